This is an optimization exercise on Yosys and OpenROAD, whose aim is small area, not a production implementation.
Only simulation tests tie the RTL to the original design; equivalence was not proved.
Order is by start time. A run may have started before the one above it ended, and the first run may already hold edits.
Not every run is shown, and edits may drop behaviour that the tests do not exercise.
No activity file was given, so power comes from the tool's default toggle rates.

==> flow/design.v <==
package ni_pkg;
  localparam int NumVirtChn    = 4;    
  localparam int BufDepth      = 8;    
  localparam int FlitDataWidth = 32;   
  localparam int XWidth        = 4;    
  localparam int YWidth        = 4;    
  localparam logic [31:0] RxVersionLabel = 32'h0052_5831;   
endpackage
import ni_pkg::*;
module ni_rx_top
#(
  parameter logic [XWidth-1:0] router_x_id = '0,   
  parameter logic [YWidth-1:0] router_y_id = '0    
) (
  input  logic        clk_axi,        
  input  logic        arst_axi,       
  input  logic        flit_valid_i,   
  input  logic [1:0]  flit_vc_i,      
  input  logic [1:0]  flit_type_i,    
  input  logic [31:0] flit_data_i,    
  output logic        flit_ready_o,   
  input  logic        csr_valid_i,    
  input  logic        csr_wr_i,       
  input  logic [15:0] csr_addr_i,     
  input  logic [31:0] csr_wdata_i,    
  output logic [31:0] csr_rdata_o,    
  output logic        csr_err_o,      
  output logic [3:0]  irq_vcs_o,      
  output logic        irq_trig_o      
);
  logic [3:0]        push, pop, pop_req, full, empty;
  logic [3:0][3:0]   cnt;
  logic [3:0][7:0]   pkt;
  logic [3:0][7:0]   sel;
  logic [3:0][7:0][32:0] mem;
  logic [3:0]        head_old;        
  logic              head_in;
  logic              rd_req, wr_req, rd_err, err_ff, wr_err;
  logic [31:0]       rdata_ff, rdata_nxt, misc_val, pop_val;
  logic              misc_hit;
  logic [2:0]        mode_ff;
  logic [31:0]       mask_n_ff;       
  logic [31:0]       mask;
  logic              a_ok;            
  logic [4:0]        widx;            
  assign head_in = ~(flit_type_i[0] ^ flit_type_i[1]);   
  for (genvar c = 0; c < 4; c++) begin : g_vc
    assign full[c]  = cnt[c][3];
    assign empty[c] = (cnt[c] == 4'd0);
    assign push[c]  = flit_valid_i & (flit_vc_i == 2'(c)) & ~full[c];
    assign pop[c]   = pop_req[c] & ~empty[c];
    always_ff @(posedge clk_axi) begin
      if (push[c]) begin
        mem[c][0] <= {head_in, flit_data_i};
        for (int k = 1; k < 8; k++) mem[c][k] <= mem[c][k-1];
      end
    end
    always_ff @(posedge clk_axi or posedge arst_axi) begin
      if (arst_axi) begin
        cnt[c] <= '0;
        pkt[c] <= '0;
      end else begin
        case ({push[c], pop[c]})
          2'b10:   cnt[c] <= cnt[c] + 1'b1;
          2'b01:   cnt[c] <= cnt[c] - 1'b1;
          default: cnt[c] <= cnt[c];
        endcase
        if (push[c] && head_in) pkt[c] <= flit_data_i[7:0];
      end
    end
    for (genvar k = 0; k < 8; k++) begin : g_sel
      assign sel[c][k] = (cnt[c] == 4'(k + 1));
    end
    always_comb begin
      head_old[c] = 1'b0;
      for (int k = 0; k < 8; k++) head_old[c] |= sel[c][k] & mem[c][k][32];
    end
  end
  assign flit_ready_o = ~full[flit_vc_i];
  assign rd_req = csr_valid_i & ~csr_wr_i;
  assign wr_req = csr_valid_i & csr_wr_i;
  assign a_ok   = (csr_addr_i[15:7] == 9'd0) && (csr_addr_i[1:0] == 2'd0);
  assign widx   = csr_addr_i[6:2];
  assign mask   = ~mask_n_ff;
  for (genvar c = 0; c < 4; c++) begin : g_pop
    assign pop_req[c] = rd_req & a_ok & (widx == 5'(16 + c));
  end
  always_comb begin
    misc_hit = a_ok;
    misc_val = '0;
    case (widx)
      5'd0:  misc_val = RxVersionLabel;
      5'd1:  misc_val = 32'(router_x_id);
      5'd2:  misc_val = 32'(router_y_id);
      5'd3:  misc_val = 32'(irq_vcs_o);
      5'd4:  misc_val = 32'(mode_ff);
      5'd5:  misc_val = mask;
      5'd6:  misc_val = 32'(full);
      5'd8:  misc_val = 32'(pkt[0]);
      5'd9:  misc_val = 32'(pkt[1]);
      5'd10: misc_val = 32'(pkt[2]);
      5'd11: misc_val = 32'(pkt[3]);
      default: misc_hit = 1'b0;
    endcase
  end
  always_comb begin
    pop_val = '0;
    for (int c = 0; c < 4; c++)
      for (int k = 0; k < 8; k++)
        if (pop[c] && sel[c][k]) pop_val |= mem[c][k][31:0];
  end
  assign rd_err    = ~(misc_hit | (|pop));
  assign rdata_nxt = (rd_req & misc_hit) ? misc_val :
                     (|pop)              ? pop_val  : rdata_ff;
  assign wr_err    = wr_req & ~((csr_addr_i == 16'h0010) | (csr_addr_i == 16'h0014));
  always_ff @(posedge clk_axi or posedge arst_axi) begin
    if (arst_axi) begin
      err_ff    <= 1'b0;
      rdata_ff  <= '0;
      mode_ff   <= '0;
      mask_n_ff <= '0;
    end else begin
      if (rd_req) err_ff <= rd_err;
      rdata_ff <= rdata_nxt;
      if (wr_req && csr_addr_i == 16'h0010) mode_ff   <= csr_wdata_i[2:0];
      if (wr_req && csr_addr_i == 16'h0014) mask_n_ff <= ~csr_wdata_i;
    end
  end
  assign csr_rdata_o = rdata_ff;
  assign csr_err_o   = err_ff | wr_err;
  always_comb begin
    for (int c = 0; c < 4; c++) begin
      case (mode_ff)
        3'd1:    irq_vcs_o[c] = ~empty[c] & mask[0];
        3'd2:    irq_vcs_o[c] = full[c] & mask[0];
        3'd3:    irq_vcs_o[c] = (mask[31:4] == 28'd0) && (cnt[c] >= mask[3:0]);
        3'd4:    irq_vcs_o[c] = head_old[c];
        default: irq_vcs_o[c] = ~empty[c];
      endcase
    end
  end
  assign irq_trig_o = |irq_vcs_o;
endmodule
==> flow/run.sh <==
#!/bin/bash
# synth_recipe.tcl (not shown) runs the flow's synth.tcl, then flattens the netlist and writes it again
# the make line also repeats each setting of config.mk as NAME=value (left out here)
make -C /OpenROAD-flow-scripts/flow DESIGN_CONFIG=/design/flow/config.mk WORK_HOME=/design/flow/orfs CLKGATE_MAP_FILE= SYNTH_SCRIPT=/design/flow/synth_recipe.tcl finish
==> flow/config.mk <==
export PLATFORM = sky130hd
export DESIGN_NAME = ni_rx_top
export DESIGN_NICKNAME = ni_rx_top
export VERILOG_FILES = /design/flow/design.v
export SDC_FILE = /design/flow/constraint.sdc
export NUM_CORES = 4
export LEC_CHECK = 0
export CAP_MARGIN = 20
export CORE_MARGIN = 2
export CORE_UTILIZATION = 70
export SLEW_MARGIN = 20
==> flow/constraint.sdc <==
create_clock -name core_clock -period 5.0 [get_ports {clk_axi}]
set_input_delay 1.0000 -clock core_clock [delete_from_list [all_inputs] [get_ports {clk_axi}]]
set_output_delay 1.0000 -clock core_clock [all_outputs]
set_load 0.01 [all_outputs]
==> results.sh, run 1 <==
export IMPL_status="finished clean"
export IMPL_vias=28800
export IMPL_synth_area_sq_um=44800
export IMPL_finalCritPeriodShare=0.972
export IMPL_grt_overflow=0
export IMPL_num_nets_final=2927
export IMPL_rows=92
export IMPL_start_util=0.709
export IMPL_drt_pass1_iter_count=9
export IMPL_routabilityCongestion=0.934
export IMPL_rsz0062_at_grt="false"
export IMPL_post_route_util=0.815
export IMPL_synth_edf_count=1056
export IMPL_clockBufferDepth=3
export IMPL_slew_headroom=0.275
export IMPL_final_min_clock_period_ns=4.86
export IMPL_arrival_ns=3.86
export IMPL_yosysSeqAreaShare=0.772
export IMPL_hold_violations=0
export IMPL_ys_seq_elements=1172
export IMPL_routed_wl_um=137000
export IMPL_clockPowerShare=0.403
export IMPL_cts_tree="built"
export IMPL_pwr_share_seq=0.528
export IMPL_die_area_sq_um=66100
export IMPL_cts_buffers=111
export IMPL_worstPathRequired_ns=4.00
export IMPL_critPathCaptureType="output pin"
export IMPL_pwr_density_cell_nw_per_um2=422
export IMPL_ant_nets=0
export IMPL_drtIter0Drc=5388
export IMPL_routedWlPerCell_um=36.6
export IMPL_place_ws_ns=0.534
export IMPL_yosysWarnings=1
export IMPL_p_sw_uw=4960
export IMPL_peakVddDrop_mv=0.351
export IMPL_clock_latency_ns=0.69
export IMPL_maxCapViolCount=0
export IMPL_antenna_found_initial=6
export IMPL_worstSetupStartpointType="flop"
export IMPL_power_frac_comb=0.069
export IMPL_area_growth_pct=15.0
export IMPL_swShare=0.228
export IMPL_die_w_um=257
export IMPL_htreeDepth=3
export IMPL_clkTransAtPathRegs_ns=0.06
export IMPL_ioPinCount=128
export IMPL_hpwl_um=81500
export IMPL_critPathKind="reg -> out"
export IMPL_synth_ff_type="edfxtp_1"
export IMPL_finalClockSkew_ns=0.0223
export IMPL_fmax_mhz=206
export IMPL_grt_max_degree=145
export IMPL_via_per_inst=7.69
export IMPL_synth_async_sr_flop_share=0.0990
export IMPL_grt_usage=0.416
export IMPL_post_route_drc_count=0
export IMPL_ys_types=83
export IMPL_setup_violations=0
export IMPL_drv_slew=0
export IMPL_portBuffers=127
export IMPL_drive_gt1_frac=0.139
export IMPL_syn_num_nets=2727
export IMPL_cts_sinks=1172
export IMPL_post_synth_cell_area_avg_sq_um=17.2
export IMPL_worst_slack_ns=0.139
export IMPL_hold_class="reg -> reg"
export IMPL_grt_pass1_wl_um=196000
export IMPL_die_y_um=257
export IMPL_worstMarginPinSlew_ns=1.09
export IMPL_cts_root_buf="clkbuf_16"
export IMPL_internal_power_uw=16800
export IMPL_p_leak_uw=0.0170
export IMPL_core_area_sq_um=63200
export IMPL_synthCells=2602
export IMPL_path_max_fanout=9
export IMPL_first_global_vias=28500
[layer usage]
| layer | track usage | routed length (um) |
|---|---|---|
| met1 | 0.569 | 46100 |
| met2 | 0.617 | 60800 |
| met3 | 0.116 | 20800 |
| met4 | 0.224 | 9100 |
| met5 | 0 | 53 |
[power groups by stage]
stage	sequential [uW]	clock, uW	combinational (uW)
global route	11500	9110	1560
floorplan	11600	0	906
finish	11500	8760	1490
CTS	11500	8760	1450
global placement	11600	0	1400
detailed placement	11600	0	1440
[what timing repair did]
item                                    4_1_cts  5_1_grt
setup buffers                                 0        0
endpoints found under the setup margin        0        1
endpoints found under the hold margin         0        0
hold buffers                                  0        0
resized for setup                             0        3
[per-stage QoR]
| step | instance area [sq um] | hold slack (ns) | std cells | total power, uW | setup TNS, ns |
|---|---|---|---|---|---|
| 6_report | 51500 | 0.437 | 3744 | 21700 | 0 |
| 5_1_grt | 51500 | 0.451 | 3743 | 22200 | 0 |
| 4_1_cts | 51500 | 0.433 | 3743 | 21700 | 0 |
| 3_5_place_dp | 47700 | 0.434 | 3535 | 13100 | 0 |
| 3_3_place_gp | 47700 | 0.425 | 3535 | 13000 | 0 |
| 2_1_floorplan | 44900 | 0.417 | 2602 | 12500 | -3029.85 |
[cell usage after synthesis (all sizes together), types with 5 or more instances]
library cell	n	area [sq um]
edfxtp	1056	31700
a22oi	200	1520
dfrtp	116	2900
a22o	97	850
nand2	97	367
a221oi	93	815
buf	91	523
nand4	73	457
a21oi	68	340
nor2	68	255
a222oi	64	641
clkbuf	64	243
o21ai	53	265
mux2	45	507
ha	36	450
inv	36	135
nor3	26	166
nor4	25	280
o22a	24	210
o2bb2ai	23	201
nand3	19	108
and3	16	106
and4	15	131
a211oi	14	105
nor2b	11	71.3
xnor2	11	96.3
mux2i	10	100
nand2b	10	62.6
or4	10	75.1
and2	8	52.6
o22ai	8	50.1
xor2	8	70.1
a2111oi	7	61.3
a221o	7	70.1
nand3b	7	52.6
nand4b	7	61.3
o2111ai	6	52.6
a211o	5	43.8
a2bb2oi	5	43.8
a311oi	5	43.8
nor3b	5	37.5
[cell type report]
cell class / count / area, sq um
antenna: 1 / 2.50
clock buffer: 143 / 3090
clock inverter: 65 / 712
fill: 3079 / 11700
inverter: 36 / 150
multi-input combinational: 1239 / 9500
sequential: 1172 / 34600
tap: 846 / 1060
timing repair buffer: 242 / 2400
[worst max-delay path: stages (launching register included)]
cell and delay, ns:
dfrtp_1 0.49, ha_1 0.73, nand2_1 0.14, a311oi_1 0.38
nor3_1 0.10, o32ai_1 0.60, or4_1 0.22, clkdlybuf4s50_1 0.53
[path summary, 6_finish.rpt]
check	from	to	slack, ns	cells after the start
setup / recovery	cnt[1]	irq_trig_o	0.14	7
hold / removal	mem[301]	mem[334]	0.44	0
setup reg to reg	cnt[4]	rdata_ff[25]	1.25	10
hold reg to reg	mem[301]	mem[334]	0.44	0
max in group asynchronous	arst_axi	cnt[6]	3.27	3
min in group asynchronous	arst_axi	mask_n_ff[7]	0.92	2
[flip-flops by register name, indices dropped and copies added (netlist names)]
| name | flops |
|---|---|
| mem | 1056 |
| cnt | 16 |
| mode_ff | 3 |
| mask_n_ff | 32 |
| err_ff | 1 |
| rdata_ff | 32 |
| pkt | 32 |
[cell families (layout without fill, tap and decap cells)]
family | Yosys count | count (layout) | share of synthesized area
flops | 1172 | 1172 | 0.772
mux | 55 | 55 | 0.0135
xor+xnor | 19 | 19 | 0.00371
compound gates | 710 | 710 | 0.125
fa+ha+maj | 36 | 36 | 0.0101
simple gates | 419 | 419 | 0.0550
buf+inv | 191 | 486 | 0.0201
other cells | 0 | 1 | 0
[layout by cell type, fill, tap and decap left out, types with 11 or more instances in the layout]
cell / n
nand4_1: 73
bufinv_16: 14
nor2_1: 67
clkbuf_16: 115
buf_4: 94
mux2_2: 36
a21oi_1: 68
clkinv_1: 15
ha_1: 33
o2bb2ai_1: 23
a221oi_1: 93
buf_12: 21
o21ai_0: 46
a211oi_1: 14
a222oi_1: 64
o22a_1: 24
edfxtp_1: 1056
a22o_1: 97
inv_1: 33
nand2_1: 94
xnor2_1: 11
clkbuf_1: 17
clkbuf_8: 11
nand3_1: 16
dfrtp_1: 115
a22oi_1: 197
and3_1: 14
clkdlybuf4s50_1: 127
nor3_1: 17
clkinv_2: 27
==> run 2: changes to the inputs <==
--- a/flow/config.mk
+++ b/flow/config.mk
@@ -8,4 +8,7 @@
 export CAP_MARGIN = 20
 export CORE_MARGIN = 2
 export CORE_UTILIZATION = 70
+export CTS_BUF_LIST = sky130_fd_sc_hd__clkbuf_8
+export CTS_CLUSTER_DIAMETER = 50
+export CTS_CLUSTER_SIZE = 16
 export SLEW_MARGIN = 20
==> run 2 against run 1 <==
Compared with the run above:
- count of clock-buffer cells in the layout fell by 40
- power fell by 14%
- via count fell by 2.2%
- die area did not move
- maximum frequency fell by 0.43%
- largest cell class unchanged
- register-to-register slack improved by 0.05 ns
- still clean on timing, DRC and antenna
- clock power fell by 35%
- highest routed layer unchanged
==> results.sh, run 2 <==
export IMPL_start_util=0.709
export IMPL_worstPathRequired_ns=4.00
export IMPL_p_leak_uw=0.0163
export IMPL_dpl_cell_area_sq_um=47700
export IMPL_synthCells=2602
export IMPL_hold_violations=0
export IMPL_fmax_mhz=205
export IMPL_cts_root_buf="clkbuf_8"
export IMPL_drv_slew=0
export IMPL_synth_edf_count=1056
export IMPL_syn_num_nets=2727
export IMPL_synth_ff_type="edfxtp_1"
export IMPL_worstSetupStartpointType="flop"
export IMPL_layout_common_cells="edfxtp_1 (1056), a22oi_1 (197), clkdlybuf4s50_1 (127)"
export IMPL_cts_setup_buffers=0
export IMPL_grt_usage=0.404
export IMPL_via_per_inst=7.57
export IMPL_clockBufferDepth=3
export IMPL_clock_latency_ns=0.76
export IMPL_synth_top_area_frac=0.708
export IMPL_cts_sinks=1172
export IMPL_hpwl_um=81500
export IMPL_vias=28200
export IMPL_clkTransAtPathRegs_ns=0.11
export IMPL_routed_wl_um=133000
export IMPL_finalClockSkew_ns=0.0241
export IMPL_maxCapViolCount=0
export IMPL_cts_tree="built"
export IMPL_post_route_drc_count=0
export IMPL_final_common_cell="edfxtp_1"
export IMPL_cts_hold_fix_buffers=0
export IMPL_peakVddDrop_mv=0.309
export IMPL_grt_overflow=0
export IMPL_timing_hold_ws_ns=0.440
export IMPL_worstMarginPinSlew_ns=1.09
export IMPL_rsz0062_at_grt="false"
export IMPL_core_area_sq_um=63200
export IMPL_ant_nets=0
export IMPL_final_min_clock_period_ns=4.88
export IMPL_drtIter0Drc=5067
export IMPL_largest_reg_flops=1056
export IMPL_path_max_fanout=8
export IMPL_die_area_sq_um=66100
export IMPL_yosysSeqAreaShare=0.772
export IMPL_ys_seq_elements=1172
export IMPL_htreeDepth=3
export IMPL_routedWlPerCell_um=35.8
export IMPL_area_growth_pct=11.2
export IMPL_ys_types=83
export IMPL_cts_buffers=99
export IMPL_hold_class="reg -> reg"
export IMPL_drt_pass1_iter_count=9
export IMPL_finalCritPeriodShare=0.976
export IMPL_critPathKind="reg -> out"
export IMPL_yosysWarnings=1
export IMPL_num_nets_final=2915
export IMPL_fin_area_sq_um=49800
export IMPL_pwr_density_cell_nw_per_um2=374
export IMPL_rows=92
export IMPL_critPathCaptureType="output pin"
export IMPL_portBuffers=127
export IMPL_synth_top_area_cell="edfxtp_1"
export IMPL_status="finished clean"
export IMPL_die_y_um=257
export IMPL_grt_max_degree=145
export IMPL_synthTopCellsByCount="edfxtp_1 (1056), a22oi_1 (197), dfrtp_1 (116)"
export IMPL_synth_area_sq_um=44800
export IMPL_grt_pass1_wl_um=191000
export IMPL_antenna_found_initial=4
export IMPL_synth_async_sr_flop_share=0.0990
export IMPL_fillCellCount=3351
export IMPL_post_synth_cell_area_avg_sq_um=17.2
export IMPL_ioPinCount=128
export IMPL_first_global_vias=27800
export IMPL_routabilityCongestion=0.934
export IMPL_die_w_um=257
export IMPL_setup_violations=0
export IMPL_slew_headroom=0.272
export IMPL_yosysMostFrequentCell="edfxtp_1"
export IMPL_drive_gt1_frac=0.133
export IMPL_arrival_ns=3.88
export IMPL_regMostFlops="mem"
export IMPL_synth_area_leaders="edfxtp_1 (71%), dfrtp_1 (6.5%), a22oi_1 (3.3%)"
[run 2: worst max-delay path: stages (launching register included)]
cell and delay (ns):
dfrtp_1 0.45, inv_1 0.14, ha_1 0.40, a222oi_1 0.40, nor2_1 0.08, a2111oi_1 0.39, o221ai_2 0.26, or4_1 0.51
clkdlybuf4s50_1 0.49
[run 2: per-layer routing]
layer,routed length [um],track usage
met4,7580,0.187
met5,27,0
met3,20300,0.121
met2,59500,0.603
met1,45800,0.560
[run 2: kinds of logic (layout without fill, tap and decap cells)]
group / Yosys count / in the layout / synth area share
other: 0 / 1 / 0
AOI/OAI and AO/OA: 710 / 710 / 0.125
muxes: 55 / 55 / 0.0135
xor gates and xnor gates: 19 / 19 / 0.00371
buffers and inverters: 191 / 464 / 0.0201
and+or+nand+nor: 419 / 419 / 0.0550
DFF: 1172 / 1172 / 0.772
adders and majority gates: 36 / 36 / 0.0101
[run 2: final timing paths]
kind / startpoint / end / slack (ns) / cells after the start
hold / removal: mem[889] / mem[922] / 0.44 / 0
min in group asynchronous: arst_axi / mask_n_ff[6] / 0.83 / 2
max in group asynchronous: arst_axi / cnt[4] / 3.36 / 3
setup reg to reg: cnt[5] / rdata_ff[25] / 1.30 / 10
hold reg to reg: mem[889] / mem[922] / 0.44 / 0
setup / recovery: cnt[8] / irq_trig_o / 0.12 / 8
[run 2: area by class of cell]
type                            count  area, sq um  share of cell area
Antenna cell                        1         2.50           0.0000502
Clock buffer                      103         1420              0.0285
Clock inverter                     83          654              0.0131
Inverter                           36          150             0.00301
Multi-Input combinational cell   1239         9520               0.191
Sequential cell                  1172        34600               0.695
Tap cell                          846         1060              0.0213
Timing Repair Buffer              242         2400              0.0481
[run 2: repair_timing]
item,in CTS,in global routing
pin swaps,1,1
gates resized for setup,1,6
endpoints found under the setup margin,1,1
hold endpoints to repair,0,0
[run 2: report_power, final]
part | leakage, uW | switching, uW | total [uW] | internal [uW]
Combinational | 0.00400 | 941 | 1490 | 552
Sequential | 0.0112 | 338 | 11500 | 11100
Clock | 0.00115 | 3370 | 5700 | 2330
[run 2: metrics by stage]
stage          total power, uW  setup TNS (ns)   util  setup WS, ns  std cells
3_3_place_gp             13000               0  0.755         0.646       3535
6_report                 18600               0  0.788         0.118       3722
3_5_place_dp             13100               0  0.755         0.534       3535
2_1_floorplan            12500        -3029.85      -         -6.94       2602
4_1_cts                  18600               0  0.788       0.00161       3721
5_1_grt                  19100               0  0.788        0.0152       3722
==> run 3: changes to the inputs <==
==> flow/design.v (replaced) <==
package ni_pkg;
  localparam int NumVirtChn    = 4;    
  localparam int BufDepth      = 8;    
  localparam int FlitDataWidth = 32;   
  localparam int XWidth        = 4;    
  localparam int YWidth        = 4;    
  localparam logic [31:0] RxVersionLabel = 32'h0052_5831;   
endpackage
module ni_aoi222 (
  input  logic [2:0] s,
  input  logic [2:0] d,
  output logic       y
);
  assign y = ~(|(s & d));
endmodule
module ni_nand4 (
  input  logic [3:0] a,
  output logic       y
);
  assign y = ~(&a);
endmodule
module ni_nand3 (
  input  logic [2:0] a,
  output logic       y
);
  assign y = ~(&a);
endmodule
module ni_pop_bit (
  input  logic [32:0] s,
  input  logic [32:0] d,
  output logic [2:0]  y    
);
  logic [10:0] t;
  for (genvar i = 0; i < 11; i++) begin : g_aoi
    ni_aoi222 u_aoi (.s(s[3*i +: 3]), .d(d[3*i +: 3]), .y(t[i]));
  end
  ni_nand4 u_n0 (.a(t[3:0]),  .y(y[0]));
  ni_nand4 u_n1 (.a(t[7:4]),  .y(y[1]));
  ni_nand3 u_n2 (.a(t[10:8]), .y(y[2]));
endmodule
module ni_ao22 #(parameter int W = 1) (
  input  logic         l,
  input  logic         h,
  input  logic [W-1:0] d,
  input  logic [W-1:0] q,
  output logic [W-1:0] y
);
  assign y = ({W{l}} & d) | ({W{h}} & q);
endmodule
import ni_pkg::*;
module ni_rx_top
#(
  parameter logic [XWidth-1:0] router_x_id = '0,   
  parameter logic [YWidth-1:0] router_y_id = '0    
) (
  input  logic        clk_axi,        
  input  logic        arst_axi,       
  input  logic        flit_valid_i,   
  input  logic [1:0]  flit_vc_i,      
  input  logic [1:0]  flit_type_i,    
  input  logic [31:0] flit_data_i,    
  output logic        flit_ready_o,   
  input  logic        csr_valid_i,    
  input  logic        csr_wr_i,       
  input  logic [15:0] csr_addr_i,     
  input  logic [31:0] csr_wdata_i,    
  output logic [31:0] csr_rdata_o,    
  output logic        csr_err_o,      
  output logic [3:0]  irq_vcs_o,      
  output logic        irq_trig_o      
);
  logic [3:0][7:0][32:0] mem, mem_nxt;
  logic [3:0][3:0]       cnt;         
  logic [3:0][7:0]       pkt;         
  logic [3:0][7:0]       sel;         
  logic [3:0][3:0]       cnt_up, cnt_dn;
  logic [3:0]            hold, push, pop_req, full, empty, head_old, ge_mask;
  logic                  head_in;
  logic              rd_req, wr_req, a_ok, rd_hit, err_ff, wr_err;
  logic              s_ver, s_x, s_y, s_irq, s_mode, s_mask, s_full;
  logic [3:0]        s_pkt;
  logic [4:0]        widx;            
  logic [31:0]       rdata_ff, rdata_nxt;
  logic [2:0]        mode_ff;
  logic [31:0]       mask_n_ff;       
  logic [31:0]       mask;
  logic              mask_hi_zero;
  assign head_in = ~(flit_type_i[0] ^ flit_type_i[1]);   
  for (genvar c = 0; c < 4; c++) begin : g_vc
    assign full[c]  = cnt[c][3];
    assign empty[c] = ~(cnt[c][3] | cnt[c][2] | cnt[c][1] | cnt[c][0]);
    assign push[c]  = flit_valid_i & (flit_vc_i == 2'(c)) & ~full[c];
    for (genvar k = 0; k < 7; k++) begin : g_sel
      assign sel[c][k] = (cnt[c][2:0] == 3'(k + 1));
    end
    assign sel[c][7] = cnt[c][3];
    assign hold[c] = ~push[c];
    for (genvar k = 0; k < 8; k++) begin : g_ent
      if (k == 0) begin : g_in
        for (genvar b = 0; b < 33; b++) begin : g_b
          ni_ao22 u_ld (.l(push[c]), .h(hold[c]), .d(b == 32 ? head_in : flit_data_i[b % 32]),
                        .q(mem[c][0][b]), .y(mem_nxt[c][0][b]));
        end
      end else begin : g_sh
        for (genvar b = 0; b < 33; b++) begin : g_b
          ni_ao22 u_ld (.l(push[c]), .h(hold[c]), .d(mem[c][k-1][b]),
                        .q(mem[c][k][b]), .y(mem_nxt[c][k][b]));
        end
      end
    end
    always_ff @(posedge clk_axi) mem[c] <= mem_nxt[c];
    for (genvar b = 0; b < 4; b++) begin : g_cnt
      if (b == 0) begin : g_b0
        assign cnt_up[c][0] = ~cnt[c][0];
        assign cnt_dn[c][0] = ~cnt[c][0];
      end else begin : g_bn
        assign cnt_up[c][b] = cnt[c][b] ^ (&cnt[c][b-1:0]);
        assign cnt_dn[c][b] = cnt[c][b] ^ ~(|cnt[c][b-1:0]);
      end
    end
    always_ff @(posedge clk_axi or posedge arst_axi) begin
      if (arst_axi) begin
        cnt[c] <= '0;
        pkt[c] <= '0;
      end else begin
        if (push[c] & ~(pop_req[c] & ~empty[c])) cnt[c] <= cnt_up[c];
        if (~push[c] & pop_req[c] & ~empty[c])   cnt[c] <= cnt_dn[c];
        if (push[c] & head_in) pkt[c] <= flit_data_i[7:0];
      end
    end
    always_comb begin
      head_old[c] = 1'b0;
      for (int k = 0; k < 8; k++) head_old[c] |= sel[c][k] & mem[c][k][32];
    end
    assign ge_mask[c] =
      (cnt[c][3] & ~mask[3]) | (~(cnt[c][3] ^ mask[3]) &
      ((cnt[c][2] & ~mask[2]) | (~(cnt[c][2] ^ mask[2]) &
      ((cnt[c][1] & ~mask[1]) | (~(cnt[c][1] ^ mask[1]) &
      (cnt[c][0] | ~mask[0]))))));
  end
  assign flit_ready_o = ~full[flit_vc_i];
  assign rd_req = csr_valid_i & ~csr_wr_i;
  assign wr_req = csr_valid_i & csr_wr_i;
  assign a_ok   = ~(|csr_addr_i[15:7]) & ~(|csr_addr_i[1:0]);
  assign widx   = csr_addr_i[6:2];
  assign mask   = ~mask_n_ff;
  assign s_ver  = rd_req & a_ok & (widx == 5'd0);
  assign s_x    = rd_req & a_ok & (widx == 5'd1);
  assign s_y    = rd_req & a_ok & (widx == 5'd2);
  assign s_irq  = rd_req & a_ok & (widx == 5'd3);
  assign s_mode = rd_req & a_ok & (widx == 5'd4);
  assign s_mask = rd_req & a_ok & (widx == 5'd5);
  assign s_full = rd_req & a_ok & (widx == 5'd6);
  for (genvar c = 0; c < 4; c++) begin : g_dec
    assign s_pkt[c]   = rd_req & a_ok & (widx == 5'(8 + c));
    assign pop_req[c] = rd_req & a_ok & (widx == 5'(16 + c));
  end
  assign rd_hit = s_ver | s_x | s_y | s_irq | s_mode | s_mask | s_full | (|s_pkt) |
                  (|(pop_req & ~empty));
  logic [32:0]       psel;
  logic [31:0][32:0] pdat;      
  logic [31:0][2:0]  ppart;
  logic [31:0]       reg_val;
  for (genvar c = 0; c < 4; c++) begin : g_ps
    for (genvar k = 0; k < 8; k++) begin : g_pk
      assign psel[c*8+k] = pop_req[c] & sel[c][k];
    end
  end
  assign psel[32] = ~rd_hit;
  for (genvar b = 0; b < 32; b++) begin : g_rb
    for (genvar c = 0; c < 4; c++) begin : g_pc
      for (genvar k = 0; k < 8; k++) begin : g_pk
        assign pdat[b][c*8+k] = mem[c][k][b];
      end
    end
    assign pdat[b][32] = rdata_ff[b];
    ni_pop_bit u_pop (.s(psel), .d(pdat[b]), .y(ppart[b]));
    assign rdata_nxt[b] = (|ppart[b]) | reg_val[b];
  end
  always_comb begin
    reg_val = '0;
    reg_val |= {32{s_ver}}  & RxVersionLabel;
    reg_val |= {32{s_x}}    & 32'(router_x_id);
    reg_val |= {32{s_y}}    & 32'(router_y_id);
    reg_val |= {32{s_irq}}  & 32'(irq_vcs_o);
    reg_val |= {32{s_mode}} & 32'(mode_ff);
    reg_val |= {32{s_mask}} & mask;
    reg_val |= {32{s_full}} & 32'(full);
    for (int c = 0; c < 4; c++) reg_val |= {32{s_pkt[c]}} & 32'(pkt[c]);
  end
  assign wr_err = wr_req & ~((csr_addr_i == 16'h0010) | (csr_addr_i == 16'h0014));
  always_ff @(posedge clk_axi or posedge arst_axi) begin
    if (arst_axi) begin
      err_ff    <= 1'b0;
      rdata_ff  <= '0;
      mode_ff   <= '0;
      mask_n_ff <= '0;
    end else begin
      if (rd_req) err_ff <= ~rd_hit;
      rdata_ff <= rdata_nxt;
      if (wr_req && csr_addr_i == 16'h0010) mode_ff   <= csr_wdata_i[2:0];
      if (wr_req && csr_addr_i == 16'h0014) mask_n_ff <= ~csr_wdata_i;
    end
  end
  assign csr_rdata_o = rdata_ff;
  assign csr_err_o   = err_ff | wr_err;
  assign mask_hi_zero = ~(|mask[31:4]);
  always_comb begin
    for (int c = 0; c < 4; c++) begin
      case (mode_ff)
        3'd1:    irq_vcs_o[c] = ~empty[c] & mask[0];
        3'd2:    irq_vcs_o[c] = full[c] & mask[0];
        3'd3:    irq_vcs_o[c] = mask_hi_zero & ge_mask[c];
        3'd4:    irq_vcs_o[c] = head_old[c];
        default: irq_vcs_o[c] = ~empty[c];
      endcase
    end
  end
  assign irq_trig_o = |irq_vcs_o;
endmodule
--- a/flow/config.mk
+++ b/flow/config.mk
@@ -12,3 +12,5 @@
 export CTS_CLUSTER_DIAMETER = 50
 export CTS_CLUSTER_SIZE = 16
 export SLEW_MARGIN = 20
+export SYNTH_HIERARCHICAL = 1
+export SYNTH_MINIMUM_KEEP_SIZE = 0
==> run 3 against run 2 <==
Compared with the run above:
- first-iteration DRC count up 25%
- clock skew increased by 0.013 ns
- cell count grew 15%
- via count grew 19%
- flip-flop and latch count did not move
- worst hold slack gained 0.042 ns
- synthesized cell count up 23%
- area after synthesis shrank 8.8%
- critical path type unchanged
- combinational power is 5% lower
- register-to-register slack gained 0.06 ns
==> results.sh, run 3 <==
export IMPL_p_leak_uw=0.0177
export IMPL_drtIter0Drc=6344
export IMPL_synth_compound_area_frac=0.333
export IMPL_synthSimpleGateAreaFrac=0.0475
export IMPL_synth_edf_count=0
export IMPL_drt_pass1_iter_count=13
export IMPL_synth_top_area_frac=0.517
export IMPL_cts_setup_buffers=0
export IMPL_path_delay_family="simple AND/OR/NAND/NOR gates"
export IMPL_synth_xor_area_frac=0.00300
export IMPL_crit_chain="nand4_1 -> nor4_1 -> buf_4 -> nand2_1 -> o221ai_1 -> or4_1 -> clkdlybuf4s50_1"
export IMPL_peakVddDrop_mv=0.376
export IMPL_hpwl_um=74100
export IMPL_critPathKind="reg -> out"
export IMPL_synth_area_sq_um=40900
export IMPL_drv_slew=0
export IMPL_fmax_mhz=208
export IMPL_clock_latency_ns=0.74
export IMPL_pwr_density_cell_nw_per_um2=393
export IMPL_synth_async_sr_flop_share=0.0990
export IMPL_layout_common_cells="a22o_1 (1056), dfxtp_1 (1056), a222oi_1 (353)"
export IMPL_area_growth_pct=12.4
export IMPL_via_per_inst=7.86
export IMPL_worstPathRequired_ns=4.00
export IMPL_path_max_fanout=3
export IMPL_core_area_sq_um=57700
export IMPL_internal_power_uw=13400
export IMPL_cts_hold_fix_buffers=0
export IMPL_cts_root_buf="clkbuf_8"
export IMPL_synthCells=3194
export IMPL_tns_ns=0
export IMPL_yosysSeqAreaShare=0.588
export IMPL_status="finished clean"
export IMPL_cp_buffers_inverters=2
export IMPL_swShare=0.258
export IMPL_hold_violations=0
export IMPL_clkTransAtPathRegs_ns=0.09
export IMPL_die_area_sq_um=60300
export IMPL_grt_usage=0.405
export IMPL_synthTopCellsByCount="a22o_1 (1056), dfxtp_1 (1056), a222oi_1 (353)"
export IMPL_rows=88
export IMPL_drive_gt1_frac=0.0874
export IMPL_worst_slack_ns=0.186
export IMPL_arrival_ns=3.81
export IMPL_finalClockSkew_ns=0.0368
export IMPL_die_y_um=246
export IMPL_synth_comb_area_leader="compound AO/OA/AOI/OAI gates"
export IMPL_ys_seq_elements=1172
export IMPL_num_nets_final=3552
export IMPL_hold_class="reg -> reg"
export IMPL_grt_pass1_wl_um=191000
export IMPL_die_w_um=246
export IMPL_grt_overflow=0
export IMPL_antenna_found_initial=2
export IMPL_ioPinCount=128
export IMPL_synth_area_leaders="dfxtp_1 (52%), a22o_1 (23%), a222oi_1 (8.6%)"
export IMPL_clockPowerShare=0.290
export IMPL_start_util=0.708
export IMPL_place_ws_ns=0.455
export IMPL_setup_violations=0
export IMPL_synth_adder_area_share=0.00367
export IMPL_pwr_share_seq=0.631
export IMPL_power_frac_comb=0.079
export IMPL_htreeDepth=3
export IMPL_synth_top_area_cell="dfxtp_1"
export IMPL_synthMuxAreaShare=0.0192
export IMPL_routabilityCongestion=0.928
export IMPL_rsz0062_at_grt="false"
export IMPL_ant_nets=0
export IMPL_routedWlPerCell_um=29.4
export IMPL_slew_headroom=0.294
export IMPL_critPathCaptureType="output pin"
export IMPL_timing_hold_ws_ns=0.482
export IMPL_p_sw_uw=4660
export IMPL_cpMaxStageDelayCell="o221ai_1"
export IMPL_post_synth_cell_area_avg_sq_um=12.8
export IMPL_vias=33600
export IMPL_routed_wl_um=126000
export IMPL_regMostFlops="mem"
export IMPL_post_route_drc_count=0
export IMPL_ys_types=71
export IMPL_grt_max_degree=257
export IMPL_yosysWarnings=7
export IMPL_clockBufferDepth=3
export IMPL_first_global_vias=32100
export IMPL_cts_buffers=93
export IMPL_worstSetupStartpointType="flop"
export IMPL_cts_sinks=1172
export IMPL_synth_ff_type="dfxtp_1"
export IMPL_final_min_clock_period_ns=4.81
export IMPL_finalCritPeriodShare=0.963
export IMPL_maxCapViolCount=0
export IMPL_post_cts_resized=0
export IMPL_crit_path_max_incr_delay_ns=0.63
export IMPL_portBuffers=127
export IMPL_syn_num_nets=3295
export IMPL_largest_reg_flops=1056
export IMPL_worstMarginPinSlew_ns=1.06
export IMPL_cts_tree="built"
## run 3: kinds of logic after synthesis
family | after synthesis
multiplexers | 60
AO/OA/AOI/OAI | 1542
XOR/XNOR | 14
AND/OR/NAND/NOR | 345
flip-flops | 1172
buffers and inverters | 49
adder cells (fa/ha/maj) | 12
## run 3: final timing paths
path,from,to,slack [ns],cells past startpoint
max,mask_n_ff[14],irq_trig_o,0.19,7
min,mem[241],mem[241],0.48,1
max reg2reg,cnt[14],rdata_ff[17],1.36,9
min reg2reg,mem[241],mem[241],0.48,1
max in group asynchronous,arst_axi,mask_n_ff[12],3.02,3
min in group asynchronous,arst_axi,rdata_ff[22],0.83,2
## run 3: layer usage
metal	GRT usage	routed length, um
met3	0.0898	15200
met4	0.182	6150
met5	0	13
met1	0.551	47900
met2	0.624	56300
## run 3: per-module statistics from Yosys (local to each module, per instance), a selection
module     area (sq um)  cells
ni_aoi222          10.0      1
ni_nand4           6.26      1
ni_ao22            8.76      1
ni_rx_top         27500   1690
ni_nand3           5.00      1
## run 3: stage by stage
stage	util	std cells	instance area, sq um	power (uW)
5_1_grt	0.796	4278	45900	18700
2_1_floorplan	-	3194	40900	12300
3_3_place_gp	0.765	4120	44100	12800
6_report	0.796	4278	45900	18100
3_5_place_dp	0.765	4120	44100	12900
4_1_cts	0.796	4276	45900	18000
## run 3: area by class of cell
class                   count  area (sq um)
well taps                 765           957
fillers                  3548         11800
repair buffers            199          2210
diodes                      1          2.50
clock buffers              98          1350
clock inverters            58           447
flip-flops and latches   1172         24000
multi-input cells        1973         16900
inverters                  12          73.8
## run 3: power by group through the flow
stage / Sequential, uW / Combinational, uW / Clock [uW]
2_1_floorplan: 11200 / 1120 / 0
3_3_place_gp: 11400 / 1320 / 0
3_5_place_dp: 11500 / 1400 / 0
4_1_cts: 11300 / 1420 / 5270
5_1_grt: 11500 / 1550 / 5620
6_report: 11400 / 1420 / 5240
==> run 4: changes to the inputs <==
==> flow/flow/run.sh (new file) <==
#!/bin/bash
# Layout flow: the standard ORFS flow (standard.sh, unchanged synthesis)
# with two changes to how the layout is built:
#  - the port buffers are the library's smallest buffer (buf_1) instead of
#    the delay buffer that buffer_ports picks by default; every input and
#    output still gets its buffer;
#  - clock tree synthesis is run without dummy loads, with the same buffer
#    and clustering settings as config.mk gives.
# Each tool's output goes to the ORFS logs under orfs/logs; the make output
# as a whole is kept in standard.log in this folder.
set -euo pipefail
export BUFFER_PORTS_ARGS="-buffer_cell sky130_fd_sc_hd__buf_1"
export CTS_ARGS="-sink_clustering_enable -repair_clock_nets -dont_use_dummy_load -sink_clustering_size 16 -sink_clustering_max_diameter 50 -buf_list sky130_fd_sc_hd__clkbuf_8"
bash standard.sh finish > standard.log 2>&1
==> flow/standard.sh (new file) <==
#!/bin/bash
# synth_recipe.tcl (not shown) runs the flow's synth.tcl, then flattens the netlist and writes it again
# the make line also repeats each setting of config.mk as NAME=value (left out here)
make -C /OpenROAD-flow-scripts/flow DESIGN_CONFIG=/design/flow/config.mk WORK_HOME=/design/flow/orfs CLKGATE_MAP_FILE= SYNTH_SCRIPT=/design/flow/synth_recipe.tcl "${@:-finish}"
removed: flow/run.sh
==> run 4 against run 3 <==
Compared with the run above:
- critical path depth is 1 lower
- register-to-register slack better by 0.56 ns
- sequential power hardly changed
- area after synthesis stayed put
- routed wire length is 1.5% lower
- sequential share of layout area is 1.6 points higher
- largest power group unchanged
- highest routed layer unchanged
==> results.sh, run 4 <==
export IMPL_status="finished clean"
export IMPL_synth_top_area_frac=0.517
export IMPL_core_area_sq_um=57700
export IMPL_final_min_clock_period_ns=4.36
export IMPL_synth_edf_count=0
export IMPL_crit_chain="mux4_2 -> o2bb2ai_1 -> o21ai_0 -> o211ai_1 -> or4_1 -> buf_1"
export IMPL_die_w_um=246
export IMPL_ys_types=71
export IMPL_tns_ns=0
export IMPL_finalCritPeriodShare=0.872
export IMPL_worstPathRequired_ns=4.00
export IMPL_synth_compound_area_frac=0.333
export IMPL_synthSimpleGateAreaFrac=0.0475
export IMPL_grt_usage=0.400
export IMPL_arrival_ns=3.36
export IMPL_cts_hold_fix_buffers=0
export IMPL_synth_adder_area_share=0.00367
export IMPL_synthMuxAreaShare=0.0192
export IMPL_critPathCaptureType="output pin"
export IMPL_routedWlPerCell_um=29.3
export IMPL_slew_headroom=0.305
export IMPL_r2r_slack_ns=1.92
export IMPL_layout_common_cells="a22o_1 (1056), dfxtp_1 (1056), a222oi_1 (353)"
export IMPL_synth_area_leaders="dfxtp_1 (52%), a22o_1 (23%), a222oi_1 (8.6%)"
export IMPL_crit_path_max_incr_delay_ns=0.71
export IMPL_start_util=0.708
export IMPL_rows=88
export IMPL_peakVddDrop_mv=0.378
export IMPL_drt_pass1_iter_count=11
export IMPL_hold_class="in -> async"
export IMPL_synth_area_sq_um=40900
export IMPL_post_route_drc_count=0
export IMPL_clkTransAtPathRegs_ns=0.10
export IMPL_clockBufferDepth=3
export IMPL_via_per_inst=7.93
export IMPL_grt_pass1_wl_um=188000
export IMPL_ant_nets=0
export IMPL_cts_tree="built"
export IMPL_hpwl_um=74300
export IMPL_cts_buffers=90
export IMPL_die_area_sq_um=60300
export IMPL_post_route_util=0.772
export IMPL_cts_setup_buffers=0
export IMPL_final_cells=4219
export IMPL_yosysSeqAreaShare=0.588
export IMPL_cts_root_buf="clkbuf_8"
export IMPL_drtIter0Drc=5367
export IMPL_die_y_um=246
export IMPL_post_cts_resized=0
export IMPL_rsz0062_at_grt="false"
export IMPL_timing_hold_ws_ns=0.436
export IMPL_area_growth_pct=9.03
export IMPL_clock_latency_ns=0.73
export IMPL_fillCellCount=3755
export IMPL_synth_xor_area_frac=0.00300
export IMPL_finalClockSkew_ns=0.0955
export IMPL_largest_reg_flops=1056
export IMPL_fmax_mhz=229
export IMPL_setup_violations=0
export IMPL_maxCapViolCount=0
export IMPL_grt_overflow=0
export IMPL_regMostFlops="mem"
export IMPL_ys_seq_elements=1172
export IMPL_synth_async_sr_flop_share=0.0990
export IMPL_post_synth_cell_area_avg_sq_um=12.8
export IMPL_vias=33400
export IMPL_pwr_density_cell_nw_per_um2=386
export IMPL_drive_gt1_frac=0.0802
export IMPL_place_inst=4127
export IMPL_worstMarginPinSlew_ns=1.04
export IMPL_first_global_vias=32000
export IMPL_p_leak_uw=0.0170
export IMPL_routed_wl_um=124000
export IMPL_cts_sinks=1172
export IMPL_yosysWarnings=7
export IMPL_num_nets_final=3557
export IMPL_diodes=0
export IMPL_hold_violations=0
export IMPL_worstSetupStartpointType="flop"
export IMPL_htreeDepth=3
export IMPL_ioPinCount=128
export IMPL_grt_max_degree=271
export IMPL_syn_num_nets=3295
export IMPL_path_delay_family="flip-flops"
export IMPL_synthTopCellsByCount="a22o_1 (1056), dfxtp_1 (1056), a222oi_1 (353)"
export IMPL_synthCells=3194
export IMPL_synth_comb_area_leader="compound AO/OA/AOI/OAI gates"
export IMPL_critPathKind="reg -> out"
export IMPL_cp_buffers_inverters=1
export IMPL_synth_ff_type="dfxtp_1"
export IMPL_routabilityCongestion=0.937
export IMPL_path_max_fanout=15
export IMPL_antenna_found_initial=3
export IMPL_cpMaxStageDelayCell="dfrtp_1"
export IMPL_portBuffers=127
export IMPL_drv_slew=0
export IMPL_synth_top_area_cell="dfxtp_1"
## run 4: cell counts after synthesis
No cell type changed its count.
## run 4: per-module statistics from Yosys (local to each module, per instance), excerpt
| module | copies in the design | area (sq um) | cells | flip-flops and latches |
|---|---|---|---|---|
| ni_ao22 | 1056 | 8.76 | 1 | 0 |
| ni_aoi222 | 352 | 10.0 | 1 | 0 |
| ni_nand3 | 32 | 5.00 | 1 | 0 |
| ni_nand4 | 64 | 6.26 | 1 | 0 |
| ni_rx_top | 1 | 27500 | 1690 | 1172 |
## run 4: stage by stage
step                instance area, sq um  power, uW  setup WS, ns
floorplan                          40900      12300         -9.74
global placement                   43300      12700         0.900
detailed placement                 43300      12900         0.776
CTS                                44500      17200         0.622
global route                       44600      17800         0.517
finish                             44600      17200         0.638
## run 4: layout make-up
cell class / instances / area [sq um] / share of cell area
clock buffer: 90 / 1240 / 0.0278
tap: 765 / 957 / 0.0215
inverter: 12 / 73.8 / 0.00166
sequential: 1172 / 24000 / 0.540
timing repair buffer: 207 / 1380 / 0.0310
multi-input combinational: 1973 / 16900 / 0.378
## run 4: cell families after synthesis
family,after synthesis
compound gates,1542
xor+xnor,14
fa+ha+maj,12
buf+inv,49
flops,1172
mux,60
simple gates,345
## run 4: path summary, 6_finish.rpt
| check | end | cells past startpoint | startpoint |
|---|---|---|---|
| max | irq_trig_o | 6 | cnt[13] |
| min | rdata_ff[24] | 3 | arst_axi |
| max reg2reg | rdata_ff[6] | 9 | cnt[14] |
| min reg2reg | mem[1055] | 1 | mem[1055] |
| max in group asynchronous | pkt[9] | 3 | arst_axi |
| min in group core_clock | mask_n_ff[10] | 2 | csr_wdata_i[10] |
## run 4: tightest hold or removal path, cell delays in order
cell    delay [ns]
buf_1         0.10
inv_4         0.06
buf_12        0.49
## run 4: routing by layer
| layer | vias up | part of all wire | global-route usage |
|---|---|---|---|
| met5 | - | 0.00093 | 0.0123 |
| met4 | 4 | 0.055 | 0.208 |
| met3 | 432 | 0.12 | 0.0831 |
| met2 | 2181 | 0.45 | 0.607 |
| met1 | 16500 | 0.38 | 0.542 |
| li1 | 14300 | - | - |
## run 4: power by group
group          switching [uW]  leakage [uW]  internal (uW)
combinational             541       0.00624            828
clock                    2810      0.000647           1610
sequential                948        0.0101          10400
==> run 5: changes to the inputs <==
--- a/flow/design.v
+++ b/flow/design.v
@@ -72,6 +72,8 @@
   logic [3:0][7:0][32:0] mem, mem_nxt;
   logic [3:0][3:0]       cnt;         
   logic [3:0][7:0]       pkt;         
+  logic [3:0][7:0]       pkt_nxt;
+  logic [3:0]            pkt_ld, pkt_hd;
   logic [3:0][7:0]       sel;         
   logic [3:0][3:0]       cnt_up, cnt_dn;
   logic [3:0]            hold, push, pop_req, full, empty, head_old, ge_mask;
@@ -109,6 +111,12 @@
       end
     end
     always_ff @(posedge clk_axi) mem[c] <= mem_nxt[c];
+    assign pkt_ld[c] = push[c] & head_in;
+    assign pkt_hd[c] = ~pkt_ld[c];
+    for (genvar b = 0; b < 8; b++) begin : g_pb
+      ni_ao22 u_pk (.l(pkt_ld[c]), .h(pkt_hd[c]), .d(flit_data_i[b]), .q(pkt[c][b]),
+                    .y(pkt_nxt[c][b]));
+    end
     for (genvar b = 0; b < 4; b++) begin : g_cnt
       if (b == 0) begin : g_b0
         assign cnt_up[c][0] = ~cnt[c][0];
@@ -125,7 +133,7 @@
       end else begin
         if (push[c] & ~(pop_req[c] & ~empty[c])) cnt[c] <= cnt_up[c];
         if (~push[c] & pop_req[c] & ~empty[c])   cnt[c] <= cnt_dn[c];
-        if (push[c] & head_in) pkt[c] <= flit_data_i[7:0];
+        pkt[c] <= pkt_nxt[c];
       end
     end
     always_comb begin
==> run 5 against run 4 <==
Compared with the run above:
- die area decreased by 0.27%
- synthesized cell count up 0.38%
- non-clock buffer count increased by 3
- area after synthesis shrank 0.28%
- highest routed layer unchanged
==> results.sh, run 5 <==
export IMPL_status="finished clean"
export IMPL_antenna_found_initial=6
export IMPL_maxCapViolCount=0
export IMPL_synth_top_area_cell="dfxtp_1"
export IMPL_timing_hold_ws_ns=0.428
export IMPL_num_nets_final=3579
export IMPL_routedWlPerCell_um=30.1
export IMPL_post_synth_cell_area_avg_sq_um=12.7
export IMPL_drtIter0Drc=5757
export IMPL_final_min_clock_period_ns=4.46
export IMPL_syn_num_nets=3307
export IMPL_finalClockSkew_ns=0.0849
export IMPL_core_area_sq_um=57600
export IMPL_clockBufferDepth=3
export IMPL_place_inst=4143
export IMPL_worstSetupStartpointType="flop"
export IMPL_ys_seq_elements=1172
export IMPL_rsz0062_at_grt="false"
export IMPL_drive_gt1_frac=0.0722
export IMPL_regMostFlops="mem"
export IMPL_die_y_um=245
export IMPL_synth_top_area_frac=0.519
export IMPL_power_frac_comb=0.093
export IMPL_post_cts_resized=0
export IMPL_pwr_share_seq=0.662
export IMPL_via_per_inst=8.03
export IMPL_synth_async_sr_flop_share=0.0990
export IMPL_swShare=0.263
export IMPL_min_from="csr_wdata_i[21]"
export IMPL_cts_root_buf="clkbuf_8"
export IMPL_synth_area_leaders="dfxtp_1 (52%), a22o_1 (23%), a222oi_1 (8.6%)"
export IMPL_synthTopCellsByCount="a22o_1 (1089), dfxtp_1 (1056), a222oi_1 (352)"
export IMPL_slew_headroom=0.189
export IMPL_area_growth_pct=9.47
export IMPL_grt_overflow=0
export IMPL_path_max_fanout=15
export IMPL_yosysMostFrequentCell="a22o_1"
export IMPL_cts_sinks=1172
export IMPL_crit_path_max_incr_delay_ns=0.71
export IMPL_setup_violations=0
export IMPL_arrival_ns=3.46
export IMPL_synth_edf_count=0
export IMPL_portBuffers=127
export IMPL_p_leak_uw=0.0174
export IMPL_grt_max_degree=260
export IMPL_drv_slew=0
export IMPL_critPathKind="reg -> out"
export IMPL_tns_ns=0
export IMPL_synthCells=3206
export IMPL_place_ws_ns=0.558
export IMPL_vias=34100
export IMPL_worstMarginPinSlew_ns=1.22
export IMPL_yosysSeqAreaShare=0.590
export IMPL_routed_wl_um=128000
export IMPL_critPathCaptureType="output pin"
export IMPL_clkTransAtPathRegs_ns=0.10
export IMPL_peakVddDrop_mv=0.348
export IMPL_rr_startpoint="cnt[8]"
export IMPL_ioPinCount=128
export IMPL_clock_latency_ns=0.74
export IMPL_cts_tree="built"
export IMPL_pwr_density_cell_nw_per_um2=422
export IMPL_yosysWarnings=7
export IMPL_synth_ff_type="dfxtp_1"
export IMPL_routabilityCongestion=0.933
export IMPL_grt_usage=0.412
export IMPL_first_global_vias=32400
export IMPL_hold_class="in -> reg"
export IMPL_synth_area_sq_um=40800
export IMPL_hpwl_um=76500
export IMPL_reg2reg_depth=9
export IMPL_final_cells=4244
export IMPL_clockPowerShare=0.245
export IMPL_p_sw_uw=4950
export IMPL_ys_types=68
export IMPL_cp_startpoint="cnt[1]"
export IMPL_p_total_uw=18800
export IMPL_cts_buffers=97
export IMPL_critPathCapture="irq_trig_o"
export IMPL_ant_nets=0
export IMPL_internal_power_uw=13900
export IMPL_start_util=0.708
export IMPL_grt_pass1_wl_um=192000
export IMPL_fmax_mhz=224
export IMPL_crit_chain="mux2_2 -> a32o_1 -> a211oi_1 -> o221ai_1 -> or4_1 -> buf_1"
export IMPL_cts_setup_buffers=0
export IMPL_final_common_cell="a22o_1"
export IMPL_htreeDepth=3
export IMPL_drt_pass1_iter_count=10
export IMPL_cpMaxStageDelayCell="dfrtp_1"
export IMPL_die_area_sq_um=60200
export IMPL_r2r_end="rdata_ff[3]"
export IMPL_finalCritPeriodShare=0.892
export IMPL_r2r_slack_ns=1.67
export IMPL_hold_violations=0
export IMPL_worst_slack_ns=0.539
export IMPL_layout_common_cells="a22o_1 (1089), dfxtp_1 (1056), a222oi_1 (352)"
export IMPL_die_w_um=245
export IMPL_cts_hold_fix_buffers=0
export IMPL_worstPathRequired_ns=4.00
export IMPL_rows=88
export IMPL_post_route_drc_count=0
export IMPL_largest_reg_flops=1056
## run 5: cell types whose count changed in the layout (fill, tap and decap cells not counted), moves of 7 or more
| cell | previous run | this run |
|---|---|---|
| clkbuf_8 | 90 | 97 |
| o21ai_1 | 46 | 4 |
| nand2_1 | 55 | 31 |
| mux2_2 | 33 | 5 |
| a22o_1 | 1056 | 1089 |
| a21oi_1 | 10 | 44 |
| nor2_1 | 26 | 56 |
| nand3_1 | 51 | 37 |
| nand3b_1 | 5 | 15 |
| o21ai_0 | 22 | 37 |
## run 5: final cells by class
class                   instances  area [sq um]
diodes                          3          7.51
clock buffers                  97          1340
fillers                      3799         13000
inverters                      19           106
multi-input cells            1978         16700
flip-flops and latches       1172         24000
well taps                     765           957
repair buffers                210          1420
## run 5: worst max-delay path: cells and delay by family (launching register included)
| family | cells | cell delay, ns |
|---|---|---|
| simple gates | 1 | 0.57 |
| buf+inv | 1 | 0.14 |
| compound gates | 3 | 0.94 |
| flops | 1 | 0.71 |
| mux | 1 | 0.40 |
## run 5: stage by stage
step / area (sq um) / util
global route: 44600 / 0.775
finish: 44600 / 0.775
floorplan: 40800 / -
detailed placement: 43200 / 0.751
global placement: 43200 / 0.751
CTS: 44600 / 0.774
## run 5: how the worst min path moves through the flow
| stage | end | cells past startpoint |
|---|---|---|
| 6_report | mask_n_ff[21] | 2 |
| 2_1_floorplan | mem[495] | 1 |
| 3_3_place_gp | mem[786] | 1 |
| 3_5_place_dp | mem[1027] | 1 |
| 5_1_grt | mask_n_ff[21] | 2 |
| 4_1_cts | mask_n_ff[7] | 2 |
## run 5: per-layer routing
| layer | share of wire | GRT usage | up-vias |
|---|---|---|---|
| met5 | 0.00025 | 0 | - |
| met2 | 0.44 | 0.619 | 2349 |
| met3 | 0.13 | 0.100 | 484 |
| met4 | 0.054 | 0.202 | 4 |
| met1 | 0.38 | 0.559 | 16800 |
| li1 | - | - | 14400 |
## run 5: per-module statistics from Yosys, one instance, submodules excluded, a selection
| module | flip-flops and latches | cells | area, sq um |
|---|---|---|---|
| ni_ao22 | 0 | 1 | 8.76 |
| ni_aoi222 | 0 | 1 | 10.0 |
| ni_nand3 | 0 | 1 | 5.00 |
| ni_nand4 | 0 | 1 | 6.26 |
| ni_rx_top | 1172 | 1670 | 27100 |
## run 5: cells by family after synthesis
group           Yosys count  share of synthesized area
buf+inv                  56                    0.00550
simple gates            338                     0.0453
flops                  1172                      0.590
xor+xnor                 13                    0.00279
compound gates         1594                      0.345
mux                      21                    0.00808
fa+ha+maj                12                    0.00368
## run 5: power groups by stage
stage | logic, uW | clock network (uW) | registers, uW
detailed placement | 1720 | 0 | 12600
floorplan | 1500 | 0 | 12100
global route | 1910 | 4950 | 12700
CTS | 1750 | 4610 | 12400
global placement | 1620 | 0 | 12500
finish | 1750 | 4610 | 12500
==> run 6: changes to the inputs <==
--- a/flow/flow/run.sh
+++ b/flow/flow/run.sh
@@ -10,5 +10,5 @@
 # as a whole is kept in standard.log in this folder.
 set -euo pipefail
 export BUFFER_PORTS_ARGS="-buffer_cell sky130_fd_sc_hd__buf_1"
-export CTS_ARGS="-sink_clustering_enable -repair_clock_nets -dont_use_dummy_load -sink_clustering_size 16 -sink_clustering_max_diameter 50 -buf_list sky130_fd_sc_hd__clkbuf_8"
+export CTS_ARGS="-sink_clustering_enable -repair_clock_nets -dont_use_dummy_load -sink_clustering_size 30 -sink_clustering_max_diameter 60 -buf_list sky130_fd_sc_hd__clkbuf_16"
 bash standard.sh finish > standard.log 2>&1
==> flow/config.mk (replaced) <==
export PLATFORM = sky130hd
export DESIGN_NAME = ni_rx_top
export DESIGN_NICKNAME = ni_rx_top
export VERILOG_FILES = /design/flow/design.v
export SDC_FILE = /design/flow/constraint.sdc
export NUM_CORES = 4
export LEC_CHECK = 0
export CAP_MARGIN = 0
export CORE_MARGIN = 2
export CORE_UTILIZATION = 70
export CTS_BUF_LIST = sky130_fd_sc_hd__clkbuf_16
export CTS_CLUSTER_DIAMETER = 60
export CTS_CLUSTER_SIZE = 30
export SLEW_MARGIN = 0
export SYNTH_HIERARCHICAL = 1
export SYNTH_MINIMUM_KEEP_SIZE = 0
==> run 6 against run 5 <==
Compared with the run above:
- flip-flop and latch count unchanged
- maximum frequency grew 2.7%
- first-iteration DRC count shrank 3.7%
- combinational power hardly changed
- count of clock-buffer cells in the layout fell by 43
- setup slack improved by 0.12 ns
- via count decreased by 0.80%
- die area is the same
- still clean
- highest routed layer unchanged
- core utilization hardly changed
==> results.sh, run 6 <==
export IMPL_finalClockSkew_ns=0.0706
export IMPL_worstPathRequired_ns=4.00
export IMPL_path_delay_family="compound AO/OA/AOI/OAI gates"
export IMPL_synth_top_area_cell="dfxtp_1"
export IMPL_timing_hold_ws_ns=0.478
export IMPL_place_inst=4142
export IMPL_drt_pass1_iter_count=10
export IMPL_critPathKind="reg -> out"
export IMPL_crit_chain="mux2_2 -> a32o_1 -> a211oi_1 -> o221ai_1 -> or4_1 -> buf_1"
export IMPL_synth_adder_area_share=0.00368
export IMPL_post_cts_resized=0
export IMPL_path_max_fanout=15
export IMPL_htreeDepth=2
export IMPL_cts_sinks=1172
export IMPL_synth_async_sr_flop_share=0.0990
export IMPL_p_total_uw=19000
export IMPL_grt_usage=0.409
export IMPL_hold_class="reg -> reg"
export IMPL_cts_tree="built"
export IMPL_yosysSeqAreaShare=0.590
export IMPL_synthCells=3206
export IMPL_cts_hold_fix_buffers=0
export IMPL_final_common_cell="a22o_1"
export IMPL_worstSetupStartpointType="flop"
export IMPL_synthMuxAreaShare=0.00808
export IMPL_rsz0062_at_grt="false"
export IMPL_drtIter0Drc=5544
export IMPL_synth_comb_area_leader="compound AO/OA/AOI/OAI gates"
export IMPL_maxCapViolCount=0
export IMPL_final_cells=4196
export IMPL_yosysWarnings=7
export IMPL_cp_buffers_inverters=1
export IMPL_antenna_found_initial=2
export IMPL_critPathCaptureType="output pin"
export IMPL_num_nets_final=3534
export IMPL_worstMarginPinSlew_ns=1.30
export IMPL_slew_headroom=0.126
export IMPL_cts_buffers=54
export IMPL_cpMaxStageDelayCell="dfrtp_1"
export IMPL_hpwl_um=76600
export IMPL_layout_common_cells="a22o_1 (1089), dfxtp_1 (1056), a222oi_1 (352)"
export IMPL_portBuffers=127
export IMPL_pwr_density_cell_nw_per_um2=425
export IMPL_synth_area_leaders="dfxtp_1 (52%), a22o_1 (23%), a222oi_1 (8.6%)"
export IMPL_grt_pass1_wl_um=191000
export IMPL_ys_seq_elements=1172
export IMPL_vias=33800
export IMPL_grt_max_degree=260
export IMPL_ant_nets=0
export IMPL_setup_violations=0
export IMPL_via_per_inst=8.06
export IMPL_crit_path_max_incr_delay_ns=0.70
export IMPL_clkTransAtPathRegs_ns=0.08
export IMPL_finalCritPeriodShare=0.868
export IMPL_first_global_vias=32300
export IMPL_die_area_sq_um=60200
export IMPL_core_area_sq_um=57600
export IMPL_arrival_ns=3.34
export IMPL_synthSimpleGateAreaFrac=0.0453
export IMPL_drive_gt1_frac=0.0600
export IMPL_p_leak_uw=0.0173
export IMPL_synth_edf_count=0
export IMPL_routed_wl_um=127000
export IMPL_synth_area_sq_um=40800
export IMPL_ioPinCount=128
export IMPL_post_synth_cell_area_avg_sq_um=12.7
export IMPL_drv_slew=0
export IMPL_final_min_clock_period_ns=4.34
export IMPL_rows=88
export IMPL_clockBufferDepth=3
export IMPL_die_y_um=245
export IMPL_hold_violations=0
export IMPL_synth_ff_type="dfxtp_1"
export IMPL_cts_root_buf="clkbuf_16"
export IMPL_synth_compound_area_frac=0.345
export IMPL_synth_xor_area_frac=0.00279
export IMPL_peakVddDrop_mv=0.339
export IMPL_largest_reg_flops=1056
export IMPL_grt_overflow=0
export IMPL_start_util=0.708
export IMPL_area_growth_pct=9.41
export IMPL_diodes=0
export IMPL_synthTopCellsByCount="a22o_1 (1089), dfxtp_1 (1056), a222oi_1 (352)"
export IMPL_status="finished clean"
export IMPL_fmax_mhz=230
export IMPL_ys_types=68
export IMPL_routedWlPerCell_um=30.3
export IMPL_synth_top_area_frac=0.519
export IMPL_cts_setup_buffers=0
export IMPL_regMostFlops="mem"
export IMPL_routabilityCongestion=0.933
export IMPL_syn_num_nets=3307
export IMPL_yosysMostFrequentCell="a22o_1"
export IMPL_post_route_drc_count=0
export IMPL_die_w_um=245
export IMPL_tns_ns=0
export IMPL_clock_latency_ns=0.66
[run 6: logic make-up after synthesis]
family | after synthesis
flops | 1172
mux | 21
compound gates | 1594
buf+inv | 56
xor+xnor | 13
simple gates | 338
fa+ha+maj | 12
[run 6: final timing paths]
check | from | slack [ns] | to | cells past startpoint
worst min-delay path | mem[784] | 0.48 | mem[784] | 1
worst max-delay path | cnt[1] | 0.66 | irq_trig_o | 6
worst min register to register | mem[784] | 0.48 | mem[784] | 1
min in group asynchronous | arst_axi | 0.54 | rdata_ff[21] | 2
worst max register to register | cnt[8] | 1.75 | rdata_ff[3] | 9
max in group asynchronous | arst_axi | 3.41 | mask_n_ff[29] | 3
[run 6: report_power, final]
| group | switching, uW | internal [uW] | total (uW) | leakage, uW |
|---|---|---|---|---|
| logic | 585 | 1170 | 1750 | 0.00650 |
| clock network | 2800 | 1930 | 4730 | 0.000665 |
| registers | 1470 | 11000 | 12500 | 0.0101 |
[run 6: through the flow]
| step | utilization | cell area [sq um] | setup slack (ns) |
|---|---|---|---|
| after floorplan | - | 40800 | -4.02 |
| after global routing | 0.774 | 44600 | 0.623 |
| final | 0.774 | 44600 | 0.658 |
| after detailed placement | 0.751 | 43200 | 0.593 |
| after global placement | 0.751 | 43200 | 0.606 |
| after CTS | 0.774 | 44600 | 0.685 |
[run 6: final cells by class]
type	count	area, sq um
clock buffer	54	1350
tap	765	957
multi-input combinational	1978	16700
inverter	19	106
sequential	1172	24000
timing repair buffer	208	1390
fill	3795	13000
[run 6: Yosys stat by module, one instance, submodules excluded, a selection]
module,area [sq um],cells inside,flip-flops and latches,copies in the design
ni_ao22,8.76,1,0,1088
ni_aoi222,10.0,1,0,352
ni_nand4,6.26,1,0,64
ni_rx_top,27100,1670,1172,1
ni_nand3,5.00,1,0,32
[run 6: metal layers]
layer | global-route usage | wire, um | vias to the layer above
li1 | - | - | 14300
met1 | 0.563 | 48300 | 16700
met2 | 0.620 | 55900 | 2273
met3 | 0.0906 | 16400 | 450
met4 | 0.190 | 6330 | 2
met5 | 0 | 10 | -
==> run 7: changes to the inputs <==
--- a/flow/flow/run.sh
+++ b/flow/flow/run.sh
@@ -10,5 +10,5 @@
 # as a whole is kept in standard.log in this folder.
 set -euo pipefail
 export BUFFER_PORTS_ARGS="-buffer_cell sky130_fd_sc_hd__buf_1"
-export CTS_ARGS="-sink_clustering_enable -repair_clock_nets -dont_use_dummy_load -sink_clustering_size 30 -sink_clustering_max_diameter 60 -buf_list sky130_fd_sc_hd__clkbuf_16"
+export CTS_ARGS="-sink_clustering_enable -repair_clock_nets -dont_use_dummy_load -sink_clustering_size 16 -sink_clustering_max_diameter 50 -buf_list sky130_fd_sc_hd__clkbuf_8"
 bash standard.sh finish > standard.log 2>&1
==> flow/config.mk (replaced) <==
export PLATFORM = sky130hd
export DESIGN_NAME = ni_rx_top
export DESIGN_NICKNAME = ni_rx_top
export VERILOG_FILES = /design/flow/design.v
export SDC_FILE = /design/flow/constraint.sdc
export NUM_CORES = 4
export LEC_CHECK = 0
export CAP_MARGIN = 20
export CORE_MARGIN = 2
export CORE_UTILIZATION = 50
export CTS_BUF_LIST = sky130_fd_sc_hd__clkbuf_8
export CTS_CLUSTER_DIAMETER = 50
export CTS_CLUSTER_SIZE = 16
export SLEW_MARGIN = 20
export SYNTH_HIERARCHICAL = 1
export SYNTH_MINIMUM_KEEP_SIZE = 0
==> run 7 against run 6 <==
Compared with the run above:
- critical endpoint unchanged
- core utilization shrank 21 points
- flip-flop and latch count unchanged
- global-route usage down 11 points
- synthesized cell count stayed put
- sequential share of layout area fell by 0.73 points
- critical path depth is 1 higher
- largest cell class unchanged
- worst hold slack worse by 0.17 ns
- still clean
- sequential power about the same
- register-to-register slack about the same
- cell area rose by 1.4%
==> results.sh, run 7 <==
export IMPL_reg2reg_depth=9
export IMPL_cts_tree="built"
export IMPL_largest_reg_flops=1056
export IMPL_met1_length_um=55000
export IMPL_fmax_mhz=226
export IMPL_path_max_fanout=3
export IMPL_highest_layer="met4"
export IMPL_post_route_drc_count=0
export IMPL_die_w_um=289
export IMPL_cts_hold_fix_buffers=0
export IMPL_r2r_slack_ns=1.76
export IMPL_critPathKind="reg -> out"
export IMPL_ys_seq_elements=1172
export IMPL_ant_nets=0
export IMPL_die_y_um=289
export IMPL_peakVddDrop_mv=0.256
export IMPL_r2r_end="rdata_ff[0]"
export IMPL_antenna_found_initial=4
export IMPL_internal_power_uw=14200
export IMPL_post_synth_cell_area_avg_sq_um=12.7
export IMPL_critPathCaptureType="output pin"
export IMPL_post_cts_resized=0
export IMPL_clockPowerShare=0.263
export IMPL_p_total_uw=19300
export IMPL_pwr_share_seq=0.647
export IMPL_synth_area_leaders="dfxtp_1 (52%), a22o_1 (23%), a222oi_1 (8.6%)"
export IMPL_routed_wl_um=129000
export IMPL_cpMaxStageDelayCell="dfrtp_1"
export IMPL_ioPinCount=128
export IMPL_p_sw_uw=5030
export IMPL_cts_buffers=116
export IMPL_grt_overflow=0
export IMPL_syn_num_nets=3307
export IMPL_ys_types=68
export IMPL_setup_violations=0
export IMPL_maxCapViolCount=0
export IMPL_slew_headroom=0.349
export IMPL_tns_ns=0
export IMPL_hpwl_um=80300
export IMPL_final_min_clock_period_ns=4.42
export IMPL_die_area_sq_um=83800
export IMPL_cp_startpoint="mask_n_ff[14]"
export IMPL_pwr_density_cell_nw_per_um2=426
export IMPL_power_frac_comb=0.090
export IMPL_drv_slew=0
export IMPL_hold_class="in -> async"
export IMPL_drive_gt1_frac=0.0786
export IMPL_synthMuxAreaShare=0.00808
export IMPL_swShare=0.261
export IMPL_synthSimpleGateAreaFrac=0.0453
export IMPL_clockBufferDepth=3
export IMPL_critPathCapture="irq_trig_o"
export IMPL_cts_root_buf="clkbuf_8"
export IMPL_crit_chain="nand4_1 -> nor4_1 -> buf_4 -> nand2_1 -> o221ai_1 -> or4_1 -> buf_1"
export IMPL_num_nets_final=3600
export IMPL_grt_pass1_wl_um=193000
export IMPL_synth_comb_area_leader="compound AO/OA/AOI/OAI gates"
export IMPL_routabilityCongestion=0.927
export IMPL_finalClockSkew_ns=0.111
export IMPL_finalCritPeriodShare=0.884
export IMPL_worstMarginPinSlew_ns=0.977
export IMPL_synth_xor_area_frac=0.00279
export IMPL_synthCells=3206
export IMPL_wl_met2_um=59800
export IMPL_worstSetupStartpointType="flop"
export IMPL_grt_usage=0.298
export IMPL_clkTransAtPathRegs_ns=0.09
export IMPL_place_inst=4440
export IMPL_status="finished clean"
export IMPL_synth_compound_area_frac=0.345
export IMPL_drtIter0Drc=4711
export IMPL_p_leak_uw=0.0175
export IMPL_post_route_util=0.561
export IMPL_rr_startpoint="cnt[15]"
export IMPL_yosysMostFrequentCell="a22o_1"
export IMPL_vias=33000
export IMPL_synth_adder_area_share=0.00368
export IMPL_cts_sinks=1172
export IMPL_synth_area_sq_um=40800
export IMPL_htreeDepth=3
export IMPL_clock_latency_ns=0.78
export IMPL_hold_violations=0
export IMPL_final_common_cell="a22o_1"
export IMPL_synth_top_area_cell="dfxtp_1"
export IMPL_final_cells=4559
export IMPL_via_per_inst=7.24
export IMPL_synth_top_area_frac=0.519
export IMPL_yosysSeqAreaShare=0.590
export IMPL_core_area_sq_um=80500
export IMPL_rsz0062_at_grt="false"
export IMPL_arrival_ns=3.42
export IMPL_synthTopCellsByCount="a22o_1 (1089), dfxtp_1 (1056), a222oi_1 (352)"
export IMPL_regMostFlops="mem"
export IMPL_first_global_vias=31200
export IMPL_grt_max_degree=265
export IMPL_portBuffers=127
export IMPL_drt_pass1_iter_count=9
export IMPL_area_growth_pct=10.9
export IMPL_yosysWarnings=7
export IMPL_synth_async_sr_flop_share=0.0990
export IMPL_cts_setup_buffers=0
export IMPL_layout_common_cells="a22o_1 (1089), dfxtp_1 (1056), a222oi_1 (352)"
export IMPL_dr_wl_met3_um=9920
export IMPL_crit_path_max_incr_delay_ns=0.67
export IMPL_synth_ff_type="dfxtp_1"
export IMPL_routedWlPerCell_um=28.3
export IMPL_synth_edf_count=0
export IMPL_start_util=0.506
export IMPL_worstPathRequired_ns=4.00
export IMPL_rows=104
## run 7: cell counts after synthesis
No cell type changed its count.
## run 7: worst min path at each step
stage | start | to | slack, ns | cells past startpoint
6_report | arst_axi | mask_n_ff[26] | 0.30 | 2
5_1_grt | arst_axi | mask_n_ff[26] | 0.32 | 2
4_1_cts | arst_axi | mask_n_ff[26] | 0.29 | 2
3_5_place_dp | mem[258] | mem[258] | 0.45 | 1
3_3_place_gp | mem[519] | mem[519] | 0.45 | 1
2_1_floorplan | mem[495] | mem[495] | 0.44 | 1
## run 7: final cells by class
type,instances,area (sq um)
fill,6788,35400
sequential,1172,24000
multi-input combinational,1978,16800
clock buffer,116,1600
timing repair buffer,212,1360
tap,1060,1330
inverter,19,106
antenna,2,5.00
## run 7: through the flow
step	cell area [sq um]	hold WS [ns]	setup slack (ns)
floorplan	40800	0.438	-4.02
global placement	43600	0.451	0.876
detailed placement	43600	0.453	0.759
CTS	45200	0.292	0.595
global route	45200	0.322	0.488
finish	45200	0.305	0.582
## run 7: power groups by stage
stage | Combinational (uW) | Clock (uW) | Sequential [uW]
final | 1730 | 5070 | 12500
after detailed placement | 1720 | 0 | 12600
after global placement | 1640 | 0 | 12500
after CTS | 1740 | 5180 | 12400
after floorplan | 1500 | 0 | 12100
after global routing | 1890 | 5510 | 12700
## run 7: cells by family (layout without fill, tap and decap cells)
family                     after synthesis  count (layout)
other                                    0               2
xor gates and xnor gates                13              13
AOI/OAI and AO/OA                     1594            1594
adders and majority gates               12              12
buffers and inverters                   56             347
and+or+nand+nor                        338             338
muxes                                   21              21
DFF                                   1172            1172
## run 7: layer usage
| layer | global-route usage | up-vias |
|---|---|---|
| li1 | - | 14400 |
| met1 | 0.415 | 16900 |
| met2 | 0.474 | 1451 |
| met3 | 0.0416 | 232 |
| met4 | 0.106 | 0 |
| met5 | 0 | - |
## run 7: critical path: cells and delay by family (launching register included)
family | cells | cell delay (ns)
DFF | 1 | 0.67
and+or+nand+nor | 4 | 1.07
AOI/OAI and AO/OA | 1 | 0.56
buffers and inverters | 2 | 0.38
## run 7: per-module statistics from Yosys, one instance, submodules excluded, excerpt
module / cell area, sq um / cells inside / times used / flip-flops and latches
ni_rx_top: 27100 / 1670 / 1 / 1172
ni_aoi222: 10.0 / 1 / 352 / 0
ni_nand4: 6.26 / 1 / 64 / 0
ni_ao22: 8.76 / 1 / 1088 / 0
ni_nand3: 5.00 / 1 / 32 / 0
==> run 8: changes to the inputs <==
--- a/flow/config.mk
+++ b/flow/config.mk
@@ -7,10 +7,11 @@
 export LEC_CHECK = 0
 export CAP_MARGIN = 20
 export CORE_MARGIN = 2
-export CORE_UTILIZATION = 50
+export CORE_UTILIZATION = 70
 export CTS_BUF_LIST = sky130_fd_sc_hd__clkbuf_8
 export CTS_CLUSTER_DIAMETER = 50
 export CTS_CLUSTER_SIZE = 16
+export GPL_TIMING_DRIVEN = 0
 export SLEW_MARGIN = 20
 export SYNTH_HIERARCHICAL = 1
 export SYNTH_MINIMUM_KEEP_SIZE = 0
==> run 8 against run 7 <==
Compared with the run above:
- core utilization rose by 23 points
- largest power group unchanged
- global-route usage rose by 11 points
- synthesized cell count did not move
- critical path type unchanged
- clock power fell by 9.7%
- critical endpoint unchanged
- cell area rose by 0.98%
- register-to-register slack got worse by 0.67 ns
- sequential power barely moved
- combinational power rose by 8%
- critical path depth fell by 1
==> results.sh, run 8 <==
export IMPL_status="finished clean"
export IMPL_rows=88
export IMPL_maxCapViolCount=0
export IMPL_routabilityCongestion=0.916
export IMPL_grt_pass1_wl_um=192000
export IMPL_setup_violations=0
export IMPL_swShare=0.261
export IMPL_synth_area_leaders="dfxtp_1 (52%), a22o_1 (23%), a222oi_1 (8.6%)"
export IMPL_dpl_cell_area_sq_um=44300
export IMPL_cts_sinks=1172
export IMPL_p_sw_uw=4910
export IMPL_post_cts_resized=0
export IMPL_synth_async_sr_flop_share=0.0990
export IMPL_die_y_um=245
export IMPL_finalClockSkew_ns=0.0815
export IMPL_fin_area_sq_um=45600
export IMPL_ys_seq_elements=1172
export IMPL_synth_edf_count=0
export IMPL_cpMaxStageDelayCell="nor4_1"
export IMPL_worstPathRequired_ns=4.00
export IMPL_ioPinCount=128
export IMPL_regMostFlops="mem"
export IMPL_clkTransAtPathRegs_ns=0.10
export IMPL_clockBufferDepth=3
export IMPL_yosysSeqAreaShare=0.590
export IMPL_htreeDepth=3
export IMPL_fillCellCount=3627
export IMPL_pwr_density_cell_nw_per_um2=412
export IMPL_tns_ns=0
export IMPL_yosysMostFrequentCell="a22o_1"
export IMPL_layout_common_cells="a22o_1 (1089), dfxtp_1 (1056), a222oi_1 (352)"
export IMPL_arrival_ns=3.98
export IMPL_routed_wl_um=127000
export IMPL_final_common_cell="a22o_1"
export IMPL_synth_top_area_frac=0.519
export IMPL_path_delay_family="simple AND/OR/NAND/NOR gates"
export IMPL_crit_chain="nand4_1 -> nor4_1 -> nand2_1 -> o221ai_1 -> or4_1 -> buf_1"
export IMPL_peakVddDrop_mv=0.306
export IMPL_die_area_sq_um=60200
export IMPL_antenna_found_initial=1
export IMPL_yosysWarnings=7
export IMPL_drv_slew=0
export IMPL_clockPowerShare=0.243
export IMPL_vias=34000
export IMPL_cts_setup_buffers=0
export IMPL_crit_path_max_incr_delay_ns=0.99
export IMPL_path_max_fanout=3
export IMPL_synth_top_area_cell="dfxtp_1"
export IMPL_cts_buffers=96
export IMPL_grt_max_degree=146
export IMPL_clock_latency_ns=0.74
export IMPL_internal_power_uw=13900
export IMPL_via_per_inst=7.88
export IMPL_ant_nets=0
export IMPL_num_nets_final=3649
export IMPL_hold_class="in -> async"
export IMPL_grt_overflow=0
export IMPL_synth_area_sq_um=40800
export IMPL_routedWlPerCell_um=29.4
export IMPL_synthCells=3206
export IMPL_final_min_clock_period_ns=4.98
export IMPL_synth_ff_type="dfxtp_1"
export IMPL_cp_buffers_inverters=1
export IMPL_pwr_share_seq=0.657
export IMPL_critPathKind="reg -> out"
export IMPL_syn_num_nets=3307
export IMPL_worstSetupStartpointType="flop"
export IMPL_rsz0062_at_grt="false"
export IMPL_synthTopCellsByCount="a22o_1 (1089), dfxtp_1 (1056), a222oi_1 (352)"
export IMPL_critPathCaptureType="output pin"
export IMPL_portBuffers=125
export IMPL_largest_reg_flops=1056
export IMPL_finalCritPeriodShare=0.997
export IMPL_p_leak_uw=0.0178
export IMPL_die_w_um=245
export IMPL_post_synth_cell_area_avg_sq_um=12.7
export IMPL_power_frac_comb=0.100
export IMPL_core_area_sq_um=57600
export IMPL_cts_root_buf="clkbuf_8"
export IMPL_hpwl_um=83300
export IMPL_start_util=0.708
export IMPL_worstMarginPinSlew_ns=1.22
export IMPL_ys_types=68
export IMPL_hold_violations=0
export IMPL_drtIter0Drc=5952
export IMPL_drt_pass1_iter_count=10
export IMPL_slew_headroom=0.183
export IMPL_cts_tree="built"
export IMPL_cts_hold_fix_buffers=0
export IMPL_post_route_drc_count=0
export IMPL_grt_usage=0.410
export IMPL_p_total_uw=18800
export IMPL_fmax_mhz=201
export IMPL_first_global_vias=32500
export IMPL_drive_gt1_frac=0.0838
export IMPL_area_growth_pct=12.0
-- run 8: logic make-up after synthesis --
family	after synthesis	synth area share
compound gates	1594	0.345
flops	1172	0.590
simple gates	338	0.0453
buf+inv	56	0.00550
mux	21	0.00808
xor+xnor	13	0.00279
fa+ha+maj	12	0.00368
-- run 8: worst paths after layout --
check / start / cells past startpoint / slack [ns] / to
setup reg to reg: cnt[3] / 8 / 1.09 / pkt[7]
setup / recovery: mask_n_ff[15] / 6 / 0.02 / irq_trig_o
max in group asynchronous: arst_axi / 3 / 3.87 / cnt[11]
hold / removal: arst_axi / 2 / 0.30 / rdata_ff[19]
min in group core_clock: csr_wdata_i[31] / 2 / 0.46 / mask_n_ff[31]
hold reg to reg: mem[593] / 1 / 0.47 / mem[626]
-- run 8: cell type report --
type                            instances  area, sq um  share of cell area
Antenna cell                            1         2.50           0.0000548
Buffer                                 37          156             0.00343
Clock buffer                           96         1320              0.0290
Inverter                               19          104             0.00228
Multi-Input combinational cell       1978        16800               0.367
Sequential cell                      1172        24000               0.527
Tap cell                              765          957              0.0210
Timing Repair Buffer                  244         2300              0.0503
-- run 8: worst reg2reg max path, delay by kind of cell (launching register included) --
family,cells,cell delay [ns]
compound gates,1,0.30
flops,1,0.35
simple gates,2,1.11
buf+inv,5,2.07
-- run 8: power by group through the flow --
stage	clock network, uW	registers (uW)	logic, uW
2_1_floorplan	0	12100	1500
4_1_cts	4580	12300	1870
6_report	4580	12400	1870
3_5_place_dp	0	12500	1850
3_3_place_gp	0	12300	1680
5_1_grt	4930	12500	2050
-- run 8: Yosys stat by module (local to each module, per instance), a selection --
module,area [sq um],flip-flops and latches
ni_ao22,8.76,0
ni_aoi222,10.0,0
ni_nand3,5.00,0
ni_rx_top,27100,1172
ni_nand4,6.26,0
-- run 8: metal layers --
| metal | up-vias | wire length, um | global-route usage |
|---|---|---|---|
| li1 | 14600 | - | - |
| met1 | 16700 | 48200 | 0.565 |
| met2 | 2243 | 55200 | 0.611 |
| met3 | 452 | 16100 | 0.0844 |
| met4 | 0 | 7390 | 0.218 |
| met5 | - | 0 | 0 |
-- run 8: stage by stage --
stage          instances   util  setup WS [ns]  hold slack (ns)
3_5_place_dp        4215  0.770         0.0442            0.453
5_1_grt             4312  0.793         0.0991            0.306
4_1_cts             4311  0.793          0.205            0.282
6_report            4312  0.793         0.0161            0.297
3_3_place_gp        4096  0.733         -10.58            0.451
2_1_floorplan       3206      -          -4.02            0.438
==> run 9: changes to the inputs <==
--- a/flow/config.mk
+++ b/flow/config.mk
@@ -7,11 +7,10 @@
 export LEC_CHECK = 0
 export CAP_MARGIN = 20
 export CORE_MARGIN = 2
-export CORE_UTILIZATION = 70
+export CORE_UTILIZATION = 80
 export CTS_BUF_LIST = sky130_fd_sc_hd__clkbuf_8
 export CTS_CLUSTER_DIAMETER = 50
 export CTS_CLUSTER_SIZE = 16
-export GPL_TIMING_DRIVEN = 0
 export SLEW_MARGIN = 20
 export SYNTH_HIERARCHICAL = 1
 export SYNTH_MINIMUM_KEEP_SIZE = 0
==> run 9 against run 8 <==
Compared with the run above:
- die area decreased by 12%
- sequential share of layout area is 1.7 points higher
- count of clock-buffer cells in the layout decreased by 7
- combinational power is essentially flat
- cell count decreased by 4.0%
- flip-flop and latch count did not move
- cell area fell by 3.1%
- routed wire length increased by 3.5%
- first-iteration DRC count grew 18%
- critical path depth unchanged
- worst hold slack better by 0.11 ns
- largest cell class unchanged
==> results.sh, run 9 <==
export IMPL_synth_area_sq_um=40800
export IMPL_final_cells=4141
export IMPL_worstSetupStartpointType="flop"
export IMPL_htreeDepth=3
export IMPL_first_global_vias=33900
export IMPL_ys_seq_elements=1172
export IMPL_slew_headroom=0.197
export IMPL_maxCapViolCount=0
export IMPL_r2r_slack_ns=1.59
export IMPL_yosysMostFrequentCell="a22o_1"
export IMPL_synth_area_leaders="dfxtp_1 (52%), a22o_1 (23%), a222oi_1 (8.6%)"
export IMPL_cts_setup_buffers=0
export IMPL_fillCellCount=2260
export IMPL_clockPowerShare=0.235
export IMPL_num_nets_final=3568
export IMPL_grt_max_degree=204
export IMPL_largest_reg_flops=1056
export IMPL_vias=35000
export IMPL_synth_edf_count=0
export IMPL_yosysWarnings=7
export IMPL_clkTransAtPathRegs_ns=0.10
export IMPL_post_cts_resized=0
export IMPL_drive_gt1_frac=0.0693
export IMPL_reg2reg_depth=10
export IMPL_routabilityCongestion=0.973
export IMPL_cts_buffers=89
export IMPL_die_w_um=230
export IMPL_grt_overflow=0
export IMPL_via_per_inst=8.44
export IMPL_yosysSeqAreaShare=0.590
export IMPL_synthTopCellsByCount="a22o_1 (1089), dfxtp_1 (1056), a222oi_1 (352)"
export IMPL_arrival_ns=3.58
export IMPL_place_inst=4048
export IMPL_antenna_found_initial=6
export IMPL_pwr_share_seq=0.667
export IMPL_peakVddDrop_mv=0.388
export IMPL_final_min_clock_period_ns=4.58
export IMPL_p_sw_uw=5130
export IMPL_syn_num_nets=3307
export IMPL_hpwl_um=78600
export IMPL_rows=82
export IMPL_die_area_sq_um=52800
export IMPL_grt_use_met2=0.728
export IMPL_finalCritPeriodShare=0.916
export IMPL_cts_tree="built"
export IMPL_clock_latency_ns=0.73
export IMPL_grt_usage=0.480
export IMPL_finalClockSkew_ns=0.0809
export IMPL_drt_pass1_iter_count=17
export IMPL_worstPathRequired_ns=4.00
export IMPL_critPathKind="reg -> out"
export IMPL_post_route_drc_count=0
export IMPL_cts_root_buf="clkbuf_8"
export IMPL_portBuffers=127
export IMPL_synthCells=3206
export IMPL_hold_class="in -> async"
export IMPL_drv_slew=0
export IMPL_drtIter0Drc=7008
export IMPL_rsz0062_at_grt="false"
export IMPL_ant_nets=0
export IMPL_ys_types=68
export IMPL_p_leak_uw=0.0172
export IMPL_hold_violations=0
export IMPL_synth_top_area_frac=0.519
export IMPL_swShare=0.272
export IMPL_layout_common_cells="a22o_1 (1089), dfxtp_1 (1056), a222oi_1 (352)"
export IMPL_regMostFlops="mem"
export IMPL_grt_pass1_wl_um=198000
export IMPL_area_growth_pct=8.52
export IMPL_grt_use_met1=0.606
export IMPL_top_usage_layer="met2"
export IMPL_synth_top_area_cell="dfxtp_1"
export IMPL_fmax_mhz=218
export IMPL_synth_ff_type="dfxtp_1"
export IMPL_post_synth_cell_area_avg_sq_um=12.7
export IMPL_pwr_density_cell_nw_per_um2=427
export IMPL_worstMarginPinSlew_ns=1.20
export IMPL_gr_usage_met3=0.145
export IMPL_ioPinCount=128
export IMPL_setup_violations=0
export IMPL_cts_sinks=1172
export IMPL_start_util=0.812
export IMPL_die_y_um=230
export IMPL_routed_wl_um=131000
export IMPL_cts_hold_fix_buffers=0
export IMPL_critPathCaptureType="output pin"
export IMPL_routedWlPerCell_um=31.7
export IMPL_status="finished clean"
export IMPL_internal_power_uw=13800
export IMPL_final_common_cell="a22o_1"
export IMPL_post_route_util=0.881
export IMPL_core_area_sq_um=50200
export IMPL_synth_async_sr_flop_share=0.0990
export IMPL_power_frac_comb=0.097
export IMPL_path_max_fanout=15
export IMPL_clockBufferDepth=3
## run 9: changes by cell type in the layout (fill, tap and decap cells not counted), moves of 3 or more
cell	delta
buf_16	-35
diode_2	+3
clkbuf_1	-25
buf_6	-3
buf_4	+20
buf_2	-21
buf_12	-7
clkbuf_2	-3
clkbuf_8	-7
## run 9: worst max-delay path, cell delays in order (launching register included)
cell and delay (ns):
dfrtp_1 0.72, mux2_2 0.40, a32o_1 0.25, a211oi_1 0.46, o221ai_1 0.36, or4_1 0.59
buf_1 0.14
## run 9: routing by layer
metal	wire length, um	up-vias
met5	25	-
met4	9860	4
met3	19700	790
met2	57200	2952
met1	44500	16800
li1	-	14400
## run 9: final timing paths
path | from | to
worst max-delay path | cnt[1] | irq_trig_o
worst min-delay path | arst_axi | rdata_ff[12]
worst max register to register | cnt[8] | rdata_ff[0]
worst min register to register | mem[925] | mem[958]
max in group asynchronous | arst_axi | cnt[1]
min in group core_clock | csr_wdata_i[12] | mask_n_ff[12]
## run 9: cell type report
cell class              instances  area [sq um]  share of cell area
diodes                          4          10.0            0.000226
clock buffers                  89          1220              0.0277
repair buffers                207          1250              0.0283
well taps                     672           841              0.0190
inverters                      19           104             0.00235
multi-input cells            1978         16700               0.379
flip-flops and latches       1172         24000               0.544
## run 9: stage by stage
stage	worst slack (ns)	instance area (sq um)	hold slack (ns)	power [uW]	setup TNS [ns]
6_report	0.419	44200	0.405	18900	0
5_1_grt	0.376	44200	0.428	19500	0
2_1_floorplan	-4.02	40800	0.438	13600	-3377.71
3_3_place_gp	0.591	43000	0.451	14100	0
3_5_place_dp	0.448	43000	0.453	14400	0
4_1_cts	0.492	44200	0.390	18800	0
## run 9: cell families (layout without fill, tap and decap cells)
kind of cell | Yosys count | count (layout) | synth area share
flops | 1172 | 1172 | 0.590
buf+inv | 56 | 315 | 0.00550
mux | 21 | 21 | 0.00808
xor+xnor | 13 | 13 | 0.00279
fa+ha+maj | 12 | 12 | 0.00368
compound gates | 1594 | 1594 | 0.345
simple gates | 338 | 338 | 0.0453
other cells | 0 | 4 | 0
## run 9: per-module statistics from Yosys (local to each module, per instance), a selection
module / area [sq um] / cells
ni_nand4: 6.26 / 1
ni_aoi222: 10.0 / 1
ni_ao22: 8.76 / 1
ni_rx_top: 27100 / 1670
ni_nand3: 5.00 / 1
## run 9: power by group through the flow
stage	sequential, uW	clock, uW	combinational [uW]
3_5_place_dp	12700	0	1760
5_1_grt	12800	4730	1970
2_1_floorplan	12100	0	1500
4_1_cts	12500	4410	1820
6_report	12600	4450	1840
3_3_place_gp	12500	0	1630
==> run 10: changes to the inputs <==
--- a/flow/flow/run.sh
+++ b/flow/flow/run.sh
@@ -10,5 +10,5 @@
 # as a whole is kept in standard.log in this folder.
 set -euo pipefail
 export BUFFER_PORTS_ARGS="-buffer_cell sky130_fd_sc_hd__buf_1"
-export CTS_ARGS="-sink_clustering_enable -repair_clock_nets -dont_use_dummy_load -sink_clustering_size 16 -sink_clustering_max_diameter 50 -buf_list sky130_fd_sc_hd__clkbuf_8"
+export CTS_ARGS="-sink_clustering_enable -repair_clock_nets -dont_use_dummy_load -sink_clustering_size 28 -sink_clustering_max_diameter 55 -buf_list sky130_fd_sc_hd__clkbuf_16"
 bash standard.sh finish > standard.log 2>&1
--- a/flow/config.mk
+++ b/flow/config.mk
@@ -8,9 +8,9 @@
 export CAP_MARGIN = 20
 export CORE_MARGIN = 2
 export CORE_UTILIZATION = 80
-export CTS_BUF_LIST = sky130_fd_sc_hd__clkbuf_8
-export CTS_CLUSTER_DIAMETER = 50
-export CTS_CLUSTER_SIZE = 16
+export CTS_BUF_LIST = sky130_fd_sc_hd__clkbuf_16
+export CTS_CLUSTER_DIAMETER = 55
+export CTS_CLUSTER_SIZE = 28
 export SLEW_MARGIN = 20
 export SYNTH_HIERARCHICAL = 1
 export SYNTH_MINIMUM_KEEP_SIZE = 0
==> run 10 against run 9 <==
Compared with the run above:
- cell area up 0.40%
- synthesized cell count stayed put
- register-to-register slack lost 0.05 ns
- combinational power about the same
- non-clock buffer count did not move
- flip-flop and latch count stayed put
- power grew 1.9%
- critical path depth unchanged
- clock skew is 0.019 ns lower
- first-iteration DRC count increased by 6.6%
- sequential share of layout area is 0.22 points lower
- clock power grew 8.1%
==> results.sh, run 10 <==
export IMPL_routabilityCongestion=0.973
export IMPL_portBuffers=127
export IMPL_regMostFlops="mem"
export IMPL_final_common_cell="a22o_1"
export IMPL_grt_max_degree=204
export IMPL_layout_common_cells="a22o_1 (1089), dfxtp_1 (1056), a222oi_1 (352)"
export IMPL_critPathCaptureType="output pin"
export IMPL_hold_class="reg -> reg"
export IMPL_syn_num_nets=3307
export IMPL_antenna_found_initial=2
export IMPL_critPathKind="reg -> out"
export IMPL_synth_async_sr_flop_share=0.0990
export IMPL_slew_headroom=0.135
export IMPL_post_route_util=0.885
export IMPL_rsz0062_at_grt="false"
export IMPL_status="finished clean"
export IMPL_yosysMostFrequentCell="a22o_1"
export IMPL_clockBufferDepth=3
export IMPL_synth_area_leaders="dfxtp_1 (52%), a22o_1 (23%), a222oi_1 (8.6%)"
export IMPL_yosysWarnings=7
export IMPL_post_route_drc_count=0
export IMPL_worstMarginPinSlew_ns=1.29
export IMPL_rows=82
export IMPL_ys_types=68
export IMPL_cts_root_buf="clkbuf_16"
export IMPL_drv_slew=0
export IMPL_vias=35100
export IMPL_post_synth_cell_area_avg_sq_um=12.7
export IMPL_drt_pass1_iter_count=14
export IMPL_final_min_clock_period_ns=4.55
export IMPL_area_growth_pct=8.95
export IMPL_cts_hold_fix_buffers=0
export IMPL_setup_violations=0
export IMPL_hold_violations=0
export IMPL_synth_top_area_frac=0.519
export IMPL_synth_top_area_cell="dfxtp_1"
export IMPL_htreeDepth=2
export IMPL_grt_pass1_wl_um=200000
export IMPL_synthCells=3206
export IMPL_worst_slack_ns=0.449
export IMPL_yosysSeqAreaShare=0.590
export IMPL_worstPathRequired_ns=4.00
export IMPL_grt_overflow=0
export IMPL_place_ws_ns=0.448
export IMPL_path_max_fanout=15
export IMPL_synth_edf_count=0
export IMPL_clkTransAtPathRegs_ns=0.07
export IMPL_largest_reg_flops=1056
export IMPL_synth_area_sq_um=40800
export IMPL_tns_ns=0
export IMPL_arrival_ns=3.55
export IMPL_cpMaxStageDelayCell="dfrtp_1"
export IMPL_die_area_sq_um=52800
export IMPL_cts_buffers=56
export IMPL_routedWlPerCell_um=32.2
export IMPL_finalCritPeriodShare=0.910
export IMPL_synth_ff_type="dfxtp_1"
export IMPL_cts_setup_buffers=0
export IMPL_p_leak_uw=0.0173
export IMPL_post_cts_resized=0
export IMPL_synthTopCellsByCount="a22o_1 (1089), dfxtp_1 (1056), a222oi_1 (352)"
export IMPL_grt_usage=0.484
export IMPL_num_nets_final=3535
export IMPL_die_y_um=230
export IMPL_fmax_mhz=220
export IMPL_ioPinCount=128
export IMPL_maxCapViolCount=0
export IMPL_via_per_inst=8.54
export IMPL_cts_sinks=1172
export IMPL_ant_nets=0
export IMPL_die_w_um=230
export IMPL_finalClockSkew_ns=0.0623
export IMPL_core_area_sq_um=50200
export IMPL_routed_wl_um=132000
export IMPL_first_global_vias=33800
export IMPL_clock_latency_ns=0.67
export IMPL_peakVddDrop_mv=0.517
export IMPL_crit_chain="mux2_2 -> a32o_1 -> a211oi_1 -> o221ai_1 -> or4_1 -> buf_1"
export IMPL_start_util=0.812
export IMPL_ys_seq_elements=1172
export IMPL_timing_hold_ws_ns=0.480
export IMPL_worstSetupStartpointType="flop"
export IMPL_hpwl_um=78600
export IMPL_pwr_density_cell_nw_per_um2=434
export IMPL_p_total_uw=19300
export IMPL_drtIter0Drc=7470
export IMPL_cts_tree="built"
export IMPL_drive_gt1_frac=0.0603
export IMPL_crit_path_max_incr_delay_ns=0.71
[run 10: routing by layer]
metal | global-route usage | up-vias | part of all wire
met2 | 0.740 | 3045 | 0.44
met4 | 0.289 | 0 | 0.074
met3 | 0.143 | 775 | 0.15
met1 | 0.614 | 16900 | 0.34
met5 | 0 | - | 0
li1 | - | 14400 | -
[run 10: per-stage QoR]
step | area, sq um | cells
global route | 44400 | 4105
finish | 44400 | 4108
detailed placement | 43000 | 4048
floorplan | 40800 | 3206
CTS | 44400 | 4104
global placement | 43000 | 4048
[run 10: per-module statistics from Yosys, one instance, submodules excluded, excerpt]
module	flip-flops and latches	area, sq um	cells inside
ni_rx_top	1172	27100	1670
ni_aoi222	0	10.0	1
ni_ao22	0	8.76	1
ni_nand4	0	6.26	1
ni_nand3	0	5.00	1
[run 10: worst paths after layout]
kind | from | endpoint | slack, ns | depth (start not counted)
max | cnt[1] | irq_trig_o | 0.45 | 6
min | mem[925] | mem[958] | 0.48 | 1
max reg2reg | cnt[8] | rdata_ff[0] | 1.54 | 10
min reg2reg | mem[925] | mem[958] | 0.48 | 1
max in group asynchronous | arst_axi | err_ff | 3.56 | 3
min in group asynchronous | arst_axi | rdata_ff[19] | 0.50 | 2
[run 10: layout make-up]
cell class,count,area (sq um)
tap,672,841
timing repair buffer,207,1250
multi-input combinational,1978,16700
antenna,4,10.0
clock buffer,56,1400
sequential,1172,24000
fill,2172,5770
inverter,19,104
[run 10: cell families after synthesis]
group,synth area share
AND/OR/NAND/NOR,0.0453
XOR/XNOR,0.00279
flip-flops,0.590
buffers and inverters,0.00550
multiplexers,0.00808
adder cells (fa/ha/maj),0.00368
AO/OA/AOI/OAI,0.345
[run 10: worst max-delay path: cells and delay by family (launching register included)]
kind	cells	cell delay [ns]
AO/OA/AOI/OAI	3	1.09
buffers and inverters	1	0.14
flip-flops	1	0.71
multiplexers	1	0.41
AND/OR/NAND/NOR	1	0.60
[run 10: power breakdown]
part / leakage [uW] / internal, uW / switching [uW]
Sequential: 0.0101 / 11000 / 1610
Clock: 0.000690 / 1990 / 2810
Combinational: 0.00646 / 1170 / 673
Total: 0.0173 / 14200 / 5090

==> separate check: timing with driven ports <==
The results above use ideal ports. As a check the final layouts listed here were re-extracted and re-timed, cells and wires unchanged.
Step 1 (the two cells are an assumption about what drives the block):
set clk [get_ports {clk_axi}]
set_driving_cell -lib_cell sky130_fd_sc_hd__clkbuf_16 $clk
set_driving_cell -lib_cell sky130_fd_sc_hd__buf_2 [delete_from_list [all_inputs] $clk]
Step 2 moves the port delays by t, midway between the first and last clock arrival at a register: inputs arrive t later, outputs are due t later. That takes back most of the time a late clock gives input paths.
Slacks: ideal / step 1 / step 2; pairs: ideal / step 1.
run	shift t [ns]	setup WS [ns]	worst setup path after step 2	slew at the worst register clock pin (ns)	worst slew at a driven data input, ns
run 1	0.740	0.139 / 0.073 / 0.307	input to register	0.07 / 0.07	0.08
run 2	0.814	0.118 / 0.052 / 0.380	input to register	0.11 / 0.11	0.09
run 3	0.782	0.186 / 0.121 / 0.265	input to register	0.11 / 0.11	0.07
run 4	0.746	0.638 / 0.578 / 0.647	input to register	0.10 / 0.10	0.12
run 5	0.767	0.539 / 0.473 / 0.402	input to register	0.10 / 0.10	0.06
run 6	0.698	0.658 / 0.590 / 0.500	input to register	0.11 / 0.11	0.06
run 7	0.787	0.582 / 0.519 / 0.624	input to register	0.10 / 0.10	0.05
run 8	0.760	0.016 / -0.047 / -0.092	input to register	0.11 / 0.11	0.09
run 9	0.754	0.419 / 0.355 / 0.372	input to register	0.10 / 0.10	0.06
run 10	0.701	0.449 / 0.385 / 0.326	input to register	0.11 / 0.11	0.05
With both steps, setup timing fails in run 8, where it was met with ideal ports. For run 6, which loses most, drivers alone change the setup slack by -0.068 ns; drivers and shift together by -0.158 ns.
